From an optimization exercise on the open Yosys and OpenROAD flow, aimed at small area; shortcuts taken in it are not production practice.
RTL that was checked went through simulation tests only; none was proved equivalent to the original.
Order is by start time. A run may have started before the one above it ended, and the first run may already hold edits.
Not every run is shown, and edits may drop behaviour that the tests do not exercise.
For runs 4 and 5, only the layout was checked, not whether the RTL still works.

## flow/run.sh

```bash
#!/bin/bash
# synth_recipe.tcl (not shown) runs the flow's synth.tcl, then flattens the netlist and writes it again
# the make line also repeats each setting of config.mk as NAME=value (left out here)
make -C /OpenROAD-flow-scripts/flow DESIGN_CONFIG=/design/flow/config.mk WORK_HOME=/design/flow/orfs CLKGATE_MAP_FILE= SYNTH_SCRIPT=/design/flow/synth_recipe.tcl finish
```

## flow/config.mk

```make
export PLATFORM = sky130hd
export DESIGN_NAME = priority_command_queue_with_cancel
export DESIGN_NICKNAME = priority_command_queue_with_cancel
export VERILOG_FILES = /design/flow/design.v
export SDC_FILE = /design/flow/constraint.sdc
export NUM_CORES = 4
export LEC_CHECK = 0
export CAP_MARGIN = 20
export CORE_MARGIN = 2
export CORE_UTILIZATION = 40
export SLEW_MARGIN = 20
```

## flow/constraint.sdc

```tcl
create_clock -name core_clock -period 7.0 [get_ports {clk}]
set_input_delay 1.4000 -clock core_clock [delete_from_list [all_inputs] [get_ports {clk}]]
set_output_delay 1.4000 -clock core_clock [all_outputs]
set_load 0.01 [all_outputs]
```

## flow/design.v

```verilog
package pcq_pkg;
  localparam logic [2:0] CMD_INIT     = 3'd0;
  localparam logic [2:0] CMD_ENQUEUE  = 3'd1;
  localparam logic [2:0] CMD_CANCEL   = 3'd2;
  localparam logic [2:0] CMD_DISPATCH = 3'd3;
  localparam logic [2:0] CMD_MARK_ALL = 3'd4;
endpackage
module priority_command_queue_with_cancel #(
  parameter int MAX_COMMANDS   = 32,
  parameter int MAX_PRIORITIES = 8
) (
  input  logic        clk,
  input  logic        rst_n,
  input  logic        in_tvalid,
  output logic        in_tready,
  input  logic [15:0] in_tdata,    
  output logic        out_tvalid,
  input  logic        out_tready,
  output logic [15:0] out_tdata,   
  input  logic        cfg_valid,
  output logic        cfg_ready,
  input  logic [0:0]  cfg_index,
  input  logic [3:0]  cfg_data
);
  localparam logic [2:0] S_CLR  = 3'd0;
  localparam logic [2:0] S_IDLE = 3'd1;
  localparam logic [2:0] S_WAIT = 3'd2;
  localparam logic [2:0] S_A    = 3'd3;
  localparam logic [2:0] S_B    = 3'd4;
  localparam logic [2:0] S_OUT  = 3'd5;
  logic       running_r;
  logic [2:0] npm1_r;
  assign cfg_ready = 1'b1;
  always_ff @(posedge clk) begin
    if (!rst_n) begin
      running_r <= 1'b0;
      npm1_r    <= 3'd0;
    end else if (cfg_valid) begin
      if (cfg_index == 1'b0) running_r <= cfg_data[0];
      else if (cfg_data == 4'd0) npm1_r <= 3'd0;
      else if (cfg_data[3]) npm1_r <= 3'd7;
      else npm1_r <= cfg_data[2:0] - 3'd1;
    end
  end
  logic [8:0] ring [32];
  logic [8:0] fb;
  logic [4:0] ph;
  logic [5:0] n_r;
  logic [2:0] st_r;
  logic [2:0] cmd_r;
  logic [4:0] id_r;    
  logic [2:0] pr_r;    
  logic [4:0] rk_r;    
  logic       f_r;     
  logic       mk_r;    
  always_ff @(posedge clk) begin
    for (int i = 0; i < 31; i++) ring[i] <= ring[i+1];
    ring[31] <= fb;
  end
  logic [2:0] e_lvl;
  logic       e_mk;
  logic [4:0] e_rk;
  assign {e_lvl, e_mk, e_rk} = ring[0];
  logic q, hit, lvl_ok, better, last, enq_ok, rm;
  assign q      = n_r[5] || (e_rk < n_r[4:0]);
  assign hit    = ph == id_r;
  assign lvl_ok = e_lvl <= npm1_r;
  assign better = !f_r || ({e_lvl, ~e_rk} > {pr_r, ~rk_r});
  assign last   = ph == 5'd31;
  assign enq_ok = hit && !q && running_r && (pr_r <= npm1_r);
  assign rm     = f_r && (cmd_r == pcq_pkg::CMD_CANCEL || cmd_r == pcq_pkg::CMD_DISPATCH);
  always_comb begin
    fb = ring[0];
    case (st_r)
      S_CLR: fb = {e_lvl, 1'b0, 5'd31};
      S_A: begin
        case (cmd_r)
          pcq_pkg::CMD_INIT:     if (hit && !q) fb[5] = 1'b0;
          pcq_pkg::CMD_ENQUEUE:  if (enq_ok) fb = {pr_r, e_mk, n_r[4:0]};
          pcq_pkg::CMD_MARK_ALL: if (q && lvl_ok) fb[5] = 1'b1;
          default: ;
        endcase
      end
      S_B: begin
        if (rm) begin
          if (hit) fb[4:0] = 5'd31;
          else if (q && e_rk > rk_r) fb[4:0] = e_rk - 5'd1;
        end
      end
      default: ;
    endcase
  end
  always_ff @(posedge clk) begin
    if (!rst_n) begin
      ph   <= 5'd0;
      n_r  <= 6'd0;
      st_r <= S_CLR;
    end else begin
      ph <= ph + 5'd1;
      case (st_r)
        S_CLR:  if (last) st_r <= S_IDLE;
        S_IDLE: if (in_tvalid) st_r <= S_WAIT;
        S_WAIT: if (last) st_r <= S_A;
        S_A: begin
          if (cmd_r == pcq_pkg::CMD_ENQUEUE && enq_ok) n_r <= n_r + 6'd1;
          if (last) st_r <= S_B;
        end
        S_B: begin
          if (last) begin
            if (rm) n_r <= n_r - 6'd1;
            st_r <= S_OUT;
          end
        end
        S_OUT:  if (out_tready) st_r <= S_IDLE;
        default: st_r <= S_IDLE;
      endcase
    end
  end
  always_ff @(posedge clk) begin
    if (st_r == S_IDLE) begin
      cmd_r <= in_tdata[2:0];
      id_r  <= in_tdata[7:3];
      pr_r  <= in_tdata[10:8];
      f_r   <= 1'b0;
    end else if (st_r == S_A) begin
      case (cmd_r)
        pcq_pkg::CMD_INIT, pcq_pkg::CMD_ENQUEUE: if (hit) f_r <= q;
        pcq_pkg::CMD_CANCEL: begin
          if (hit && q) begin
            f_r  <= 1'b1;
            pr_r <= e_lvl;
            rk_r <= e_rk;
          end
        end
        pcq_pkg::CMD_DISPATCH: begin
          if (q && lvl_ok && better) begin
            f_r  <= 1'b1;
            id_r <= ph;
            pr_r <= e_lvl;
            rk_r <= e_rk;
            mk_r <= e_mk;
          end
        end
        default: ;
      endcase
    end
  end
  logic [2:0] status;
  logic [1:0] kind;
  always_comb begin
    status = 3'd0;
    kind   = 2'd0;
    case (cmd_r)
      pcq_pkg::CMD_INIT: if (f_r) status = 3'd2;
      pcq_pkg::CMD_ENQUEUE: begin
        if (!running_r) status = 3'd1;
        else if (f_r) status = 3'd2;
        else if (pr_r > npm1_r) status = 3'd4;
      end
      pcq_pkg::CMD_CANCEL:   if (f_r) kind = 2'd2; else status = 3'd3;
      pcq_pkg::CMD_DISPATCH: if (f_r) kind = 2'd1; else status = 3'd3;
      default: ;
    endcase
  end
  assign in_tready  = st_r == S_IDLE;
  assign out_tvalid = st_r == S_OUT;
  assign out_tdata  = {2'b00, (kind == 2'd1) && mk_r, (kind != 2'd0) ? pr_r : 3'd0,
                       (kind != 2'd0) ? id_r : 5'd0, kind, status};
endmodule
```

==> flow_metrics.tcl, run 1 <==
set metrics [dict create \
    fin_tns_setup_ns 0 \
    track_usage 0.117 \
    status "complete, no violations" \
    cts_hold_buf 0 \
    portBuffers 36 \
    rsz0062_at_grt "no" \
    grt_pass1_vias 4274 \
    period_share 0.554 \
    end_kind "primary output" \
    die-width_microns 151 \
    chipHeight_microns 151 \
    syn_area_sq_um 8610 \
    fmax_ghz 0.258 \
    cts_tree "done" \
    postRouteAntennaNets 0 \
    drive_gt1_frac 0.104 \
    dpl.hpwl_microns 8170 \
    finalCriticalPeriod_ns 3.88 \
    worstSkewPairLatency_ns 0.53 \
    start_kind "flip-flop" \
    drt_iter0_markers 157 \
    core_sq_um 21100 \
    place_congestion 0.810 \
    wl_microns 12700 \
    wl_per_cell_microns 13.3 \
    antenna_found_initial 0 \
    finalNetCount 718 \
    drt-vias-per-instance 4.41 \
    root_buffer "clkbuf_16" \
    hold_class "reg2reg" \
    dominantRegCellSynth "dfxtp_1" \
    fin_skew_ns 0.0132 \
    synth-warning-count 2 \
    synth-edff-count 17 \
    dr.pass1.iters 4 \
    tightest_slew_ns 0.620 \
    die-area_sq_um 22700 \
    final_cell_mix "dfxtp_1 (307), clkdlybuf4s50_1 (36), ha_1 (31)" \
    vias 4227 \
    regArea_sq_um 6660 \
    setup_viol 0 \
    clk_pin_slew_ns 0.07 \
    route.detailed.drc 0 \
    cp.required_ns 5.60 \
    synth_cells 604 \
    multiInputGateArea_sq_um 1790 \
    syn_to_final_growth_pct 19.2 \
    cts_max_level 1 \
    postCtsSetupBuffers 0 \
    cts_inserted_buffers 29 \
    slew_violations 0 \
    cts_resized 0 \
    ys_seq_area_frac 0.773 \
    clk_path_buf_depth 3 \
    antenna_cells 0 \
    n_fill_cell 1863 \
    path_max_fanout 3 \
    async_flop_share 0 \
    grt_max_degree 19 \
    hold_viol_final 0 \
    worstSetupPathType "reg2out" \
    ys_ff_latch 324 \
    start_util 0.408 \
    grt_pass1_wl_microns 21200 \
    final_common_cell "dfxtp_1" \
    overflow 0 \
    maxCapViolations 0 \
    avgSynthCellArea_sq_um 14.3 \
    cp.arrival_ns 2.48 \
    slew_headroom 0.585 \
    io_pins 45 \
    ys_types 58 \
    rows 53 \
    clock_sinks 324 \
]
layer usage:
metal / routed length (microns) / track usage
met1: 6540 / 0.164
met2: 5310 / 0.175
met3: 535 / 0.0261
met4: 356 / 0.0486
met5: 0 / 0
cells in the mapped netlist, drive strengths merged (4+ instances only):
cell | n | area share
buf | 5 | 0.0041
nor3b | 4 | 0.0035
ha | 31 | 0.045
a21oi | 20 | 0.012
nor3 | 11 | 0.0064
mux2 | 11 | 0.014
nand3b | 5 | 0.0044
o21ai | 16 | 0.0093
clkbuf | 9 | 0.0039
mux2i | 5 | 0.0058
nand3 | 8 | 0.0052
nor2 | 18 | 0.0078
and3b | 4 | 0.0041
and2 | 14 | 0.010
nand2 | 16 | 0.0070
inv | 28 | 0.012
o21a | 4 | 0.0035
a211oi | 6 | 0.0058
nor2b | 11 | 0.0080
xnor2 | 8 | 0.011
dfxtp | 307 | 0.71
edfxtp | 17 | 0.059
worst max-delay path, cell delays in order (launching register included):
cell             delay [ns]
edfxtp_1               0.44
ha_1                   0.32
nand3_1                0.10
o21ai_0                0.11
nor4_1                 0.37
clkdlybuf4s50_1        0.62
registers in the layout, summed over array words and instances (netlist names):
name	flops
npm1_r	3
id_r	5
rk_r	5
pr_r	3
st_r	3
ring	288
mk_r	1
f_r	1
cmd_r	3
n_r	6
running_r	1
ph	5
final cells by class:
cell class / instances / share of cell area
Multi-Input combinational cell: 239 / 0.174
Inverter: 28 / 0.0102
Clock inverter: 10 / 0.0112
Clock buffer: 44 / 0.0860
Tap cell: 275 / 0.0335
Sequential cell: 324 / 0.648
Timing Repair Buffer: 38 / 0.0365
metrics by stage:
step / util / area, sq um / std cells / hold WS [ns] / setup WS [ns]
6_report: 0.487 / 10300 / 958 / 0.318 / 3.12
5_1_grt: 0.487 / 10300 / 958 / 0.325 / 3.03
4_1_cts: 0.487 / 10300 / 958 / 0.324 / 3.10
3_5_place_dp: 0.440 / 9270 / 904 / 0.312 / 3.71
3_3_place_gp: 0.440 / 9270 / 904 / 0.311 / 3.75
2_1_floorplan: - / 8620 / 605 / 0.310 / 4.23
logic make-up after synthesis:
group | share of synthesized area
XOR/XNOR | 0.0138
AO/OA/AOI/OAI | 0.0539
buffers and inverters | 0.0202
AND/OR/NAND/NOR | 0.0708
multiplexers | 0.0202
adder cells (fa/ha/maj) | 0.0474
flip-flops | 0.773
other | 0.000872
final timing paths:
check                   start           end  slack [ns]  depth (start not counted)
hold / removal    ring[22][2]   ring[21][2]        0.32                          0
setup reg to reg   ring[0][4]       id_r[1]        4.06                          7
setup / recovery      pr_r[2]  out_tdata[2]        3.12                          5
hold reg to reg   ring[22][2]   ring[21][2]        0.32                          0
Power of run 1 is not shown: the default activity estimate is doubtful for this run.
==> run 2, diff against run 1 <==
--- a/flow/config.mk
+++ b/flow/config.mk
@@ -7,2 +7,3 @@
 export LEC_CHECK = 0
+export ABC_AREA = 1
 export CAP_MARGIN = 20
@@ -10,2 +11,4 @@
 export CORE_UTILIZATION = 40
+export CTS_BUF_LIST = sky130_fd_sc_hd__clkbuf_4
+export CTS_CLUSTER_SIZE = 30
 export SLEW_MARGIN = 20
==> run 2 against run 1 <==
- still clean
- flip-flop and latch count is the same
- routed wire length shrank 2.5%
- register-to-register slack gained 0.18 ns
- critical endpoint is now in_tready
- highest routed layer unchanged
==> flow_metrics.tcl, run 2 <==
set metrics [dict create \
    cts_hold_buf 0 \
    hold_class "reg2reg" \
    cts_tree "done" \
    cts_resized 0 \
    finalCriticalPeriod_ns 4.05 \
    wl_met1_microns 6360 \
    vias 4805 \
    cts_inserted_buffers 74 \
    synthAdderAreaFrac 0.0467 \
    ys_types 39 \
    syn_to_final_growth_pct 18.6 \
    postRouteAntennaNets 0 \
    synth-warning-count 2 \
    crit_buf_inv 3 \
    synth_xor_area_frac 0.00803 \
    top_layer_used "met4" \
    dpl.cell_count 1022 \
    largestRegisters "ring x288, n_r x6" \
    ys_ff_latch 324 \
    postCtsSetupBuffers 0 \
    cpLargestDelayFamily "buffers and inverters" \
    chipHeight_microns 152 \
    dominantRegCellSynth "dfxtp_1" \
    yosys.area_share.simple 0.112 \
    critPathSlowestCell "clkdlybuf4s50_1" \
    clock_sinks 324 \
    synth_area_leaders "dfxtp_1 (70%), edfxtp_1 (5.8%), nand2_1 (4.9%), ha_1 (4.4%), inv_1 (2.7%)" \
    io_pins 45 \
    tightest_slew_ns 0.741 \
    cp.required_ns 5.60 \
    die-area_sq_um 23000 \
    path_max_fanout 15 \
    worstSkewPairLatency_ns 0.64 \
    grt_pass1_wl_microns 21200 \
    yosysMostFrequentCell "dfxtp_1" \
    setup_ws_ns 2.95 \
    place_congestion 0.785 \
    dr.pass1.iters 7 \
    start_kind "flip-flop" \
    rsz0062_at_grt "no" \
    antenna_found_initial 1 \
    portBuffers 36 \
    place_ws_ns 3.62 \
    die-width_microns 152 \
    rows 54 \
    avgSynthCellArea_sq_um 12.2 \
    grt_max_degree 16 \
    overflow 0 \
    max_stage_delay_ns 0.63 \
    maxCapViolations 0 \
    fin_skew_ns 0.0256 \
    status "complete, no violations" \
    ys_seq_area_frac 0.763 \
    synth-edff-count 17 \
    route.detailed.drc 0 \
    slew_headroom 0.501 \
    n_fill_cell 1982 \
    synth_compound_area_frac 0.0327 \
    drt_iter0_markers 187 \
    synth_cells 713 \
    dpl.hpwl_microns 7850 \
    grt_pass1_vias 4766 \
    final_cells 1151 \
    fin_tns_setup_ns 0 \
    final_cell_mix "dfxtp_1 (307), nand2_1 (114), clkbuf_4 (109)" \
    drive_gt1_frac 0.162 \
    final_common_cell "dfxtp_1" \
    top_register "ring" \
    cts_max_level 3 \
    met2RoutedLength_microns 5200 \
    start_util 0.404 \
    synth_commonest_cells "dfxtp_1 (307), nand2_1 (114), inv_1 (62)" \
    finalNetCount 876 \
    async_flop_share 0 \
    synth_top_area_frac 0.704 \
    wl_microns 12400 \
    fmax_ghz 0.247 \
    largest_reg_flops 288 \
    holdWs_ns 0.303 \
    clk_path_buf_depth 3 \
    met3WireLength_microns 568 \
    wl_per_cell_microns 10.8 \
    track_usage 0.119 \
    end_kind "primary output" \
    yosysTopAreaCell "dfxtp_1" \
    hold_viol_final 0 \
    syn_area_sq_um 8730 \
    period_share 0.578 \
    cp.arrival_ns 2.65 \
    setup_viol 0 \
    slew_violations 0 \
    drt-vias-per-instance 4.17 \
    root_buffer "clkbuf_4" \
    path_cells "inv_2 -> nor2_1 -> nand2_1 -> inv_1 -> clkdlybuf4s50_1" \
    synth_mux_area_frac 0 \
    synth_comb_area_leader "simple AND/OR/NAND/NOR gates" \
    core_sq_um 21600 \
    worstSetupPathType "reg2out" \
    clk_pin_slew_ns 0.07 \
]
-- run 2: routing by layer --
layer / GRT usage / up-vias
li1: - / 2527
met1: 0.156 / 2177
met2: 0.167 / 80
met3: 0.0440 / 21
met4: 0.0690 / 0
met5: 0 / -
-- run 2: cell families (layout without fill, tap and decap cells) --
logic type | count (synthesis) | count (layout)
flops | 324 | 324
simple gates | 219 | 219
compound gates | 48 | 48
other cells | 2 | 4
buf+inv | 80 | 236
xor+xnor | 8 | 8
fa+ha+maj | 32 | 32
-- run 2: worst paths after layout --
kind / startpoint / end / slack (ns) / depth (start not counted)
setup / recovery: st_r[0] / in_tready / 2.95 / 5
hold / removal: ring[2][6] / ring[1][6] / 0.30 / 0
setup reg to reg: ring[0][1] / id_r[4] / 4.24 / 10
hold reg to reg: ring[2][6] / ring[1][6] / 0.30 / 0
-- run 2: through the flow --
stage / util / area [sq um]
after global routing: 0.479 / 10400
after detailed placement: 0.435 / 9400
after floorplan: - / 8730
after global placement: 0.435 / 9400
final: 0.479 / 10400
after CTS: 0.479 / 10300
-- run 2: area by class of cell --
class	instances	area [sq um]	share of cell area
flip-flops and latches	324	6660	0.643
diodes	1	2.50	0.000242
repair buffers	36	360	0.0348
inverters	72	275	0.0266
multi-input cells	310	1750	0.169
clock inverters	19	134	0.0129
clock buffers	109	818	0.0791
well taps	280	350	0.0338
Power of run 2 is not shown: the default activity estimate is doubtful for this run.
==> run 3, diff against run 2 <==
--- a/flow/config.mk
+++ b/flow/config.mk
@@ -11,4 +11,2 @@
 export CORE_UTILIZATION = 40
-export CTS_BUF_LIST = sky130_fd_sc_hd__clkbuf_4
-export CTS_CLUSTER_SIZE = 30
 export SLEW_MARGIN = 20
==> run 3 against run 2 <==
- flip-flop and latch count unchanged
- final cell count shrank 7.0%
- design area fell by 0.13%
- first-iteration DRC count increased by 2.7%
- critical endpoint unchanged
- highest routed layer unchanged
==> flow_metrics.tcl, run 3 <==
set metrics [dict create \
    status "complete, no violations" \
    die-width_microns 152 \
    ys_types 39 \
    cp.arrival_ns 2.51 \
    final_cells 1071 \
    drive_gt1_frac 0.0885 \
    portBuffers 36 \
    path_max_fanout 15 \
    setup_ws_ns 3.09 \
    start_util 0.404 \
    wl_per_cell_microns 11.2 \
    die-area_sq_um 23000 \
    avgSynthCellArea_sq_um 12.2 \
    overflow 0 \
    finalNetCount 830 \
    period_share 0.559 \
    async_flop_share 0 \
    dpl.hpwl_microns 7850 \
    clk_path_buf_depth 3 \
    rr_worst_depth 10 \
    top_register "ring" \
    dominantRegCellSynth "dfxtp_1" \
    io_pins 45 \
    drt-vias-per-instance 4.23 \
    yosysTopAreaCell "dfxtp_1" \
    worstSkewPairLatency_ns 0.53 \
    r2r_setup_slack_ns 4.22 \
    drt_iter0_markers 192 \
    clk_pin_slew_ns 0.06 \
    final_cell_mix "dfxtp_1 (307), nand2_1 (114), inv_1 (62)" \
    grt_pass1_wl_microns 20300 \
    holdCritStartpoint "ring[5][3]" \
    root_buffer "clkbuf_16" \
    reg2reg_from "ring[0][1]" \
    track_usage 0.110 \
    yosysMostFrequentCell "dfxtp_1" \
    ys_ff_latch 324 \
    chipHeight_microns 152 \
    end_kind "primary output" \
    r2r_end "id_r[4]" \
    final_common_cell "dfxtp_1" \
    core_sq_um 21600 \
    worstSetupPathType "reg2out" \
    dr.pass1.iters 4 \
    finalCriticalPeriod_ns 3.91 \
    antenna_found_initial 0 \
    synth-warning-count 2 \
    syn_area_sq_um 8730 \
    n_fill_cell 1917 \
    ys_seq_area_frac 0.763 \
    holdPathStages 0 \
    cp.required_ns 5.60 \
    cts_hold_buf 0 \
    start_kind "flip-flop" \
    dpl.cell_count 1022 \
    hold_class "reg2reg" \
    place_congestion 0.785 \
    antenna_cells 0 \
    synth_top_area_frac 0.704 \
    tightest_slew_ns 0.750 \
    fmax_ghz 0.256 \
    synth_commonest_cells "dfxtp_1 (307), nand2_1 (114), inv_1 (62)" \
    synth_area_leaders "dfxtp_1 (70%), edfxtp_1 (5.8%), nand2_1 (4.9%), ha_1 (4.4%), inv_1 (2.7%)" \
    postRouteAntennaNets 0 \
    rows 54 \
    fin_tns_setup_ns 0 \
    cp-startpoint "st_r[0]" \
    largest_reg_flops 288 \
    hold_viol_final 0 \
    clock_sinks 324 \
    cts_resized 0 \
    cts_max_level 1 \
    route.detailed.drc 0 \
    fin_skew_ns 0.00786 \
    slew_headroom 0.495 \
    syn_to_final_growth_pct 18.4 \
    place_ws_ns 3.62 \
    grt_max_degree 17 \
    maxCapViolations 0 \
    min_to "ring[4][3]" \
    wl_microns 12000 \
    cts_inserted_buffers 28 \
    postCtsSetupBuffers 0 \
    final_core_util 0.478 \
    synth-edff-count 17 \
    slew_violations 0 \
    grt_pass1_vias 4309 \
    cts_tree "done" \
    setup_viol 0 \
    vias 4535 \
    largestRegisters "ring x288, n_r x6" \
    synth_cells 713 \
    rsz0062_at_grt "no" \
]
[run 3: changes by cell type in the layout (fill, tap and decap cells not counted), moves of 8 or more]
cell and delta:
clkbuf_4 -109, clkinv_1 -10, clkbuf_16 +29, clkbuf_8 +8
[run 3: worst max-delay path by stage]
stage,to,slack (ns)
final,in_tready,3.09
after global routing,in_tready,2.88
after CTS,in_tready,3.05
after detailed placement,in_tready,3.62
after global placement,in_tready,3.63
after floorplan,out_tdata[2],4.28
[run 3: layout make-up]
class,instances,area (sq um),share of cell area
sequential,324,6660,0.644
inverter,72,275,0.0266
tap,280,350,0.0339
clock inverter,10,97.6,0.00944
clock buffer,39,843,0.0816
timing repair buffer,36,360,0.0349
multi-input combinational,310,1750,0.170
[run 3: cell families after synthesis]
kind of cell	share of synthesized area
AO/OA/AOI/OAI	0.0327
other	0.000860
flip-flops	0.763
adder cells (fa/ha/maj)	0.0467
XOR/XNOR	0.00803
AND/OR/NAND/NOR	0.112
buffers and inverters	0.0370
[run 3: metal layers]
metal  vias up  wire, microns  GRT usage  part of all wire
li1       2384              -          -                 -
met1      2057           6270      0.156              0.52
met2        66           4890      0.165              0.41
met3        28            507     0.0263             0.042
met4         0            310     0.0366             0.026
met5         -              0          0                 0
[run 3: worst max-delay path, cell delays in order, from the launching register on]
cell	delay (ns)
dfxtp_1	0.37
inv_2	0.05
nor2_1	0.17
nand2_1	0.31
inv_1	0.46
clkdlybuf4s50_1	0.62
[run 3: per-stage QoR]
stage	hold slack, ns	instance area, sq um
CTS	0.318	10300
global placement	0.310	9400
global route	0.325	10300
finish	0.318	10300
floorplan	0.310	8730
detailed placement	0.312	9400
Power of run 3 is not shown: the default activity estimate is doubtful for this run.
==> run 4, diff against run 3 <==
--- a/flow/design.v
+++ b/flow/design.v
@@ -30,2 +30,20 @@
   localparam logic [2:0] S_OUT  = 3'd5;
+  function automatic logic lt5(input logic [4:0] a, input logic [4:0] b);
+    logic r;
+    r = 1'b0;
+    for (int i = 0; i < 5; i++) r = (~a[i] & b[i]) | ((~a[i] | b[i]) & r);
+    lt5 = r;
+  endfunction
+  function automatic logic lt8(input logic [7:0] a, input logic [7:0] b);
+    logic r;
+    r = 1'b0;
+    for (int i = 0; i < 8; i++) r = (~a[i] & b[i]) | ((~a[i] | b[i]) & r);
+    lt8 = r;
+  endfunction
+  function automatic logic le3(input logic [2:0] a, input logic [2:0] b);
+    logic r;
+    r = 1'b1;
+    for (int i = 0; i < 3; i++) r = (~a[i] & b[i]) | ((~a[i] | b[i]) & r);
+    le3 = r;
+  endfunction
   logic       running_r;
@@ -47,3 +65,3 @@
   logic [4:0] ph;
-  logic [5:0] n_r;
+  logic [5:0] m_r;
   logic [2:0] st_r;
@@ -61,12 +79,41 @@
   logic       e_mk;
-  logic [4:0] e_rk;
-  assign {e_lvl, e_mk, e_rk} = ring[0];
-  logic q, hit, lvl_ok, better, last, enq_ok, rm;
-  assign q      = n_r[5] || (e_rk < n_r[4:0]);
+  logic [4:0] e_k;
+  assign {e_lvl, e_mk, e_k} = ring[0];
+  logic [5:0] m_dec, m_inc;
+  always_comb begin : m_step
+    logic b, c;
+    b = 1'b1;
+    c = 1'b1;
+    for (int i = 0; i < 6; i++) begin
+      m_dec[i] = m_r[i] ^ b;
+      m_inc[i] = m_r[i] ^ c;
+      b = b & ~m_r[i];
+      c = c & m_r[i];
+    end
+  end
+  logic [4:0] k_inc;
+  always_comb begin : k_step
+    logic c;
+    c = 1'b1;
+    for (int i = 0; i < 5; i++) begin
+      k_inc[i] = e_k[i] ^ c;
+      c = c & e_k[i];
+    end
+  end
+  logic is_enq, is_can, is_dis, is_ini, is_mrk;
+  assign is_ini = cmd_r == pcq_pkg::CMD_INIT;
+  assign is_enq = cmd_r == pcq_pkg::CMD_ENQUEUE;
+  assign is_can = cmd_r == pcq_pkg::CMD_CANCEL;
+  assign is_dis = cmd_r == pcq_pkg::CMD_DISPATCH;
+  assign is_mrk = cmd_r == pcq_pkg::CMD_MARK_ALL;
+  logic q, hit, lvl_ok, better, last, enq_ok, rm, in_a, in_b;
+  assign q      = ~m_r[5] & ~lt5(e_k, m_r[4:0]);
   assign hit    = ph == id_r;
-  assign lvl_ok = e_lvl <= npm1_r;
-  assign better = !f_r || ({e_lvl, ~e_rk} > {pr_r, ~rk_r});
-  assign last   = ph == 5'd31;
-  assign enq_ok = hit && !q && running_r && (pr_r <= npm1_r);
-  assign rm     = f_r && (cmd_r == pcq_pkg::CMD_CANCEL || cmd_r == pcq_pkg::CMD_DISPATCH);
+  assign lvl_ok = le3(e_lvl, npm1_r);
+  assign better = !f_r || lt8({pr_r, rk_r}, {e_lvl, e_k});
+  assign last   = ph == 5'd16;
+  assign enq_ok = hit && !q && running_r && le3(pr_r, npm1_r);
+  assign rm     = f_r && (is_can || is_dis);
+  assign in_a   = st_r == S_A;
+  assign in_b   = st_r == S_B;
   always_comb begin
@@ -74,10 +121,7 @@
     case (st_r)
-      S_CLR: fb = {e_lvl, 1'b0, 5'd31};
+      S_CLR: fb = {e_lvl, 1'b0, 5'd0};
       S_A: begin
-        case (cmd_r)
-          pcq_pkg::CMD_INIT:     if (hit && !q) fb[5] = 1'b0;
-          pcq_pkg::CMD_ENQUEUE:  if (enq_ok) fb = {pr_r, e_mk, n_r[4:0]};
-          pcq_pkg::CMD_MARK_ALL: if (q && lvl_ok) fb[5] = 1'b1;
-          default: ;
-        endcase
+        if (is_ini && hit && !q) fb[5] = 1'b0;
+        if (is_enq && enq_ok) fb = {pr_r, e_mk, m_dec[4:0]};
+        if (is_mrk && q && lvl_ok) fb[5] = 1'b1;
       end
@@ -85,4 +129,4 @@
         if (rm) begin
-          if (hit) fb[4:0] = 5'd31;
-          else if (q && e_rk > rk_r) fb[4:0] = e_rk - 5'd1;
+          if (hit) fb[4:0] = 5'd0;
+          else if (q && lt5(e_k, rk_r)) fb[4:0] = k_inc;
         end
@@ -95,6 +139,6 @@
       ph   <= 5'd0;
-      n_r  <= 6'd0;
+      m_r  <= 6'd32;
       st_r <= S_CLR;
     end else begin
-      ph <= ph + 5'd1;
+      ph <= {ph[3:0], ph[4] ^ ph[2] ^ (ph[3:0] == 4'd0)};
       case (st_r)
@@ -104,3 +148,3 @@
         S_A: begin
-          if (cmd_r == pcq_pkg::CMD_ENQUEUE && enq_ok) n_r <= n_r + 6'd1;
+          if (is_enq && enq_ok) m_r <= m_dec;
           if (last) st_r <= S_B;
@@ -109,3 +153,3 @@
           if (last) begin
-            if (rm) n_r <= n_r - 6'd1;
+            if (rm) m_r <= m_inc;
             st_r <= S_OUT;
@@ -124,23 +168,11 @@
       f_r   <= 1'b0;
-    end else if (st_r == S_A) begin
-      case (cmd_r)
-        pcq_pkg::CMD_INIT, pcq_pkg::CMD_ENQUEUE: if (hit) f_r <= q;
-        pcq_pkg::CMD_CANCEL: begin
-          if (hit && q) begin
-            f_r  <= 1'b1;
-            pr_r <= e_lvl;
-            rk_r <= e_rk;
-          end
-        end
-        pcq_pkg::CMD_DISPATCH: begin
-          if (q && lvl_ok && better) begin
-            f_r  <= 1'b1;
-            id_r <= ph;
-            pr_r <= e_lvl;
-            rk_r <= e_rk;
-            mk_r <= e_mk;
-          end
-        end
-        default: ;
-      endcase
+    end else if (in_a) begin
+      if ((is_ini || is_enq) && hit) f_r <= q;
+      if ((is_can && hit && q) || (is_dis && q && lvl_ok && better)) begin
+        f_r  <= 1'b1;
+        id_r <= ph;
+        pr_r <= e_lvl;
+        rk_r <= e_k;
+        mk_r <= e_mk;
+      end
     end
@@ -157,3 +189,3 @@
         else if (f_r) status = 3'd2;
-        else if (pr_r > npm1_r) status = 3'd4;
+        else if (!le3(pr_r, npm1_r)) status = 3'd4;
       end
@@ -166,3 +198,3 @@
   assign out_tvalid = st_r == S_OUT;
-  assign out_tdata  = {2'b00, (kind == 2'd1) && mk_r, (kind != 2'd0) ? pr_r : 3'd0,
+  assign out_tdata  = {2'b00, kind[0] && mk_r, (kind != 2'd0) ? pr_r : 3'd0,
                        (kind != 2'd0) ? id_r : 5'd0, kind, status};
==> flow/flow/run.sh (new file) <==
#!/bin/bash
# Standard layout, with CTS not inserting dummy loads and ports buffered with buf_1.
set -euo pipefail
bash standard.sh \
  'CTS_ARGS=-sink_clustering_enable -repair_clock_nets -dont_use_dummy_load -buf_list sky130_fd_sc_hd__clkbuf_4 -sink_clustering_size 20' \
  'BUFFER_PORTS_ARGS=-buffer_cell sky130_fd_sc_hd__buf_1' \
  finish > make_finish.log 2>&1
==> flow/standard.sh (new file) <==
#!/bin/bash
# synth_recipe.tcl (not shown) runs the flow's synth.tcl, then flattens the netlist and writes it again
# the make line also repeats each setting of config.mk as NAME=value (left out here)
make -C /OpenROAD-flow-scripts/flow DESIGN_CONFIG=/design/flow/config.mk WORK_HOME=/design/flow/orfs CLKGATE_MAP_FILE= SYNTH_SCRIPT=/design/flow/synth_recipe.tcl "${@:-finish}"
--- a/flow/config.mk
+++ b/flow/config.mk
@@ -7,3 +7,2 @@
 export LEC_CHECK = 0
-export ABC_AREA = 1
 export CAP_MARGIN = 20
removed: flow/run.sh
==> run 4 against run 3 <==
- first-iteration DRC count shrank 38%
- global-route usage grew 1.2 points
- register-to-register slack gained 0.29 ns
- non-clock buffer count grew 1
- highest routed layer unchanged
- worst hold slack lost 0.031 ns
- sequential share of layout area grew 6.7 points
- clock skew grew 0.037 ns
- design area shrank 9.4%
- critical path depth is the same
- still clean on timing, DRC and antenna
- critical path type unchanged
- routed wire length grew 4.0%
==> flow_metrics.tcl, run 4 <==
set metrics [dict create \
    status "complete, no violations" \
    overflow 0 \
    grt_pass1_wl_microns 21300 \
    final_cell_mix "dfxtp_1 (307), clkbuf_4 (77), buf_1 (36)" \
    syn_to_final_growth_pct 12.1 \
    largest_reg_flops 288 \
    dr.pass1.iters 4 \
    cts_inserted_buffers 77 \
    fmax_ghz 0.276 \
    drive_gt1_frac 0.145 \
    finalCriticalPeriod_ns 3.63 \
    synth_top_area_frac 0.736 \
    worstSkewPairLatency_ns 0.63 \
    synthAdderAreaFrac 0.0253 \
    cp.arrival_ns 2.23 \
    synth_commonest_cells "dfxtp_1 (307), nor2_1 (22), nand2_1 (21)" \
    hold_viol_final 0 \
    synth_comb_area_leader "simple AND/OR/NAND/NOR gates" \
    die-area_sq_um 22100 \
    route.detailed.drc 0 \
    worstSetupPathType "reg2out" \
    io_pins 45 \
    synth_compound_area_frac 0.0527 \
    ys_types 55 \
    yosysMostFrequentCell "dfxtp_1" \
    place_ws_ns 4.01 \
    slew_violations 0 \
    reg2reg_from "st_r[0]" \
    syn_area_sq_um 8350 \
    maxCapViolations 0 \
    antenna_found_initial 0 \
    cp.required_ns 5.60 \
    root_buffer "clkbuf_4" \
    ys_seq_area_frac 0.797 \
    synth_xor_area_frac 0.00734 \
    period_share 0.519 \
    cts_resized 0 \
    top_register "ring" \
    clk_path_buf_depth 3 \
    synth_cells 584 \
    rsz0062_at_grt "no" \
    cts_hold_buf 0 \
    cts_max_level 3 \
    place_congestion 0.818 \
    grt_pass1_vias 4561 \
    async_flop_share 0 \
    track_usage 0.122 \
    avgSynthCellArea_sq_um 14.3 \
    synth-warning-count 2 \
    fin_tns_setup_ns 0 \
    clock_sinks 324 \
    synth-edff-count 17 \
    vias 4304 \
    core_sq_um 20400 \
    synth_mux_area_frac 0.0166 \
    drt_iter0_markers 119 \
    chipHeight_microns 149 \
    dpl.hpwl_microns 7720 \
    dominantRegCellSynth "dfxtp_1" \
    setup_ws_ns 3.37 \
    die-width_microns 149 \
    hold_class "reg2reg" \
    finalNetCount 728 \
    yosysTopAreaCell "dfxtp_1" \
    setup_viol 0 \
    fin_skew_ns 0.0452 \
    postCtsSetupBuffers 0 \
    start_kind "flip-flop" \
    portBuffers 36 \
    rows 52 \
    drt-vias-per-instance 4.49 \
    ys_ff_latch 324 \
    grt_max_degree 18 \
    clk_pin_slew_ns 0.06 \
    endpoint "out_tdata[2]" \
    synth_area_leaders "dfxtp_1 (74%), edfxtp_1 (6.1%), ha_1 (1.8%), nor3_1 (1.1%), and2_1 (1.0%)" \
    r2r_setup_slack_ns 4.51 \
    cp-startpoint "pr_r[2]" \
    end_kind "primary output" \
    slew_headroom 0.466 \
    largestRegisters "ring x288, m_r x6" \
    start_util 0.410 \
    cts_tree "done" \
    path_max_fanout 6 \
    final_common_cell "dfxtp_1" \
    tightest_slew_ns 0.798 \
    rr_worst_depth 5 \
    r2r_end "m_r[5]" \
    postRouteAntennaNets 0 \
    wl_per_cell_microns 13.0 \
    antenna_cells 0 \
    wl_microns 12500 \
    yosys.area_share.simple 0.0845 \
]
[run 4: cell count changes in the layout (fill, tap and decap cells not counted), sizes merged, moves of 24 or more]
cell | before | now
inv | 74 | 20
nor2 | 47 | 23
clkbuf | 39 | 77
clkdlybuf4s50 | 36 | 0
nand2 | 117 | 21
buf | 0 | 37
nand3 | 33 | 7
[run 4: layer usage]
| metal | share of wire | GRT usage | vias to the layer above |
|---|---|---|---|
| met2 | 0.43 | 0.176 | 100 |
| met4 | 0.028 | 0.0762 | 0 |
| li1 | - | - | 2153 |
| met3 | 0.056 | 0.0420 | 34 |
| met1 | 0.48 | 0.157 | 2017 |
| met5 | 0 | 0 | - |
[run 4: cell families (layout without fill, tap and decap cells)]
logic type	count (synthesis)	after routing
fa+ha+maj	18	18
buf+inv	32	135
xor+xnor	7	7
other cells	2	3
simple gates	129	129
mux	13	13
flops	324	324
compound gates	59	59
[run 4: how the worst min path moves through the flow]
stage,start,end,slack [ns],cells past startpoint
after global placement,ring[30][4],ring[29][4],0.31,0
after CTS,ring[28][0],ring[27][0],0.28,0
after floorplan,ring[1][0],ring[0][0],0.31,0
final,ring[30][2],ring[29][2],0.29,0
after detailed placement,ring[21][5],ring[20][5],0.31,0
after global routing,ring[30][2],ring[29][2],0.29,0
[run 4: area by class of cell]
cell class                      count  area [sq um]
Timing Repair Buffer               37           143
Clock buffer                       77           578
Sequential cell                   324          6660
Fill cell                        1825         11000
Multi-Input combinational cell    229          1570
Tap cell                          270           338
Inverter                           21          78.8
[run 4: through the flow]
stage          std cells  hold WS [ns]   util  cell area (sq um)
3_5_place_dp         881         0.312  0.432               8790
6_report             958         0.287  0.460               9370
4_1_cts              958         0.278  0.460               9370
2_1_floorplan        585         0.310      -               8360
5_1_grt              958         0.291  0.460               9370
3_3_place_gp         881         0.310  0.432               8790
[run 4: worst max-delay path, stage by stage, from the launching register on]
cell and delay (ns):
edfxtp_1 0.45, nor2b_2 0.07, nor4b_1 0.45, nor2_1 0.13, nor3_1 0.31, buf_1 0.19
Power of run 4 is not shown: the default activity estimate is doubtful for this run.
==> run 5, diff against run 4 <==
==> flow/flow/run.sh (replaced) <==
#!/bin/bash
# Standard layout, with CTS not inserting dummy loads and ports buffered with buf_1.
set -euo pipefail
bash standard.sh \
  'CTS_ARGS=-sink_clustering_enable -repair_clock_nets -dont_use_dummy_load' \
  'BUFFER_PORTS_ARGS=-buffer_cell sky130_fd_sc_hd__buf_1' \
  finish > make_finish.log 2>&1
==> run 5 against run 4 <==
- still clean
- worst hold slack gained 0.016 ns
- fmax is 2.8% higher
- critical path depth unchanged
- via count decreased by 5.7%
- synthesized cell count unchanged
- first-iteration DRC count up 33%
- clock skew decreased by 0.0065 ns
- design area is 1.8% higher
- die area unchanged
- non-clock buffer count stayed put
- utilization grew 0.85 points
- global-route usage fell by 0.78 points
- critical endpoint unchanged
==> flow_metrics.tcl, run 5 <==
set metrics [dict create \
    status "complete, no violations" \
    period_share 0.504 \
    crit_buf_inv 1 \
    synth_area_leaders "dfxtp_1 (74%), edfxtp_1 (6.1%), ha_1 (1.8%), nor3_1 (1.1%), and2_1 (1.0%)" \
    setup_ws_ns 3.47 \
    ys_types 55 \
    syn_to_final_growth_pct 14.2 \
    start_kind "flip-flop" \
    rsz0062_at_grt "no" \
    setup_viol 0 \
    fin_skew_ns 0.0387 \
    final_cell_mix "dfxtp_1 (307), buf_1 (36), clkbuf_16 (30)" \
    wl_per_cell_microns 13.3 \
    final_common_cell "dfxtp_1" \
    max_stage_delay_ns 0.46 \
    end_kind "primary output" \
    cts_resized 0 \
    drt_iter0_markers 158 \
    maxCapViolations 0 \
    place_ws_ns 4.01 \
    portBuffers 36 \
    worstSkewPairLatency_ns 0.54 \
    die-width_microns 149 \
    hold_viol_final 0 \
    postRouteAntennaNets 0 \
    overflow 0 \
    fmax_ghz 0.283 \
    cts_inserted_buffers 30 \
    avgSynthCellArea_sq_um 14.3 \
    tightest_slew_ns 0.799 \
    ys_seq_area_frac 0.797 \
    chipHeight_microns 149 \
    io_pins 45 \
    grt_pass1_wl_microns 20400 \
    syn_area_sq_um 8350 \
    track_usage 0.114 \
    finalCriticalPeriod_ns 3.53 \
    rows 52 \
    yosysMostFrequentCell "dfxtp_1" \
    cp.arrival_ns 2.13 \
    worstSetupPathType "reg2out" \
    cts_tree "done" \
    place_congestion 0.818 \
    final_cell_area_sq_um 9540 \
    largest_reg_flops 288 \
    dominantRegCellSynth "dfxtp_1" \
    cpLargestDelayFamily "simple AND/OR/NAND/NOR gates" \
    finalNetCount 681 \
    clk_path_buf_depth 3 \
    drt-vias-per-instance 4.45 \
    synth-edff-count 17 \
    fin_tns_setup_ns 0 \
    top_register "ring" \
    clock_sinks 324 \
    vias 4057 \
    die-area_sq_um 22100 \
    path_cells "nor2b_2 -> nor4b_1 -> nor2_1 -> nor3_1 -> buf_1" \
    antenna_found_initial 0 \
    cts_max_level 1 \
    clk_pin_slew_ns 0.06 \
    core_sq_um 20400 \
    slew_headroom 0.465 \
    root_buffer "clkbuf_16" \
    cp.required_ns 5.60 \
    hold_class "reg2reg" \
    async_flop_share 0 \
    synth_commonest_cells "dfxtp_1 (307), nor2_1 (22), nand2_1 (21)" \
    largestRegisters "ring x288, m_r x6" \
    start_util 0.410 \
    path_max_fanout 6 \
    antenna_cells 0 \
    dpl.hpwl_microns 7720 \
    grt_max_degree 18 \
    cts_hold_buf 0 \
    slew_violations 0 \
    synth_top_area_frac 0.736 \
    postCtsSetupBuffers 0 \
    drive_gt1_frac 0.0827 \
    wl_microns 12100 \
    dr.pass1.iters 4 \
    ys_ff_latch 324 \
    critPathSlowestCell "edfxtp_1" \
    place_area_sq_um 8790 \
    route.detailed.drc 0 \
    yosysTopAreaCell "dfxtp_1" \
    synth-warning-count 2 \
    grt_pass1_vias 4163 \
    synth_cells 584 \
]
[run 5: cell counts after synthesis]
Identical to the previous run, type by type.
[run 5: through the flow]
step | util | std cells | hold WS [ns]
floorplan | - | 585 | 0.310
global placement | 0.432 | 881 | 0.310
detailed placement | 0.432 | 881 | 0.312
CTS | 0.468 | 911 | 0.303
global route | 0.468 | 911 | 0.304
finish | 0.468 | 911 | 0.303
[run 5: area by class of cell]
type | instances | area, sq um
multi-input combinational | 229 | 1570
fill | 1768 | 10800
inverter | 21 | 78.8
tap | 270 | 338
sequential | 324 | 6660
clock buffer | 30 | 751
timing repair buffer | 37 | 143
[run 5: routing by layer]
metal  GRT usage  vias to the layer above  wire length, microns
li1            -                     2040                     -
met1       0.159                     1906                  6030
met2       0.175                       88                  5230
met3      0.0273                       23                   608
met4      0.0405                        0                   258
met5           0                        -                     0
[run 5: kinds of logic after synthesis]
family,synth area share
flops,0.797
simple gates,0.0845
compound gates,0.0527
buf+inv,0.0159
fa+ha+maj,0.0253
mux,0.0166
xor+xnor,0.00734
other cells,0.000899
[run 5: path summary, 6_finish.rpt]
kind / depth (start not counted) / to / slack, ns / startpoint
hold / removal: 0 / ring[2][4] / 0.30 / ring[3][4]
hold reg to reg: 0 / ring[2][4] / 0.30 / ring[3][4]
setup / recovery: 5 / out_tdata[2] / 3.47 / pr_r[2]
setup reg to reg: 5 / m_r[5] / 4.45 / st_r[0]
Power of run 5 is not shown: the default activity estimate is doubtful for this run.
==> run 6, diff against run 5 <==
--- a/flow/design.v
+++ b/flow/design.v
@@ -81,12 +81,12 @@
   assign {e_lvl, e_mk, e_k} = ring[0];
-  logic [5:0] m_dec, m_inc;
+  logic in_a, in_b;
+  assign in_a = st_r == S_A;
+  assign in_b = st_r == S_B;
+  logic [5:0] m_nxt;
   always_comb begin : m_step
-    logic b, c;
-    b = 1'b1;
-    c = 1'b1;
+    logic t;
+    t = 1'b1;
     for (int i = 0; i < 6; i++) begin
-      m_dec[i] = m_r[i] ^ b;
-      m_inc[i] = m_r[i] ^ c;
-      b = b & ~m_r[i];
-      c = c & m_r[i];
+      m_nxt[i] = m_r[i] ^ t;
+      t = t & (m_r[i] ^ in_a);
     end
@@ -108,4 +108,4 @@
   assign is_mrk = cmd_r == pcq_pkg::CMD_MARK_ALL;
-  logic q, hit, lvl_ok, better, last, enq_ok, rm, in_a, in_b;
-  assign q      = ~m_r[5] & ~lt5(e_k, m_r[4:0]);
+  logic q, hit, lvl_ok, better, last, enq_ok, rm;
+  assign q      = (|e_k) | (m_r == 6'd0);
   assign hit    = ph == id_r;
@@ -116,4 +116,2 @@
   assign rm     = f_r && (is_can || is_dis);
-  assign in_a   = st_r == S_A;
-  assign in_b   = st_r == S_B;
   always_comb begin
@@ -124,3 +122,3 @@
         if (is_ini && hit && !q) fb[5] = 1'b0;
-        if (is_enq && enq_ok) fb = {pr_r, e_mk, m_dec[4:0]};
+        if (is_enq && enq_ok) fb = {pr_r, e_mk, m_nxt[4:0]};
         if (is_mrk && q && lvl_ok) fb[5] = 1'b1;
@@ -148,3 +146,3 @@
         S_A: begin
-          if (is_enq && enq_ok) m_r <= m_dec;
+          if (is_enq && enq_ok) m_r <= m_nxt;
           if (last) st_r <= S_B;
@@ -153,3 +151,3 @@
           if (last) begin
-            if (rm) m_r <= m_inc;
+            if (rm) m_r <= m_nxt;
             st_r <= S_OUT;
==> flow/flow/run.sh (replaced) <==
#!/bin/bash
# Standard layout, with CTS not inserting dummy loads and ports buffered with buf_1.
set -euo pipefail
bash standard.sh \
  'CTS_ARGS=-sink_clustering_enable -repair_clock_nets -dont_use_dummy_load -buf_list sky130_fd_sc_hd__clkbuf_4 -sink_clustering_size 10 -sink_clustering_max_diameter 50' \
  'BUFFER_PORTS_ARGS=-buffer_cell sky130_fd_sc_hd__buf_1' \
  RECOVER_POWER=100 \
  finish > make_finish.log 2>&1
==> run 6 against run 5 <==
- critical path depth fell by 1
- design area shrank 7.3%
- sequential share of layout area is 5.5 points higher
- routed wire length is 4.9% lower
- synthesized cell count down 5.1%
- fmax down 0.95%
- synthesized area down 2.7%
- utilization decreased by 2.9 points
- non-clock buffer count did not move
==> flow_metrics.tcl, run 6 <==
set metrics [dict create \
    status "complete, no violations" \
    start_kind "flip-flop" \
    ys_ff_latch 324 \
    clk_pin_slew_ns 0.09 \
    synth_commonest_cells "dfxtp_1 (307), nor2_1 (20), edfxtp_1 (17)" \
    path_max_fanout 16 \
    cts_resized 0 \
    core_sq_um 20100 \
    final_cells 892 \
    postRouteAntennaNets 0 \
    holdCritStartpoint "ring[30][4]" \
    clk_path_buf_depth 3 \
    dpl.cell_count 851 \
    cts_tree "done" \
    hold_viol_final 0 \
    end_kind "primary output" \
    r2r_end "id_r[1]" \
    grt_max_degree 17 \
    synth_top_area_frac 0.756 \
    chipHeight_microns 147 \
    avgSynthCellArea_sq_um 14.7 \
    place_congestion 0.810 \
    io_pins 45 \
    antenna_found_initial 1 \
    fmax_ghz 0.281 \
    setup_viol 0 \
    r2r_setup_slack_ns 3.80 \
    fin_skew_ns 0.0690 \
    die-width_microns 147 \
    tightest_slew_ns 1.01 \
    yosysTopAreaCell "dfxtp_1" \
    synth_mux_area_frac 0.00816 \
    holdPathStages 0 \
    min_to "ring[29][4]" \
    synth_compound_area_frac 0.0546 \
    synth_comb_area_leader "simple AND/OR/NAND/NOR gates" \
    synth_xor_area_frac 0.0140 \
    top_layer_used "met4" \
    ys_seq_area_frac 0.819 \
    largestRegisters "ring x288, m_r x6" \
    rows 52 \
    vias 3976 \
    drive_gt1_frac 0.0790 \
    grt_pass1_vias 3933 \
    clock_sinks 324 \
    wl_met1_microns 5450 \
    hold_class "reg2reg" \
    overflow 0 \
    yosys.area_share.simple 0.0736 \
    synthAdderAreaFrac 0.0151 \
    async_flop_share 0 \
    dominantRegCellSynth "dfxtp_1" \
    final_cell_mix "dfxtp_1 (307), clkbuf_4 (39), buf_1 (35)" \
    postCtsSetupBuffers 0 \
    rsz0062_at_grt "no" \
    dr.pass1.iters 4 \
    cp.required_ns 5.60 \
    maxCapViolations 0 \
    yosysMostFrequentCell "dfxtp_1" \
    track_usage 0.112 \
    fin_tns_setup_ns 0 \
    finalNetCount 653 \
    drt-vias-per-instance 4.46 \
    root_buffer "clkbuf_4" \
    synth-edff-count 17 \
    met3WireLength_microns 675 \
    cp.arrival_ns 2.16 \
    route.detailed.drc 0 \
    worstSkewPairLatency_ns 0.62 \
    wl_microns 11500 \
    syn_area_sq_um 8130 \
    reg2reg_from "pr_r[0]" \
    portBuffers 36 \
    met2RoutedLength_microns 4990 \
    largest_reg_flops 288 \
    finalCriticalPeriod_ns 3.56 \
    top_register "ring" \
    die-area_sq_um 21500 \
    cts_inserted_buffers 39 \
    dpl.hpwl_microns 7210 \
    grt_pass1_wl_microns 19200 \
    final_common_cell "dfxtp_1" \
    n_fill_cell 1807 \
    drt_iter0_markers 173 \
    start_util 0.404 \
    period_share 0.509 \
    slew_violations 0 \
    synth_cells 554 \
    synth-warning-count 2 \
    rr_worst_depth 6 \
    syn_to_final_growth_pct 8.74 \
    cts_hold_buf 0 \
    ys_types 61 \
    worstSetupPathType "reg2out" \
    cts_max_level 2 \
    synth_area_leaders "dfxtp_1 (76%), edfxtp_1 (6.3%), and2_1 (1.2%), a21oi_1 (0.92%), nor2_1 (0.92%)" \
    slew_headroom 0.325 \
    wl_per_cell_microns 12.9 \
]
run 6: per-stage QoR:
step / setup slack [ns] / hold slack (ns) / instance area [sq um] / util
after floorplan: 4.36 / 0.310 / 8130 / -
after global placement: 3.89 / 0.311 / 8550 / 0.425
after detailed placement: 3.86 / 0.312 / 8550 / 0.425
after CTS: 3.47 / 0.285 / 8850 / 0.440
after global routing: 3.25 / 0.280 / 8840 / 0.440
final: 3.44 / 0.291 / 8840 / 0.440
run 6: cell type report:
class / instances / area (sq um) / area share
well taps: 270 / 338 / 0.0382
multi-input cells: 204 / 1350 / 0.153
clock buffers: 39 / 293 / 0.0331
flip-flops and latches: 324 / 6660 / 0.753
repair buffers: 37 / 139 / 0.0157
inverters: 16 / 60.1 / 0.00679
diodes: 2 / 5.00 / 0.000566
run 6: worst max path at each step:
stage	from	endpoint	slack, ns	cells past startpoint
final	st_r[2]	in_tready	3.44	4
after global routing	st_r[2]	in_tready	3.25	4
after CTS	cmd_r[2]	out_tdata[13]	3.47	3
after detailed placement	pr_r[0]	pr_r[0]	3.86	6
after global placement	pr_r[0]	pr_r[0]	3.89	6
after floorplan	st_r[0]	in_tready	4.36	4
run 6: logic make-up (layout without fill, tap and decap cells):
group,count (synthesis),after routing
xor+xnor,13,13
other cells,2,5
buf+inv,27,92
simple gates,105,105
fa+ha+maj,11,11
compound gates,66,66
flops,324,324
mux,6,6
run 6: routing by layer:
metal  global-route usage  vias up
li1                     -     1965
met1                0.146     1867
met2                0.168      108
met3               0.0319       36
met4               0.0617        0
met5                    0        -
run 6: worst max-delay path, cell delays in order (launching register included):
cell and delay, ns:
dfxtp_1 0.39, nand2b_1 0.22, nor2_1 0.10, clkbuf_1 0.63, buf_1 0.22
Power of run 6 is not shown: the default activity estimate is doubtful for this run.
==> run 7, diff against run 6 <==
==> flow/flow/run.sh (replaced) <==
#!/bin/bash
# Standard layout, with CTS not inserting dummy loads and ports buffered with buf_1.
set -euo pipefail
bash standard.sh \
  'CTS_ARGS=-sink_clustering_enable -repair_clock_nets -dont_use_dummy_load -buf_list sky130_fd_sc_hd__clkbuf_4 -sink_clustering_size 11 -sink_clustering_max_diameter 60' \
  'BUFFER_PORTS_ARGS=-buffer_cell sky130_fd_sc_hd__buf_1' \
  RECOVER_POWER=100 \
  finish > make_finish.log 2>&1
==> run 7 against run 6 <==
- critical path type unchanged
- still clean
- largest cell class unchanged
- count of clock-buffer cells in the layout is 4 lower
- synthesized cell count stayed put
- first-iteration DRC count is 18% higher
- global-route usage hardly changed
- synthesized area stayed put
- fmax is 1.1% lower
- worst hold slack hardly changed
- design area is 0.37% lower
- setup slack worse by 0.040 ns
==> flow_metrics.tcl, run 7 <==
set metrics [dict create \
    synth-edff-count 17 \
    grt_max_degree 17 \
    fin_tns_setup_ns 0 \
    place_area_sq_um 8550 \
    rr_worst_depth 6 \
    top_register "ring" \
    yosysMostFrequentCell "dfxtp_1" \
    postRouteAntennaNets 0 \
    cts_hold_buf 0 \
    final_common_cell "dfxtp_1" \
    synthAdderAreaFrac 0.0151 \
    overflow 0 \
    synth_compound_area_frac 0.0546 \
    cts_inserted_buffers 35 \
    slew_headroom 0.349 \
    holdWs_ns 0.290 \
    syn_to_final_growth_pct 8.34 \
    met3WireLength_microns 575 \
    cts_tree "done" \
    largestRegisters "ring x288, m_r x6" \
    max_stage_delay_ns 0.64 \
    grt_pass1_vias 3901 \
    fmax_ghz 0.278 \
    drt_iter0_markers 204 \
    synth_area_leaders "dfxtp_1 (76%), edfxtp_1 (6.3%), and2_1 (1.2%), a21oi_1 (0.92%), nor2_1 (0.92%)" \
    dpl.hpwl_microns 7210 \
    synth_xor_area_frac 0.0140 \
    cp.required_ns 5.60 \
    yosysTopAreaCell "dfxtp_1" \
    top_layer_used "met4" \
    maxCapViolations 0 \
    hold_class "reg2reg" \
    final_cell_mix "dfxtp_1 (307), clkbuf_4 (35), buf_1 (35)" \
    crit_cells 4 \
    period_share 0.515 \
    antenna_found_initial 1 \
    avgSynthCellArea_sq_um 14.7 \
    chipHeight_microns 147 \
    dpl.cell_count 851 \
    setup_viol 0 \
    clock_sinks 324 \
    root_buffer "clkbuf_4" \
    critPathSlowestCell "clkbuf_1" \
    ys_types 61 \
    final_cells 887 \
    cts_max_level 2 \
    slew_violations 0 \
    worstSkewPairLatency_ns 0.63 \
    syn_area_sq_um 8130 \
    dominantRegCellSynth "dfxtp_1" \
    track_usage 0.112 \
    clk_path_buf_depth 3 \
    tightest_slew_ns 0.976 \
    synth_top_area_frac 0.756 \
    crit_buf_inv 2 \
    synth_cells 554 \
    cpLargestDelayFamily "buffers and inverters" \
    cts_resized 0 \
    vias 3932 \
    grt_pass1_wl_microns 19200 \
    rows 52 \
    wl_microns 11600 \
    final_cell_area_sq_um 8810 \
    worstSetupPathType "reg2out" \
    path_cells "nand2b_1 -> nor2_1 -> clkbuf_1 -> buf_1" \
    rsz0062_at_grt "no" \
    core_sq_um 20100 \
    status "complete, no violations" \
    route.detailed.drc 0 \
    synth_comb_area_leader "simple AND/OR/NAND/NOR gates" \
    drive_gt1_frac 0.0731 \
    cp.arrival_ns 2.20 \
    n_fill_cell 1816 \
    start_kind "flip-flop" \
    postCtsSetupBuffers 0 \
    ys_seq_area_frac 0.819 \
    io_pins 45 \
    place_congestion 0.810 \
    fin_skew_ns 0.0650 \
    synth_commonest_cells "dfxtp_1 (307), nor2_1 (20), edfxtp_1 (17)" \
    synth_mux_area_frac 0.00816 \
    largest_reg_flops 288 \
    portBuffers 36 \
    die-width_microns 147 \
    start_util 0.404 \
    drt-vias-per-instance 4.43 \
    wl_met1_microns 5520 \
    wl_per_cell_microns 13.0 \
    finalNetCount 649 \
    clk_pin_slew_ns 0.11 \
    yosys.area_share.simple 0.0736 \
    synth-warning-count 2 \
    finalCriticalPeriod_ns 3.60 \
    dr.pass1.iters 4 \
    end_kind "primary output" \
    async_flop_share 0 \
    met2RoutedLength_microns 5040 \
    die-area_sq_um 21500 \
    hold_viol_final 0 \
    path_max_fanout 16 \
    holdPathStages 0 \
    ys_ff_latch 324 \
]
[run 7: routing by layer]
metal  up-vias  track usage
li1       1957            -
met1      1845        0.147
met2       101        0.169
met3        29       0.0281
met4         0       0.0621
met5         -            0
[run 7: path summary, 6_finish.rpt]
path / slack, ns / end / from
min reg2reg: 0.29 / ring[29][1] / ring[30][1]
max reg2reg: 3.87 / id_r[4] / pr_r[0]
max: 3.40 / in_tready / st_r[0]
min: 0.29 / ring[29][1] / ring[30][1]
[run 7: kinds of logic (layout without fill, tap and decap cells)]
| logic type | Yosys count | in the layout |
|---|---|---|
| flip-flops | 324 | 324 |
| AND/OR/NAND/NOR | 105 | 105 |
| AO/OA/AOI/OAI | 66 | 66 |
| buffers and inverters | 27 | 88 |
| XOR/XNOR | 13 | 13 |
| adder cells (fa/ha/maj) | 11 | 11 |
| multiplexers | 6 | 6 |
| other | 2 | 4 |
[run 7: stage by stage]
step	utilization	setup slack, ns
2_1_floorplan	-	4.36
3_3_place_gp	0.425	3.89
3_5_place_dp	0.425	3.86
4_1_cts	0.439	3.45
5_1_grt	0.438	3.23
6_report	0.438	3.40
[run 7: cell type report]
type	count	area, sq um	area share
tap	270	338	0.0384
sequential	324	6660	0.756
inverter	16	60.1	0.00682
clock buffer	35	263	0.0298
antenna	1	2.50	0.000284
timing repair buffer	37	139	0.0158
multi-input combinational	204	1350	0.153
Power of run 7 is not shown: the default activity estimate is doubtful for this run.
==> run 8, diff against run 7 <==
==> flow/flow/run.sh (replaced) <==
#!/bin/bash
# Standard layout with these changes: the combinational logic is re-mapped for
# area after floorplanning (flow/post_floorplan.tcl), CTS inserts no dummy loads
# and uses small clusters of clkbuf_4, ports are buffered with buf_1, and
# non-critical gates are downsized after global routing.
set -euo pipefail
here=$(pwd)
bash standard.sh \
  "POST_FLOORPLAN_TCL=$here/flow/post_floorplan.tcl" \
  'CTS_ARGS=-sink_clustering_enable -repair_clock_nets -dont_use_dummy_load -buf_list sky130_fd_sc_hd__clkbuf_4 -sink_clustering_size 11 -sink_clustering_max_diameter 60' \
  'BUFFER_PORTS_ARGS=-buffer_cell sky130_fd_sc_hd__buf_1' \
  RECOVER_POWER=100 \
  finish > make_finish.log 2>&1
==> flow/flow/post_floorplan.tcl (new file) <==
# Run after ORFS's floorplan step: re-map the combinational logic for area.
# Registers, ports and function stay the same.
set rs_dir [file join $::env(OBJECTS_DIR) restructure]
file mkdir $rs_dir
report_design_area
restructure -target area \
  -liberty_file [lindex $::env(LIB_FILES) 0] \
  -tielo_port [join $::env(TIELO_CELL_AND_PORT) /] \
  -tiehi_port [join $::env(TIEHI_CELL_AND_PORT) /] \
  -work_dir $rs_dir
report_design_area
==> run 8 against run 7 <==
- final cell count down 0.23%
- clock skew fell by 0.020 ns
- synthesized area unchanged
- flip-flop and latch count is the same
- via count is 0.79% higher
- critical endpoint is now ring[31][0]
- highest routed layer unchanged
==> flow_metrics.tcl, run 8 <==
set metrics [dict create \
    largest_reg_flops 288 \
    synth_comb_area_leader "simple AND/OR/NAND/NOR gates" \
    synth_top_area_frac 0.756 \
    slew_headroom 0.258 \
    cts_max_level 2 \
    cts_tree "done" \
    synth-edff-count 17 \
    synth_commonest_cells "dfxtp_1 (307), nor2_1 (20), edfxtp_1 (17)" \
    rows 52 \
    synth_cells 554 \
    async_flop_share 0 \
    wl_microns 11300 \
    synth_area_leaders "dfxtp_1 (76%), edfxtp_1 (6.3%), and2_1 (1.2%), a21oi_1 (0.92%), nor2_1 (0.92%)" \
    dpl.hpwl_microns 7130 \
    cts_inserted_buffers 35 \
    setup_viol 0 \
    fmax_ghz 0.248 \
    synth_mux_area_frac 0.00816 \
    fin_tns_setup_ns 0 \
    end_kind "flip-flop" \
    hold_viol_final 0 \
    chipHeight_microns 147 \
    finalNetCount 641 \
    maxCapViolations 0 \
    postRouteAntennaNets 0 \
    grt_pass1_wl_microns 18900 \
    finalCriticalPeriod_ns 4.03 \
    slew_violations 0 \
    largestRegisters "ring x288, m_r x6" \
    route.detailed.drc 0 \
    ys_types 61 \
    worstSkewPairLatency_ns 0.58 \
    regArea_sq_um 6660 \
    synth-warning-count 2 \
    n_fill_cell 1826 \
    portBuffers 36 \
    place_congestion 0.916 \
    postCtsSetupBuffers 0 \
    final_cell_mix "dfxtp_1 (307), clkinv_1 (46), clkbuf_4 (35), buf_1 (35), nor2_1 (35)" \
    vias 3963 \
    track_usage 0.108 \
    synth_compound_area_frac 0.0546 \
    clock_sinks 324 \
    cts_hold_buf 0 \
    syn_to_final_growth_pct 5.60 \
    drt_iter0_markers 187 \
    avgSynthCellArea_sq_um 14.7 \
    cp.arrival_ns 4.48 \
    ys_seq_area_frac 0.819 \
    dominantRegCellSynth "dfxtp_1" \
    cts_resized 0 \
    dr.pass1.iters 4 \
    syn_area_sq_um 8130 \
    worstSetupPathType "reg2reg" \
    path_max_fanout 9 \
    yosysMostFrequentCell "dfxtp_1" \
    yosys.area_share.simple 0.0736 \
    multiInputGateArea_sq_um 1000 \
    drive_gt1_frac 0.0571 \
    yosysTopAreaCell "dfxtp_1" \
    synthAdderAreaFrac 0.0151 \
    io_pins 45 \
    start_util 0.404 \
    die-width_microns 147 \
    grt_pass1_vias 3928 \
    cp.required_ns 7.45 \
    rsz0062_at_grt "no" \
    top_register "ring" \
    tightest_slew_ns 1.10 \
    period_share 0.576 \
    drt-vias-per-instance 4.48 \
    wl_per_cell_microns 12.8 \
    die-area_sq_um 21500 \
    overflow 0 \
    antenna_found_initial 1 \
    ys_ff_latch 324 \
    final_common_cell "dfxtp_1" \
    place_area_sq_um 8330 \
    status "complete, no violations" \
    synth_xor_area_frac 0.0140 \
    final_cell_area_sq_um 8580 \
    core_sq_um 20100 \
    start_kind "flip-flop" \
    grt_max_degree 14 \
    fin_skew_ns 0.0450 \
    clk_pin_slew_ns 0.11 \
    root_buffer "clkbuf_4" \
    clk_path_buf_depth 3 \
    hold_class "reg2reg" \
]
run 8: per-layer routing:
layer  routed length (microns)  vias up  track usage
met3                       648       28       0.0303
met4                       267        0       0.0408
met1                      5770     1876        0.158
met2                      4640       93        0.151
li1                          -     1966            -
met5                         0        -            0
run 8: layout make-up:
cell class / count / area share
Antenna cell: 2 / 0.000583
Clock buffer: 35 / 0.0306
Inverter: 46 / 0.0201
Multi-Input combinational cell: 169 / 0.117
Sequential cell: 324 / 0.775
Tap cell: 270 / 0.0394
Timing Repair Buffer: 39 / 0.0171
run 8: worst max-delay path: stages (launching register included):
cell,delay (ns)
dfxtp_1,0.42
clkinv_1,0.16
nor3_1,0.55
clkinv_1,0.42
nor2_1,0.25
clkinv_1,0.12
nor4b_1,0.95
clkinv_1,0.55
a21oi_1,0.37
o221ai_1,0.15
run 8: cell families (layout without fill, tap and decap cells):
logic type / count (synthesis) / after routing
other: 2 / 8
XOR/XNOR: 13 / 0
AO/OA/AOI/OAI: 66 / 91
buffers and inverters: 27 / 120
adder cells (fa/ha/maj): 11 / 0
flip-flops: 324 / 324
AND/OR/NAND/NOR: 105 / 72
multiplexers: 6 / 0
run 8: worst paths after layout:
| kind | slack, ns | start | endpoint | cells past startpoint |
|---|---|---|---|---|
| hold reg to reg | 0.29 | ring[24][5] | ring[23][5] | 0 |
| setup / recovery | 2.97 | st_r[0] | ring[31][0] | 9 |
| setup reg to reg | 2.97 | st_r[0] | ring[31][0] | 9 |
| hold / removal | 0.29 | ring[24][5] | ring[23][5] | 0 |
run 8: stage by stage:
stage          hold WS, ns  setup slack [ns]  instances   util
2_1_floorplan        0.310              4.36        555      -
3_3_place_gp         0.312              3.16        848  0.414
3_5_place_dp         0.312              3.08        848  0.414
4_1_cts              0.274              3.09        883  0.427
5_1_grt              0.287              2.63        885  0.427
6_report             0.286              2.97        885  0.427
Power of run 8 is not shown: the default activity estimate is doubtful for this run.
==> run 9, diff against run 8 <==
==> flow/design.v (replaced) <==
package pcq_pkg;
  localparam logic [2:0] CMD_INIT     = 3'd0;
  localparam logic [2:0] CMD_ENQUEUE  = 3'd1;
  localparam logic [2:0] CMD_CANCEL   = 3'd2;
  localparam logic [2:0] CMD_DISPATCH = 3'd3;
  localparam logic [2:0] CMD_MARK_ALL = 3'd4;
endpackage
module priority_command_queue_with_cancel #(
  parameter int MAX_COMMANDS   = 32,
  parameter int MAX_PRIORITIES = 8
) (
  input  logic        clk,
  input  logic        rst_n,
  input  logic        in_tvalid,
  output logic        in_tready,
  input  logic [15:0] in_tdata,    
  output logic        out_tvalid,
  input  logic        out_tready,
  output logic [15:0] out_tdata,   
  input  logic        cfg_valid,
  output logic        cfg_ready,
  input  logic [0:0]  cfg_index,
  input  logic [3:0]  cfg_data
);
  localparam logic [2:0] S_CLR  = 3'd0;
  localparam logic [2:0] S_IDLE = 3'd1;
  localparam logic [2:0] S_WAIT = 3'd2;
  localparam logic [2:0] S_A    = 3'd3;
  localparam logic [2:0] S_B    = 3'd4;
  localparam logic [2:0] S_OUT  = 3'd5;
  function automatic logic lt6(input logic [5:0] a, input logic [5:0] b);
    logic r;
    r = 1'b0;
    for (int i = 0; i < 6; i++) r = (~a[i] & b[i]) | ((~a[i] | b[i]) & r);
    lt6 = r;
  endfunction
  function automatic logic lt3(input logic [2:0] a, input logic [2:0] b);
    logic r;
    r = 1'b0;
    for (int i = 0; i < 3; i++) r = (~a[i] & b[i]) | ((~a[i] | b[i]) & r);
    lt3 = r;
  endfunction
  logic       running_r;
  logic [2:0] np_r;
  assign cfg_ready = 1'b1;
  always_ff @(posedge clk) begin
    if (!rst_n) begin
      running_r <= 1'b0;
      np_r      <= 3'd1;
    end else if (cfg_valid) begin
      if (cfg_index == 1'b0) running_r <= cfg_data[0];
      else if (cfg_data[3]) np_r <= 3'd0;
      else if (cfg_data[2:0] == 3'd0) np_r <= 3'd1;
      else np_r <= cfg_data[2:0];
    end
  end
  logic [5:0] sring [32];   
  logic [5:0] bring [8];    
  logic [5:0] sfb, bfb;
  logic [4:0] ph;
  logic [2:0] st_r;
  logic [2:0] cmd_r;
  logic [4:0] id_r;    
  logic [2:0] pr_r;    
  logic [5:0] th_r;    
  logic       f_r;     
  logic       mk_r;    
  logic       aq_r;    
  always_ff @(posedge clk) begin
    for (int i = 0; i < 31; i++) sring[i] <= sring[i+1];
    sring[31] <= sfb;
    for (int i = 0; i < 7; i++) bring[i] <= bring[i+1];
    bring[7] <= bfb;
  end
  logic       e_mk;
  logic [4:0] e_r;
  logic [5:0] bnd;
  logic [2:0] bi;
  assign {e_mk, e_r} = sring[0];
  assign bnd = bring[0];
  assign bi  = ph[2:0];
  logic is_enq, is_can, is_dis, is_ini, is_mrk;
  assign is_ini = cmd_r == pcq_pkg::CMD_INIT;
  assign is_enq = cmd_r == pcq_pkg::CMD_ENQUEUE;
  assign is_can = cmd_r == pcq_pkg::CMD_CANCEL;
  assign is_dis = cmd_r == pcq_pkg::CMD_DISPATCH;
  assign is_mrk = cmd_r == pcq_pkg::CMD_MARK_ALL;
  logic in_a, in_b, last, rot0;
  assign in_a = st_r == S_A;
  assign in_b = st_r == S_B;
  assign last = ph == 5'd31;
  assign rot0 = ph[4:3] == 2'd0;
  logic q, hit, prio_ok, enq_ok, rm, r_lt, r_eq, b_le;
  assign q       = (e_r != 5'd31) | aq_r;
  assign hit     = ph == id_r;
  assign prio_ok = (np_r == 3'd0) || lt3(pr_r, np_r);
  assign enq_ok  = is_enq && running_r && !f_r && prio_ok;
  assign rm      = f_r && (is_can || is_dis);
  assign r_lt    = lt6({1'b0, e_r}, th_r);
  assign r_eq    = {1'b0, e_r} == th_r;
  assign b_le    = !lt6(th_r, bnd);
  logic [4:0] r_step;
  always_comb begin : r_stepper
    logic t;
    t = 1'b1;
    for (int i = 0; i < 5; i++) begin
      r_step[i] = e_r[i] ^ t;
      t = t & (e_r[i] ^ rm);
    end
  end
  logic [5:0] b_step;
  always_comb begin : b_stepper
    logic t;
    t = 1'b1;
    for (int i = 0; i < 6; i++) begin
      b_step[i] = bnd[i] ^ t;
      t = t & (bnd[i] ^ rm);
    end
  end
  always_comb begin
    sfb = sring[0];
    case (st_r)
      S_CLR: sfb = {1'b0, 5'd31};
      S_A:   if (is_ini && hit && !q) sfb[5] = 1'b0;
      S_B: begin
        if (enq_ok) begin
          if (hit) sfb[4:0] = th_r[4:0];
          else if (q && !r_lt) sfb[4:0] = r_step;
        end
        if (rm && q) begin
          if (r_eq) sfb[4:0] = 5'd31;
          else if (!r_lt) sfb[4:0] = r_step;
        end
        if (is_mrk && q && !r_lt) sfb[5] = 1'b1;
      end
      default: ;
    endcase
  end
  always_comb begin
    bfb = bring[0];
    case (st_r)
      S_CLR: bfb = 6'd0;
      S_B: begin
        if (rot0 && enq_ok && !lt3(pr_r, bi)) bfb = b_step;
        if (rot0 && rm && !b_le) bfb = b_step;
      end
      default: ;
    endcase
  end
  always_ff @(posedge clk) begin
    if (!rst_n) begin
      ph   <= 5'd0;
      aq_r <= 1'b0;
      st_r <= S_CLR;
    end else begin
      ph <= ph + 5'd1;
      case (st_r)
        S_CLR:  if (last) st_r <= S_IDLE;
        S_IDLE: if (in_tvalid) st_r <= S_WAIT;
        S_WAIT: if (last) st_r <= S_A;
        S_A:    if (last) st_r <= S_B;
        S_B: begin
          if (last) begin
            aq_r <= bring[1] == 6'd32;
            st_r <= S_OUT;
          end
        end
        S_OUT:  if (out_tready) st_r <= S_IDLE;
        default: st_r <= S_IDLE;
      endcase
    end
  end
  always_ff @(posedge clk) begin
    if (st_r == S_IDLE) begin
      cmd_r <= in_tdata[2:0];
      id_r  <= in_tdata[7:3];
      pr_r  <= in_tdata[10:8];
      f_r   <= 1'b0;
    end else if (in_a) begin
      if ((is_ini || is_enq) && hit) f_r <= q;
      if (is_can && hit && q) begin
        f_r  <= 1'b1;
        th_r <= {1'b0, e_r};
      end
      if (bi == (is_enq ? pr_r : np_r) && (is_enq || is_dis || is_mrk))
        th_r <= (bi == 3'd0 && !is_enq) ? 6'd0 : bnd;
      if (is_dis && bi == 3'd0) f_r <= !b_le;
      if (is_can || is_dis) pr_r <= 3'd7;
    end else if (in_b) begin
      if (rot0 && rm && bi != 3'd0 && b_le && pr_r == 3'd7) pr_r <= bi - 3'd1;
      if (is_dis && rm && q && r_eq) begin
        id_r <= ph;
        mk_r <= e_mk;
      end
    end
  end
  logic [2:0] status;
  logic [1:0] kind;
  always_comb begin
    status = 3'd0;
    kind   = 2'd0;
    case (cmd_r)
      pcq_pkg::CMD_INIT: if (f_r) status = 3'd2;
      pcq_pkg::CMD_ENQUEUE: begin
        if (!running_r) status = 3'd1;
        else if (f_r) status = 3'd2;
        else if (!prio_ok) status = 3'd4;
      end
      pcq_pkg::CMD_CANCEL:   if (f_r) kind = 2'd2; else status = 3'd3;
      pcq_pkg::CMD_DISPATCH: if (f_r) kind = 2'd1; else status = 3'd3;
      default: ;
    endcase
  end
  assign in_tready  = st_r == S_IDLE;
  assign out_tvalid = st_r == S_OUT;
  assign out_tdata  = {2'b00, kind[0] && mk_r, rm ? pr_r : 3'd0, rm ? id_r : 5'd0, kind, status};
endmodule
--- a/flow/flow/run.sh
+++ b/flow/flow/run.sh
@@ -9,3 +9,3 @@
   "POST_FLOORPLAN_TCL=$here/flow/post_floorplan.tcl" \
-  'CTS_ARGS=-sink_clustering_enable -repair_clock_nets -dont_use_dummy_load -buf_list sky130_fd_sc_hd__clkbuf_4 -sink_clustering_size 11 -sink_clustering_max_diameter 60' \
+  'CTS_ARGS=-sink_clustering_enable -repair_clock_nets -dont_use_dummy_load -buf_list sky130_fd_sc_hd__clkbuf_4 -sink_clustering_size 10 -sink_clustering_max_diameter 50' \
   'BUFFER_PORTS_ARGS=-buffer_cell sky130_fd_sc_hd__buf_1' \
==> flow/flow/post_floorplan.tcl (replaced) <==
# Run after ORFS's floorplan step: re-map the combinational logic for area.
# Registers, ports and function stay the same. ABC gets a copy of the
# liberty file without the cells the platform marks don't-use.

# Writes a copy of liberty file lib to flib without the cells matching any
# pattern in patterns; returns how many cells it left out.
proc write_lib_without {lib flib patterns} {
  set in [open $lib r]
  set out [open $flib w]
  set skip 0
  set depth 0
  set dropped 0
  while {[gets $in line] >= 0} {
    if {!$skip && [regexp {^\s*cell\s*\(\s*"?([A-Za-z0-9_]+)"?\s*\)} $line -> name]} {
      foreach p $patterns {
        if {[string match $p $name]} {
          set skip 1
          set depth 0
          incr dropped
          break
        }
      }
    }
    if {$skip} {
      incr depth [expr {[regexp -all {\{} $line] - [regexp -all {\}} $line]}]
      if {$depth <= 0 && [regexp {\}} $line]} {
        set skip 0
      }
      continue
    }
    puts $out $line
  }
  close $in
  close $out
  return $dropped
}

set rs_dir [file join $::env(OBJECTS_DIR) restructure]
file mkdir $rs_dir
set rs_lib [file join $rs_dir usable.lib]
puts "restructure: left out [write_lib_without [lindex $::env(LIB_FILES) 0] $rs_lib $::env(DONT_USE_CELLS)] don't-use cells"
report_design_area
restructure -target area \
  -liberty_file $rs_lib \
  -tielo_port [join $::env(TIELO_CELL_AND_PORT) /] \
  -tiehi_port [join $::env(TIEHI_CELL_AND_PORT) /] \
  -work_dir $rs_dir
report_design_area
==> run 9 against run 8 <==
- final cell count is 0.56% higher
- utilization is 0.85 points lower
- die area decreased by 4.3%
- routed wire length grew 13%
- critical endpoint is now out_tdata[11]
- highest routed layer unchanged
==> flow_metrics.tcl, run 9 <==
set metrics [dict create \
    grt_pass1_vias 4409 \
    overflow 0 \
    end_kind "primary output" \
    start_kind "flip-flop" \
    avgSynthCellArea_sq_um 12.9 \
    final_core_util 0.418 \
    clk_pin_slew_ns 0.09 \
    portBuffers 36 \
    finalCriticalPeriod_ns 4.97 \
    worstSetupPathType "reg2out" \
    yosysTopAreaCell "dfxtp_1" \
    clk_path_buf_depth 3 \
    route.detailed.drc 0 \
    hold_class "reg2reg" \
    slew_headroom 0.321 \
    grt_pass1_wl_microns 21300 \
    clock_sinks 272 \
    die-width_microns 143 \
    cts_max_level 2 \
    syn_area_sq_um 7770 \
    vias 4328 \
    dominantRegCellSynth "dfxtp_1" \
    yosysMostFrequentCell "dfxtp_1" \
    yosys.area_share.simple 0.114 \
    fin_skew_ns 0.0493 \
    met2RoutedLength_microns 5580 \
    worstSkewPairLatency_ns 0.61 \
    status "complete, no violations" \
    top_register "sring" \
    synth_area_leaders "dfxtp_1 (65%), edfxtp_1 (7.0%), ha_1 (2.1%), xnor2_1 (2.0%), nor2_1 (1.7%)" \
    tightest_slew_ns 1.01 \
    rsz0062_at_grt "no" \
    postRouteAntennaNets 0 \
    grt_max_degree 19 \
    slew_violations 0 \
    ys_seq_area_frac 0.724 \
    chipHeight_microns 143 \
    wl_per_cell_microns 14.4 \
    drive_gt1_frac 0.0540 \
    rows 50 \
    synth-warning-count 3 \
    finalNetCount 658 \
    fmax_ghz 0.201 \
    largestRegisters "sring x192, bring x48, th_r x6" \
    period_share 0.709 \
    met3WireLength_microns 882 \
    synth_commonest_cells "dfxtp_1 (254), nor2_1 (36), nand2_1 (34)" \
    syn_to_final_growth_pct 1.76 \
    maxCapViolations 0 \
    root_buffer "clkbuf_4" \
    cts_tree "done" \
    wl_met1_microns 6030 \
    dr.pass1.iters 5 \
    cp.arrival_ns 3.57 \
    dpl.hpwl_microns 8600 \
    core_sq_um 18900 \
    antenna_cells 0 \
    ys_ff_latch 272 \
    fin_tns_setup_ns 0 \
    synthAdderAreaFrac 0.0251 \
    synth_cells 603 \
    track_usage 0.131 \
    path_max_fanout 18 \
    cts_inserted_buffers 34 \
    die-area_sq_um 20600 \
    cts_resized 0 \
    antenna_found_initial 0 \
    io_pins 45 \
    drt_iter0_markers 230 \
    cp.required_ns 5.60 \
    hold_viol_final 0 \
    synth_compound_area_frac 0.0709 \
    synth-edff-count 18 \
    postCtsSetupBuffers 0 \
    synth_comb_area_leader "simple AND/OR/NAND/NOR gates" \
    largest_reg_flops 192 \
    final_cell_mix "dfxtp_1 (254), clkinv_1 (59), nor2_1 (52)" \
    setup_viol 0 \
    top_layer_used "met4" \
    place_congestion 0.890 \
    wl_microns 12800 \
    synth_top_area_frac 0.654 \
    synth_xor_area_frac 0.0271 \
    start_util 0.411 \
    ys_types 77 \
    cts_hold_buf 0 \
    async_flop_share 0 \
    drt-vias-per-instance 4.86 \
    synth_mux_area_frac 0.00805 \
    final_common_cell "dfxtp_1" \
]
==> run 9: changes by cell type in the layout (fill, tap and decap cells not counted), sizes merged, moves of 4 or more <==
| cell | change |
|---|---|
| clkinv | +13 |
| o21ai | +4 |
| dfxtp | -53 |
| clkbuf | -5 |
| nor3 | +7 |
| o22ai | +11 |
| a211oi | +7 |
| nor2 | +17 |
==> run 9: worst paths after layout <==
check	start	end	slack, ns	cells after the start
setup reg to reg	cmd_r[1]	bring[7][5]	2.84	12
setup / recovery	cmd_r[1]	out_tdata[11]	2.03	7
hold reg to reg	sring[23][3]	sring[22][3]	0.30	0
hold / removal	sring[23][3]	sring[22][3]	0.30	0
==> run 9: cell type report <==
class | instances | area [sq um]
Timing Repair Buffer | 36 | 135
Sequential cell | 272 | 5630
Inverter | 59 | 221
Multi-Input combinational cell | 229 | 1340
Fill cell | 1820 | 11000
Tap cell | 260 | 325
Clock buffer | 34 | 255
==> run 9: kinds of logic (layout without fill, tap and decap cells) <==
group / Yosys count / after routing
flops: 272 / 272
simple gates: 156 / 101
compound gates: 82 / 121
buf+inv: 45 / 129
xor+xnor: 24 / 1
fa+ha+maj: 16 / 0
mux: 6 / 0
other cells: 2 / 6
==> run 9: per-stage QoR <==
stage	setup WS [ns]	hold slack (ns)	cells	cell area (sq um)
floorplan	4.31	0.310	604	7770
global placement	2.79	0.310	856	7650
detailed placement	2.73	0.312	856	7650
CTS	2.05	0.306	890	7910
global route	1.62	0.306	890	7910
finish	2.03	0.301	890	7910
==> run 9: per-layer routing <==
metal	GRT usage	vias up
met3	0.0377	32
met2	0.201	160
met5	0	-
met4	0.0526	0
li1	-	2088
met1	0.175	2048
==> run 9: critical path, stage by stage (launching register included) <==
cell and delay [ns]:
edfxtp_1 0.44, clkinv_1 0.16, nor2_1 0.22, clkinv_1 0.12
nor2_1 0.69, clkinv_1 0.78, nor2_1 0.35, buf_1 0.20
Power of run 9 is not shown: the default activity estimate is doubtful for this run.
==> run 10, diff against run 9 <==
--- a/flow/flow/run.sh
+++ b/flow/flow/run.sh
@@ -9,3 +9,3 @@
   "POST_FLOORPLAN_TCL=$here/flow/post_floorplan.tcl" \
-  'CTS_ARGS=-sink_clustering_enable -repair_clock_nets -dont_use_dummy_load -buf_list sky130_fd_sc_hd__clkbuf_4 -sink_clustering_size 10 -sink_clustering_max_diameter 50' \
+  'CTS_ARGS=-sink_clustering_enable -repair_clock_nets -dont_use_dummy_load -buf_list sky130_fd_sc_hd__clkbuf_4 -sink_clustering_size 12 -sink_clustering_max_diameter 45' \
   'BUFFER_PORTS_ARGS=-buffer_cell sky130_fd_sc_hd__buf_1' \
==> run 10 against run 9 <==
- still clean
- via count shrank 1.3%
- final cell count shrank 0.56%
- utilization shrank 0.20 points
- synthesized cell count is the same
- clock skew grew 0.0060 ns
- largest cell class unchanged
- highest routed layer unchanged
==> flow_metrics.tcl, run 10 <==
set metrics [dict create \
    synth_commonest_cells "dfxtp_1 (254), nor2_1 (36), nand2_1 (34)" \
    start_kind "flip-flop" \
    wl_microns 12700 \
    synth_top_area_frac 0.654 \
    largest_reg_flops 192 \
    synth-warning-count 3 \
    end_kind "primary output" \
    fin_skew_ns 0.0553 \
    grt_pass1_vias 4368 \
    fmax_ghz 0.202 \
    vias 4271 \
    tightest_slew_ns 0.994 \
    clk_pin_slew_ns 0.11 \
    antenna_found_initial 0 \
    place_congestion 0.890 \
    syn_area_sq_um 7770 \
    wl_per_cell_microns 14.3 \
    setup_viol 0 \
    grt_max_degree 19 \
    hold_viol_final 0 \
    final_cell_mix "dfxtp_1 (254), clkinv_1 (59), nor2_1 (52)" \
    drt_iter0_markers 220 \
    setup_ws_ns 2.04 \
    finalCriticalPeriod_ns 4.96 \
    syn_to_final_growth_pct 1.27 \
    cp.arrival_ns 3.56 \
    holdPathStages 0 \
    drive_gt1_frac 0.0464 \
    grt_pass1_wl_microns 21200 \
    ys_ff_latch 272 \
    n_fill_cell 1845 \
    cp.required_ns 5.60 \
    rsz0062_at_grt "no" \
    cts_resized 0 \
    maxCapViolations 0 \
    path_max_fanout 18 \
    synth_cells 603 \
    postCtsSetupBuffers 0 \
    fin_tns_setup_ns 0 \
    yosysTopAreaCell "dfxtp_1" \
    critPathSlowestCell "clkinv_1" \
    r2r_setup_slack_ns 2.90 \
    status "complete, no violations" \
    rr_worst_depth 12 \
    final_core_util 0.416 \
    regArea_sq_um 5630 \
    async_flop_share 0 \
    cts_inserted_buffers 29 \
    path_cells "clkinv_1 -> nor2_1 -> clkinv_1 -> nor2_1 -> clkinv_1 -> nor2_1 -> buf_1" \
    ys_seq_area_frac 0.724 \
    ys_types 77 \
    worstSkewPairLatency_ns 0.64 \
    root_buffer "clkbuf_4" \
    track_usage 0.128 \
    io_pins 45 \
    max_stage_delay_ns 0.79 \
    dominantRegCellSynth "dfxtp_1" \
    portBuffers 36 \
    drt-vias-per-instance 4.83 \
    holdCritStartpoint "bring[6][1]" \
    final_common_cell "dfxtp_1" \
    start_util 0.411 \
    place_ws_ns 2.73 \
    yosysMostFrequentCell "dfxtp_1" \
    finalNetCount 653 \
    r2r_end "bring[7][5]" \
    multiInputGateArea_sq_um 1340 \
    dpl.hpwl_microns 8600 \
    die-width_microns 143 \
    avgSynthCellArea_sq_um 12.9 \
    period_share 0.709 \
    overflow 0 \
    cts_hold_buf 0 \
    synth-edff-count 18 \
    hold_class "reg2reg" \
    core_sq_um 18900 \
    cts_max_level 1 \
    worstSetupPathType "reg2out" \
    die-area_sq_um 20600 \
    top_register "sring" \
    cts_tree "done" \
    slew_violations 0 \
    cp-startpoint "cmd_r[1]" \
    slew_headroom 0.331 \
    min_to "bring[5][1]" \
    postRouteAntennaNets 0 \
    largestRegisters "sring x192, bring x48, th_r x6" \
    antenna_cells 0 \
    route.detailed.drc 0 \
    holdWs_ns 0.272 \
    dr.pass1.iters 5 \
    rows 50 \
    chipHeight_microns 143 \
    synth_area_leaders "dfxtp_1 (65%), edfxtp_1 (7.0%), ha_1 (2.1%), xnor2_1 (2.0%), nor2_1 (1.7%)" \
    reg2reg_from "cmd_r[1]" \
    clock_sinks 272 \
    clk_path_buf_depth 3 \
]
run 10: cell counts after synthesis:
No cell type changed its count.
run 10: logic make-up after synthesis:
family,share of synthesized area
compound gates,0.0709
xor+xnor,0.0271
fa+ha+maj,0.0251
buf+inv,0.0296
flops,0.724
mux,0.00805
other cells,0.000967
simple gates,0.114
run 10: metrics by stage:
step,cell area [sq um],instances
2_1_floorplan,7770,604
3_3_place_gp,7650,856
3_5_place_dp,7650,856
4_1_cts,7870,885
5_1_grt,7870,885
6_report,7870,885
run 10: cell type report:
class,instances,area share
clock buffers,29,0.0277
well taps,260,0.0413
flip-flops and latches,272,0.715
inverters,59,0.0281
multi-input cells,229,0.171
repair buffers,36,0.0172
run 10: worst max-delay path by stage:
stage,slack (ns),cells past startpoint,to
6_report,2.04,7,out_tdata[11]
5_1_grt,1.62,7,out_tdata[11]
4_1_cts,2.05,7,out_tdata[11]
3_5_place_dp,2.73,7,out_tdata[4]
3_3_place_gp,2.79,7,out_tdata[4]
2_1_floorplan,4.31,5,out_tdata[13]
run 10: worst max-delay path, delay by kind of cell (launching register included):
kind	cells	cell delay (ns)
flip-flops	1	0.43
buffers and inverters	4	1.27
AND/OR/NAND/NOR	3	1.27
run 10: layer usage:
| metal | GRT usage | routed length [microns] | vias to the layer above |
|---|---|---|---|
| met2 | 0.199 | 5490 | 153 |
| met4 | 0.0449 | 240 | 0 |
| met5 | 0 | 0 | - |
| li1 | - | - | 2073 |
| met3 | 0.0290 | 912 | 23 |
| met1 | 0.175 | 6010 | 2022 |
Power of run 10 is not shown: the default activity estimate is doubtful for this run.
==> run 11, diff against run 10 <==
==> flow/flow/run.sh (replaced) <==
#!/bin/bash
# The standard layout with these changes:
# - synthesis is the standard flow's own (synth_recipe.tcl) except that ABC maps the
#   combinational logic with flow/area.abc (flow/synth.tcl); registers come
#   out as in the standard synthesis;
# - after floorplanning the combinational logic is re-mapped for area and
#   unused tie cells are removed (flow/post_floorplan.tcl);
# - CTS inserts no dummy loads and uses small clusters of clkbuf_4;
# - ports are buffered with buf_1;
# - non-critical gates are downsized after global routing.
# make's output goes to make_finish.log; each step's log is under orfs/logs.
set -euo pipefail
here=$(pwd)
export PCQ_FLOW_DIR="$here/flow"
export PCQ_WORK_DIR="$here"
bash standard.sh \
  "SYNTH_SCRIPT=$here/flow/synth.tcl" \
  "POST_FLOORPLAN_TCL=$here/flow/post_floorplan.tcl" \
  'CTS_ARGS=-sink_clustering_enable -repair_clock_nets -dont_use_dummy_load -buf_list sky130_fd_sc_hd__clkbuf_4 -sink_clustering_size 12 -sink_clustering_max_diameter 45' \
  'BUFFER_PORTS_ARGS=-buffer_cell sky130_fd_sc_hd__buf_1' \
  RECOVER_POWER=100 \
  finish > make_finish.log 2>&1
==> flow/flow/area.abc (new file) <==
strash
&get -n
&deepsyn -T 30
&put
dch -f
map -a
topo
--- a/flow/flow/post_floorplan.tcl
+++ b/flow/flow/post_floorplan.tcl
@@ -37,2 +37,36 @@
 
+# Removes tie cells whose output drives nothing, with their nets.
+proc remove_unused_ties {} {
+  set removed 0
+  foreach inst [[ord::get_db_block] getInsts] {
+    if {[[$inst getMaster] getName] ne [lindex $::env(TIELO_CELL_AND_PORT) 0]} {
+      continue
+    }
+    set used 0
+    set nets {}
+    foreach it [$inst getITerms] {
+      if {![$it isOutputSignal]} {
+        continue
+      }
+      set net [$it getNet]
+      if {$net eq "NULL"} {
+        continue
+      }
+      if {[llength [$net getITerms]] > 1 || [llength [$net getBTerms]] > 0} {
+        set used 1
+      } else {
+        lappend nets $net
+      }
+    }
+    if {!$used} {
+      odb::dbInst_destroy $inst
+      foreach net $nets {
+        odb::dbNet_destroy $net
+      }
+      incr removed
+    }
+  }
+  return $removed
+}
+
 set rs_dir [file join $::env(OBJECTS_DIR) restructure]
@@ -48 +82,3 @@
 report_design_area
+puts "restructure: removed [remove_unused_ties] unused tie cells"
+report_design_area
==> flow/flow/synth.tcl (new file) <==
# The standard synthesis (synth_recipe.tcl), except that ABC maps the
# combinational logic with flow/area.abc, a script aimed at area. Registers are
# mapped before ABC runs, so they come out as in the standard synthesis.
set ::area_abc_script [file join $::env(PCQ_FLOW_DIR) area.abc]
proc abc {args} {
  set i [lsearch -exact $args -script]
  if {$i >= 0} {
    lset args [expr {$i + 1}] $::area_abc_script
  }
  yosys abc {*}$args
}
source [file join $::env(PCQ_WORK_DIR) synth_recipe.tcl]
==> run 11 against run 10 <==
- still clean on timing, DRC and antenna
- clock skew increased by 0.020 ns
- synthesized cell count decreased by 0.83%
- final cell count decreased by 5.9%
- largest cell class unchanged
- highest routed layer unchanged
==> flow_metrics.tcl, run 11 <==
set metrics [dict create \
    finalNetCount 630 \
    die-width_microns 139 \
    yosysTopAreaCell "dfxtp_1" \
    synth_top_area_frac 0.700 \
    yosysMostFrequentCell "dfxtp_1" \
    slew_violations 0 \
    final_common_cell "dfxtp_1" \
    wl_microns 11400 \
    period_share 0.570 \
    start_kind "flip-flop" \
    clock_sinks 272 \
    route.detailed.drc 0 \
    drive_gt1_frac 0.0465 \
    cts_tree "done" \
    core_sq_um 17900 \
    rr_worst_depth 10 \
    synth_commonest_cells "dfxtp_1 (254), clkinv_1 (73), nor2_1 (68)" \
    largest_reg_flops 192 \
    cts_max_level 1 \
    path_max_fanout 15 \
    syn_area_sq_um 7260 \
    fmax_ghz 0.250 \
    postRouteAntennaNets 0 \
    start_util 0.406 \
    hold_viol_final 0 \
    finalCriticalPeriod_ns 3.99 \
    cp.arrival_ns 2.59 \
    ys_seq_area_frac 0.775 \
    clk_path_buf_depth 3 \
    rows 49 \
    async_flop_share 0 \
    io_pins 45 \
    track_usage 0.120 \
    holdCritStartpoint "sring[1][5]" \
    grt_pass1_vias 4037 \
    synth_area_leaders "dfxtp_1 (70%), edfxtp_1 (7.4%), clkinv_1 (3.8%), nor2_1 (3.5%), a21oi_1 (2.4%)" \
    fin_skew_ns 0.0749 \
    die-area_sq_um 19300 \
    maxCapViolations 0 \
    top_register "sring" \
    synth-edff-count 18 \
    dr.pass1.iters 5 \
    chipHeight_microns 139 \
    antenna_found_initial 2 \
    worstSkewPairLatency_ns 0.64 \
    synth_cells 598 \
    end_kind "primary output" \
    r2r_setup_slack_ns 3.31 \
    wl_per_cell_microns 13.7 \
    rsz0062_at_grt "no" \
    grt_max_degree 16 \
    root_buffer "clkbuf_4" \
    r2r_end "bring[7][5]" \
    dominantRegCellSynth "dfxtp_1" \
    setup_viol 0 \
    grt_pass1_wl_microns 19300 \
    worstSetupPathType "reg2out" \
    holdPathStages 0 \
    drt_iter0_markers 351 \
    status "complete, no violations" \
    final_cell_mix "dfxtp_1 (254), clkinv_1 (62), nor2_1 (44)" \
    ys_ff_latch 272 \
    place_congestion 0.854 \
    syn_to_final_growth_pct 6.29 \
    reg2reg_from "cmd_r[2]" \
    avgSynthCellArea_sq_um 12.1 \
    cp.required_ns 5.60 \
    cts_hold_buf 0 \
    ys_types 29 \
    synth-warning-count 3 \
    cts_resized 0 \
    fin_tns_setup_ns 0 \
    hold_class "reg2reg" \
    slew_headroom 0.446 \
    tightest_slew_ns 0.823 \
    dpl.hpwl_microns 7630 \
    drt-vias-per-instance 4.86 \
    min_to "sring[0][5]" \
    largestRegisters "sring x192, bring x48, th_r x6" \
    portBuffers 36 \
    vias 4050 \
    overflow 0 \
    cts_inserted_buffers 28 \
    postCtsSetupBuffers 0 \
    clk_pin_slew_ns 0.12 \
]
run 11: changes by cell type after synthesis, moves of 14 or more:
cell | before | now
inv_1 | 19 | 0
clkinv_1 | 0 | 73
nor2_1 | 36 | 68
o22ai_1 | 3 | 23
xnor2_1 | 18 | 1
a21oi_1 | 21 | 35
run 11: metrics by stage:
stage	area (sq um)	hold WS [ns]	utilization	instances	worst slack, ns
after floorplan	7270	0.310	-	599	4.08
final	7720	0.277	0.431	833	3.01
after detailed placement	7510	0.312	0.420	803	3.37
after global placement	7510	0.310	0.420	803	3.41
after CTS	7720	0.279	0.431	831	2.95
after global routing	7720	0.273	0.431	833	2.67
run 11: critical path, cell delays in order, from the launching register on:
cell and delay (ns):
edfxtp_1 0.43, clkinv_1 0.11, nand2_1 0.14, nor2_1 0.34, clkinv_1 0.53, nor2_1 0.27, buf_1 0.17
run 11: cells by family (layout without fill, tap and decap cells):
family | after synthesis | in the layout | share of synthesized area
compound gates | 104 | 112 | 0.0839
xor+xnor | 5 | 1 | 0.00603
buf+inv | 76 | 128 | 0.0408
flops | 272 | 272 | 0.775
fa+ha+maj | 13 | 0 | 0.0224
simple gates | 126 | 86 | 0.0713
other cells | 2 | 5 | 0.00103
run 11: per-layer routing:
layer	wire length, microns	vias to the layer above	global-route usage
met4	335	0	0.0494
li1	-	1995	-
met1	5460	1883	0.168
met5	0	-	0
met2	4850	136	0.180
met3	752	36	0.0294
run 11: how the worst max path moves through the flow:
stage	endpoint	from	cells after the start	slack (ns)
3_3_place_gp	bring[7][5]	cmd_r[2]	10	3.41
3_5_place_dp	bring[7][5]	cmd_r[2]	10	3.37
4_1_cts	out_tdata[9]	cmd_r[2]	6	2.95
5_1_grt	out_tdata[9]	cmd_r[2]	6	2.67
6_report	out_tdata[7]	cmd_r[2]	6	3.01
2_1_floorplan	out_tdata[10]	cmd_r[1]	6	4.08
run 11: layout make-up:
class	instances	area, sq um
Sequential cell	272	5630
Clock buffer	28	210
Tap cell	229	287
Antenna cell	2	5.00
Multi-Input combinational cell	202	1220
Timing Repair Buffer	38	143
Inverter	62	233
Fill cell	1694	10200
Power of run 11 is not shown: the default activity estimate is doubtful for this run.
==> run 12, diff against run 11 <==
--- a/flow/flow/run.sh
+++ b/flow/flow/run.sh
@@ -2,5 +2,2 @@
 # The standard layout with these changes:
-# - synthesis is the standard flow's own (synth_recipe.tcl) except that ABC maps the
-#   combinational logic with flow/area.abc (flow/synth.tcl); registers come
-#   out as in the standard synthesis;
 # - after floorplanning the combinational logic is re-mapped for area and
@@ -13,6 +10,3 @@
 here=$(pwd)
-export PCQ_FLOW_DIR="$here/flow"
-export PCQ_WORK_DIR="$here"
 bash standard.sh \
-  "SYNTH_SCRIPT=$here/flow/synth.tcl" \
   "POST_FLOORPLAN_TCL=$here/flow/post_floorplan.tcl" \
removed: flow/flow/area.abc
removed: flow/flow/synth.tcl
==> run 12 against run 11 <==
- still clean
- critical path depth is 1 higher
- setup slack lost 1.0 ns
- final cell count increased by 5.9%
- non-clock buffer count fell by 1
- fmax shrank 20%
- synthesized area grew 7.0%
- global-route usage rose by 1.2 points
- critical path type unchanged
==> flow_metrics.tcl, run 12 <==
set metrics [dict create \
    setup_viol 0 \
    drive_gt1_frac 0.0450 \
    rsz0062_at_grt "no" \
    max_stage_delay_ns 0.81 \
    synth-edff-count 18 \
    final_common_cell "dfxtp_1" \
    wl_microns 13000 \
    cts_inserted_buffers 28 \
    start_util 0.411 \
    avgSynthCellArea_sq_um 12.9 \
    io_pins 45 \
    cts_hold_buf 0 \
    cp.required_ns 5.60 \
    tightest_slew_ns 1.14 \
    place_area_sq_um 7650 \
    vias 4233 \
    die-area_sq_um 20600 \
    portBuffers 36 \
    syn_area_sq_um 7770 \
    clk_path_buf_depth 3 \
    synth_cells 603 \
    multiInputGateArea_sq_um 1330 \
    root_buffer "clkbuf_4" \
    synth_top_area_frac 0.654 \
    finalCriticalPeriod_ns 5.02 \
    ys_seq_area_frac 0.724 \
    status "complete, no violations" \
    drt-vias-per-instance 4.80 \
    dpl.hpwl_microns 8800 \
    hold_viol_final 0 \
    final_core_util 0.416 \
    cts_resized 0 \
    die-width_microns 143 \
    grt_pass1_wl_microns 21600 \
    cpLargestDelayFamily "simple AND/OR/NAND/NOR gates" \
    period_share 0.717 \
    path_max_fanout 18 \
    setup_ws_ns 1.98 \
    clock_sinks 272 \
    crit_buf_inv 4 \
    yosysTopAreaCell "dfxtp_1" \
    postCtsSetupBuffers 0 \
    grt_pass1_vias 4267 \
    ys_ff_latch 272 \
    clk_pin_slew_ns 0.11 \
    place_ws_ns 2.73 \
    slew_headroom 0.231 \
    cp.arrival_ns 3.62 \
    chipHeight_microns 143 \
    end_kind "primary output" \
    largest_reg_flops 192 \
    dr.pass1.iters 4 \
    wl_met1_microns 6240 \
    critPathSlowestCell "clkinv_1" \
    grt_max_degree 19 \
    largestRegisters "sring x192, bring x48, th_r x6" \
    synth-warning-count 3 \
    worstSetupPathType "reg2out" \
    path_cells "clkinv_1 -> nor2_1 -> clkinv_1 -> nor2_1 -> clkinv_1 -> nor2_1 -> buf_1" \
    yosysMostFrequentCell "dfxtp_1" \
    worstSkewPairLatency_ns 0.62 \
    ys_types 77 \
    n_fill_cell 1825 \
    top_register "sring" \
    regArea_sq_um 5630 \
    dominantRegCellSynth "dfxtp_1" \
    start_kind "flip-flop" \
    route.detailed.drc 0 \
    core_sq_um 18900 \
    postRouteAntennaNets 0 \
    syn_to_final_growth_pct 1.08 \
    final_cell_area_sq_um 7850 \
    met2RoutedLength_microns 5400 \
    fmax_ghz 0.199 \
    synth_area_leaders "dfxtp_1 (65%), edfxtp_1 (7.0%), ha_1 (2.1%), xnor2_1 (2.0%), nor2_1 (1.7%)" \
    synth_commonest_cells "dfxtp_1 (254), nor2_1 (36), nand2_1 (34)" \
    hold_class "reg2reg" \
    fin_tns_setup_ns 0 \
    rows 50 \
    fin_skew_ns 0.0670 \
    wl_per_cell_microns 14.7 \
    antenna_found_initial 0 \
    cts_max_level 1 \
    finalNetCount 650 \
    overflow 0 \
    antenna_cells 0 \
    final_cell_mix "dfxtp_1 (254), clkinv_1 (59), nor2_1 (52)" \
    met3WireLength_microns 967 \
    maxCapViolations 0 \
    drt_iter0_markers 277 \
    async_flop_share 0 \
    slew_violations 0 \
    place_congestion 0.880 \
    track_usage 0.133 \
    top_layer_used "met4" \
    cts_tree "done" \
]
==> run 12: worst paths after layout <==
check               from  cells after the start             to  slack (ns)
min reg2reg  sring[3][3]                      0    sring[2][3]        0.28
min          sring[3][3]                      0    sring[2][3]        0.28
max             cmd_r[1]                      7  out_tdata[11]        1.98
max reg2reg     cmd_r[1]                     12    bring[7][5]        2.89
==> run 12: cell type report <==
type,instances,share of cell area
clock buffer,28,0.0268
multi-input combinational,226,0.170
tap,260,0.0414
sequential,272,0.716
inverter,59,0.0282
timing repair buffer,37,0.0177
==> run 12: worst register-to-register path: stages (launching register included) <==
cell and delay (ns):
edfxtp_1 0.43, clkinv_1 0.15, nor2_1 0.22, clkinv_1 0.12
nor2_1 0.68, clkinv_1 0.81, nor4_1 0.48, o21ai_0 0.30
clkinv_1 0.14, o221ai_1 0.17, a221oi_1 0.32, nor2_1 0.07
a211oi_1 0.16
==> run 12: logic make-up after synthesis <==
family / after synthesis / share of synthesized area
other: 2 / 0.000967
adders and majority gates: 16 / 0.0251
xor gates and xnor gates: 24 / 0.0271
muxes: 6 / 0.00805
DFF: 272 / 0.724
AOI/OAI and AO/OA: 82 / 0.0709
buffers and inverters: 45 / 0.0296
and+or+nand+nor: 156 / 0.114
==> run 12: through the flow <==
step,hold WS [ns],std cells
after floorplan,0.310,604
after global placement,0.311,854
after detailed placement,0.312,854
after CTS,0.279,882
after global routing,0.283,882
final,0.281,882
==> run 12: per-layer routing <==
layer  vias to the layer above  global-route usage
li1                       2075                   -
met1                      1993               0.183
met2                       128               0.191
met3                        37              0.0397
met4                         0              0.0609
met5                         -                   0
Power of run 12 is not shown: the default activity estimate is doubtful for this run.
==> run 13, diff against run 12 <==
--- a/flow/design.v
+++ b/flow/design.v
@@ -26,3 +26,2 @@
   localparam logic [2:0] S_IDLE = 3'd1;
-  localparam logic [2:0] S_WAIT = 3'd2;
   localparam logic [2:0] S_A    = 3'd3;
@@ -158,4 +157,3 @@
         S_CLR:  if (last) st_r <= S_IDLE;
-        S_IDLE: if (in_tvalid) st_r <= S_WAIT;
-        S_WAIT: if (last) st_r <= S_A;
+        S_IDLE: if (in_tvalid && last) st_r <= S_A;
         S_A:    if (last) st_r <= S_B;
@@ -213,3 +211,3 @@
   end
-  assign in_tready  = st_r == S_IDLE;
+  assign in_tready  = st_r == S_IDLE && last;
   assign out_tvalid = st_r == S_OUT;
--- a/flow/flow/run.sh
+++ b/flow/flow/run.sh
@@ -2,2 +2,5 @@
 # The standard layout with these changes:
+# - synthesis is the standard flow's own (synth_recipe.tcl) except that ABC maps the
+#   combinational logic with flow/area.abc (flow/synth.tcl); registers come
+#   out as in the standard synthesis;
 # - after floorplanning the combinational logic is re-mapped for area and
@@ -10,3 +13,6 @@
 here=$(pwd)
+export PCQ_FLOW_DIR="$here/flow"
+export PCQ_WORK_DIR="$here"
 bash standard.sh \
+  "SYNTH_SCRIPT=$here/flow/synth.tcl" \
   "POST_FLOORPLAN_TCL=$here/flow/post_floorplan.tcl" \
==> flow/flow/area.abc (new file) <==
strash
&get -n
&deepsyn -T 30
&put
dch -f
map -a
topo
==> flow/flow/synth.tcl (new file) <==
# The standard synthesis (synth_recipe.tcl), except that ABC maps the
# combinational logic with flow/area.abc, a script aimed at area. Registers are
# mapped before ABC runs, so they come out as in the standard synthesis.
set ::area_abc_script [file join $::env(PCQ_FLOW_DIR) area.abc]
proc abc {args} {
  set i [lsearch -exact $args -script]
  if {$i >= 0} {
    lset args [expr {$i + 1}] $::area_abc_script
  }
  yosys abc {*}$args
}
source [file join $::env(PCQ_WORK_DIR) synth_recipe.tcl]
==> run 13 against run 12 <==
- still clean
- routed wire length is 12% lower
- design area is 2.5% lower
- clock skew is 0.054 ns higher
- synthesized cell count is 3.6% lower
- critical endpoint is now in_tready
- largest cell class unchanged
==> flow_metrics.tcl, run 13 <==
set metrics [dict create \
    overflow 0 \
    maxCapViolations 0 \
    worstSetupPathType "reg2out" \
    path_max_fanout 11 \
    die-width_microns 138 \
    cts_resized 0 \
    fin_skew_ns 0.121 \
    ys_seq_area_frac 0.782 \
    io_pins 45 \
    ys_types 31 \
    cts_max_level 1 \
    dpl.hpwl_microns 7480 \
    crit_buf_inv 4 \
    route.detailed.drc 0 \
    synth_xor_area_frac 0.00487 \
    vias 3975 \
    yosysMostFrequentCell "dfxtp_1" \
    cts_tree "done" \
    track_usage 0.120 \
    drt_iter0_markers 272 \
    final_common_cell "dfxtp_1" \
    synth_mux_area_frac 0 \
    slew_headroom 0.458 \
    grt_pass1_vias 3916 \
    drive_gt1_frac 0.0501 \
    dominantRegCellSynth "dfxtp_1" \
    critPathSlowestCell "nor2_1" \
    wl_microns 11400 \
    cts_hold_buf 0 \
    postRouteAntennaNets 0 \
    status "complete, no violations" \
    n_fill_cell 1683 \
    largest_reg_flops 192 \
    holdPathStages 0 \
    finalCriticalPeriod_ns 4.38 \
    postCtsSetupBuffers 0 \
    antenna_found_initial 1 \
    clk_path_buf_depth 3 \
    final_cell_mix "dfxtp_1 (254), clkinv_1 (58), nor2_1 (53)" \
    place_congestion 0.845 \
    top_register "sring" \
    synthAdderAreaFrac 0.0226 \
    max_stage_delay_ns 0.63 \
    core_sq_um 17800 \
    fmax_ghz 0.228 \
    drt-vias-per-instance 4.80 \
    dr.pass1.iters 4 \
    syn_to_final_growth_pct 6.42 \
    root_buffer "clkbuf_4" \
    synth_cells 581 \
    grt_max_degree 17 \
    tightest_slew_ns 0.805 \
    largestRegisters "sring x192, bring x48, th_r x6" \
    hold_viol_final 0 \
    start_kind "flip-flop" \
    finalNetCount 627 \
    grt_pass1_wl_microns 19200 \
    syn_area_sq_um 7190 \
    cpLargestDelayFamily "simple AND/OR/NAND/NOR gates" \
    cp.arrival_ns 2.98 \
    period_share 0.626 \
    rsz0062_at_grt "no" \
    end_kind "primary output" \
    hold_class "reg2reg" \
    synth-edff-count 18 \
    avgSynthCellArea_sq_um 12.4 \
    yosysTopAreaCell "dfxtp_1" \
    start_util 0.405 \
    clk_pin_slew_ns 0.11 \
    cp.required_ns 5.60 \
    async_flop_share 0 \
    slew_violations 0 \
    path_cells "clkinv_1 -> nor2_1 -> clkinv_1 -> nor2_1 -> clkinv_1 -> nor2_1 -> buf_1" \
    wl_per_cell_microns 13.8 \
    ys_ff_latch 272 \
    synth_commonest_cells "dfxtp_1 (254), clkinv_1 (71), nor2_1 (57)" \
    chipHeight_microns 138 \
    portBuffers 36 \
    cts_inserted_buffers 30 \
    die-area_sq_um 19100 \
    synth_area_leaders "dfxtp_1 (71%), edfxtp_1 (7.5%), clkinv_1 (3.7%), nor2_1 (3.0%), ha_1 (2.3%)" \
    crit_cells 7 \
    synth_compound_area_frac 0.0776 \
    synth_top_area_frac 0.707 \
    fin_tns_setup_ns 0 \
    antenna_cells 0 \
    rr_worst_depth 10 \
    rows 49 \
    yosys.area_share.simple 0.0715 \
    worstSkewPairLatency_ns 0.66 \
    holdWs_ns 0.268 \
    synth_comb_area_leader "compound AO/OA/AOI/OAI gates" \
    synth-warning-count 3 \
    setup_viol 0 \
    clock_sinks 272 \
]
## run 13: layout make-up
| type | instances | area (sq um) | area share |
|---|---|---|---|
| flip-flops and latches | 272 | 5630 | 0.735 |
| multi-input cells | 202 | 1160 | 0.152 |
| well taps | 229 | 287 | 0.0374 |
| clock buffers | 30 | 225 | 0.0294 |
| inverters | 58 | 218 | 0.0284 |
| repair buffers | 37 | 139 | 0.0181 |
## run 13: logic make-up (layout without fill, tap and decap cells)
kind of cell             Yosys count  count (layout)
AO/OA/AOI/OAI                     95             102
XOR/XNOR                           4               0
flip-flops                       272             272
other                              2               3
buffers and inverters             74             125
AND/OR/NAND/NOR                  121              97
adder cells (fa/ha/maj)           13               0
## run 13: path summary, 6_finish.rpt
path,start,end,slack (ns)
setup reg to reg,cmd_r[2],bring[7][3],3.48
setup / recovery,st_r[0],in_tready,2.62
hold reg to reg,bring[2][5],bring[1][5],0.27
hold / removal,bring[2][5],bring[1][5],0.27
## run 13: metrics by stage
step,cells,worst slack [ns],utilization,area [sq um]
final,828,2.62,0.430,7650
after global routing,828,2.23,0.430,7650
after CTS,828,2.54,0.431,7660
after detailed placement,798,3.21,0.418,7430
after global placement,798,3.24,0.418,7430
after floorplan,582,3.95,-,7200
## run 13: per-layer routing
layer	vias up	share of wire	GRT usage
met5	-	0	0
met4	0	0.029	0.0473
met3	33	0.054	0.0239
met2	120	0.43	0.186
met1	1860	0.48	0.168
li1	1962	-	-
## run 13: worst reg2reg max path: stages (launching register included)
cell and delay, ns:
edfxtp_1 0.42, clkinv_1 0.08, nand2_1 0.13, nor2_1 0.39, clkinv_1 0.56, o22a_1 0.37, nor4_1 0.56, o221ai_1 0.34
clkinv_1 0.13, o21ai_0 0.12, a211oi_1 0.26
Power of run 13 is not shown: the default activity estimate is doubtful for this run.
==> run 14, diff against run 13 <==
--- a/flow/config.mk
+++ b/flow/config.mk
@@ -9,3 +9,3 @@
 export CORE_MARGIN = 2
-export CORE_UTILIZATION = 40
+export CORE_UTILIZATION = 60
 export SLEW_MARGIN = 20
==> run 14 against run 13 <==
- still clean
- global-route usage is 4.7 points higher
- via count down 2.3%
- setup slack worse by 0.026 ns
- sequential share of layout area increased by 1.3 points
- final cell count down 11%
- first-iteration DRC count is 12% higher
- critical path type unchanged
==> flow_metrics.tcl, run 14 <==
set metrics [dict create \
    top_register "sring" \
    avgSynthCellArea_sq_um 12.4 \
    ys_seq_area_frac 0.782 \
    antenna_found_initial 0 \
    drt_iter0_markers 305 \
    yosysTopAreaCell "dfxtp_1" \
    syn_area_sq_um 7190 \
    start_kind "flip-flop" \
    n_fill_cell 916 \
    syn_to_final_growth_pct 4.61 \
    grt_pass1_wl_microns 17400 \
    fin_skew_ns 0.0386 \
    slew_violations 0 \
    die-width_microns 113 \
    wl_microns 10500 \
    portBuffers 36 \
    cts_resized 0 \
    grt_max_degree 16 \
    fmax_ghz 0.227 \
    postCtsSetupBuffers 0 \
    final_cell_mix "dfxtp_1 (254), clkinv_1 (58), nor2_1 (53)" \
    maxCapViolations 0 \
    start_util 0.622 \
    dr.pass1.iters 5 \
    hold_viol_final 0 \
    wl_per_cell_microns 14.2 \
    cp.arrival_ns 3.01 \
    rsz0062_at_grt "no" \
    setup_viol 0 \
    clock_sinks 272 \
    drt-vias-per-instance 5.25 \
    rows 39 \
    worstSetupPathType "reg2out" \
    ys_ff_latch 272 \
    cts_tree "done" \
    vias 3882 \
    dpl.hpwl_microns 6880 \
    synth_area_leaders "dfxtp_1 (71%), edfxtp_1 (7.5%), clkinv_1 (3.7%), nor2_1 (3.0%), ha_1 (2.3%)" \
    grt_pass1_vias 3730 \
    synth_top_area_frac 0.707 \
    synth_cells 581 \
    ys_types 31 \
    end_kind "primary output" \
    finalCriticalPeriod_ns 4.41 \
    finalNetCount 624 \
    place_congestion 0.824 \
    path_max_fanout 11 \
    overflow 0 \
    route.detailed.drc 0 \
    io_pins 45 \
    tightest_slew_ns 0.844 \
    final_common_cell "dfxtp_1" \
    cts_inserted_buffers 27 \
    status "complete, no violations" \
    root_buffer "clkbuf_4" \
    synth-edff-count 18 \
    largestRegisters "sring x192, bring x48, th_r x6" \
    largest_reg_flops 192 \
    cp.required_ns 5.60 \
    track_usage 0.167 \
    synth_commonest_cells "dfxtp_1 (254), clkinv_1 (71), nor2_1 (57)" \
    dominantRegCellSynth "dfxtp_1" \
    yosysMostFrequentCell "dfxtp_1" \
    worstSkewPairLatency_ns 0.61 \
    period_share 0.630 \
    holdWs_ns 0.314 \
    synth-warning-count 3 \
    hold_class "reg2reg" \
    slew_headroom 0.435 \
    antenna_cells 0 \
    die-area_sq_um 12900 \
    cts_hold_buf 0 \
    postRouteAntennaNets 0 \
    core_sq_um 11600 \
    clk_pin_slew_ns 0.10 \
    drive_gt1_frac 0.0453 \
    async_flop_share 0 \
    fin_tns_setup_ns 0 \
    cts_max_level 1 \
    clk_path_buf_depth 3 \
    chipHeight_microns 113 \
]
[run 14: cell counts after synthesis]
No cell type changed its count.
[run 14: area by class of cell]
| cell class | instances | area [sq um] | share of cell area |
|---|---|---|---|
| well taps | 143 | 179 | 0.0238 |
| flip-flops and latches | 272 | 5630 | 0.748 |
| clock buffers | 27 | 203 | 0.0269 |
| multi-input cells | 202 | 1160 | 0.154 |
| inverters | 58 | 218 | 0.0289 |
| repair buffers | 37 | 139 | 0.0185 |
[run 14: logic make-up after synthesis]
kind of cell | Yosys count | share of synthesized area
and+or+nand+nor | 121 | 0.0715
DFF | 272 | 0.782
adders and majority gates | 13 | 0.0226
AOI/OAI and AO/OA | 95 | 0.0776
xor gates and xnor gates | 4 | 0.00487
other | 2 | 0.00104
buffers and inverters | 74 | 0.0402
[run 14: worst max-delay path, cell delays in order (launching register included)]
cell	delay, ns
dfxtp_1	0.34
clkinv_1	0.09
nor2_1	0.17
clkinv_1	0.20
nor2_1	0.69
clkinv_1	0.51
nor2_1	0.26
buf_1	0.17
[run 14: metrics by stage]
stage,utilization,instances,setup slack (ns),instance area (sq um)
after floorplan,-,582,3.95,7200
after global placement,0.633,712,3.28,7320
after detailed placement,0.633,712,3.15,7320
after CTS,0.651,739,2.46,7530
after global routing,0.651,739,2.26,7520
final,0.651,739,2.59,7520
[run 14: per-layer routing]
layer	global-route usage	vias to the layer above	wire length [microns]
met5	0	-	0
met2	0.247	112	4510
met4	0.0642	0	193
met1	0.244	1804	5270
met3	0.0377	18	522
li1	-	1948	-
[run 14: path summary, 6_finish.rpt]
check        slack (ns)    startpoint  depth (start not counted)            to
min                0.31  sring[26][4]                          0  sring[25][4]
min reg2reg        0.31  sring[26][4]                          0  sring[25][4]
max reg2reg        3.57      cmd_r[1]                         11   bring[7][3]
max                2.59       st_r[0]                          7     in_tready
Power of run 14 is not shown: the default activity estimate is doubtful for this run.
==> run 15, diff against run 14 <==
--- a/flow/flow/run.sh
+++ b/flow/flow/run.sh
@@ -18,3 +18,3 @@
   "POST_FLOORPLAN_TCL=$here/flow/post_floorplan.tcl" \
-  'CTS_ARGS=-sink_clustering_enable -repair_clock_nets -dont_use_dummy_load -buf_list sky130_fd_sc_hd__clkbuf_4 -sink_clustering_size 12 -sink_clustering_max_diameter 45' \
+  'CTS_ARGS=-sink_clustering_enable -repair_clock_nets -dont_use_dummy_load -buf_list {sky130_fd_sc_hd__clkbuf_2 sky130_fd_sc_hd__clkbuf_4} -sink_clustering_size 12 -sink_clustering_max_diameter 45' \
   'BUFFER_PORTS_ARGS=-buffer_cell sky130_fd_sc_hd__buf_1' \
--- a/flow/config.mk
+++ b/flow/config.mk
@@ -9,3 +9,3 @@
 export CORE_MARGIN = 2
-export CORE_UTILIZATION = 60
+export CORE_UTILIZATION = 40
 export SLEW_MARGIN = 20
==> run 15 against run 14 <==
- still clean on timing, DRC and antenna
- global-route usage is 4.7 points lower
- register-to-register slack worse by 0.09 ns
- count of clock-buffer cells in the layout rose by 3
- critical path type unchanged
- largest cell class unchanged
==> flow_metrics.tcl, run 15 <==
set metrics [dict create \
    yosysTopAreaCell "dfxtp_1" \
    grt_pass1_vias 3916 \
    r2r_setup_slack_ns 3.48 \
    cts_max_level 1 \
    overflow 0 \
    portBuffers 36 \
    maxCapViolations 0 \
    rr_worst_depth 10 \
    fmax_ghz 0.228 \
    slew_violations 0 \
    top_register "sring" \
    antenna_found_initial 1 \
    cts_inserted_buffers 30 \
    tightest_slew_ns 0.805 \
    grt-busiest-layer "met2" \
    cp.required_ns 5.60 \
    largestRegisters "sring x192, bring x48, th_r x6" \
    holdCritStartpoint "bring[2][5]" \
    antenna_cells 0 \
    grt_use_met2 0.186 \
    drt-vias-per-instance 4.80 \
    synth_commonest_cells "dfxtp_1 (254), clkinv_1 (71), nor2_1 (57)" \
    postCtsSetupBuffers 0 \
    period_share 0.626 \
    setup_viol 0 \
    largest_reg_flops 192 \
    vias 3975 \
    use_met3 0.0239 \
    dpl.hpwl_microns 7480 \
    clk_pin_slew_ns 0.11 \
    start_kind "flip-flop" \
    drt_iter0_markers 272 \
    ys_ff_latch 272 \
    cts_tree "done" \
    route.detailed.drc 0 \
    cts_hold_buf 0 \
    cts_resized 0 \
    root_buffer "clkbuf_4" \
    wl_microns 11400 \
    final_common_cell "dfxtp_1" \
    rsz0062_at_grt "no" \
    reg2reg_from "cmd_r[2]" \
    final_cell_mix "dfxtp_1 (254), clkinv_1 (58), nor2_1 (53)" \
    avgSynthCellArea_sq_um 12.4 \
    dr.pass1.iters 4 \
    core_sq_um 17800 \
    final_core_util 0.430 \
    async_flop_share 0 \
    fin_skew_ns 0.121 \
    ys_seq_area_frac 0.782 \
    yosysMostFrequentCell "dfxtp_1" \
    place_area_sq_um 7430 \
    synth_cells 581 \
    fin_tns_setup_ns 0 \
    final_cell_area_sq_um 7650 \
    wl_per_cell_microns 13.8 \
    clk_path_buf_depth 3 \
    status "complete, no violations" \
    finalCriticalPeriod_ns 4.38 \
    setup_ws_ns 2.62 \
    hold_viol_final 0 \
    grt_max_degree 17 \
    io_pins 45 \
    r2r_end "bring[7][3]" \
    holdPathStages 0 \
    die-width_microns 138 \
    synth-edff-count 18 \
    worstSetupPathType "reg2out" \
    synth_top_area_frac 0.707 \
    synth_area_leaders "dfxtp_1 (71%), edfxtp_1 (7.5%), clkinv_1 (3.7%), nor2_1 (3.0%), ha_1 (2.3%)" \
    dominantRegCellSynth "dfxtp_1" \
    rows 49 \
    min_to "bring[1][5]" \
    die-area_sq_um 19100 \
    ys_types 31 \
    place_congestion 0.845 \
    n_fill_cell 1683 \
    end_kind "primary output" \
    drive_gt1_frac 0.0501 \
    worstSkewPairLatency_ns 0.66 \
    chipHeight_microns 138 \
    syn_to_final_growth_pct 6.42 \
    grt_pass1_wl_microns 19200 \
    synth-warning-count 3 \
    clock_sinks 272 \
    cp.arrival_ns 2.98 \
    track_usage 0.120 \
    path_max_fanout 11 \
    slew_headroom 0.458 \
    syn_area_sq_um 7190 \
    place_ws_ns 3.21 \
    hold_class "reg2reg" \
    postRouteAntennaNets 0 \
    start_util 0.405 \
    finalNetCount 627 \
    use_met1 0.168 \
]
==> run 15: cell counts after synthesis <==
No cell type changed its count.
==> run 15: logic make-up after synthesis <==
family,Yosys count,share of synthesized area
other,2,0.00104
adders and majority gates,13,0.0226
AOI/OAI and AO/OA,95,0.0776
DFF,272,0.782
and+or+nand+nor,121,0.0715
buffers and inverters,74,0.0402
xor gates and xnor gates,4,0.00487
==> run 15: worst max path at each step <==
stage             from         to  slack, ns  depth (start not counted)
6_report       st_r[0]  in_tready       2.62                          7
5_1_grt        st_r[0]  in_tready       2.23                          7
4_1_cts        st_r[0]  in_tready       2.54                          7
3_5_place_dp   st_r[0]  in_tready       3.21                          7
3_3_place_gp   st_r[0]  in_tready       3.24                          7
2_1_floorplan  st_r[2]  in_tready       3.95                          5
==> run 15: cell type report <==
cell class | count | area [sq um] | area share
clock buffers | 30 | 225 | 0.0294
inverters | 58 | 218 | 0.0284
multi-input cells | 202 | 1160 | 0.152
flip-flops and latches | 272 | 5630 | 0.735
well taps | 229 | 287 | 0.0374
repair buffers | 37 | 139 | 0.0181
==> run 15: metal layers <==
metal / vias up / share of wire
met3: 33 / 0.054
met4: 0 / 0.029
li1: 1962 / -
met5: - / 0
met1: 1860 / 0.48
met2: 120 / 0.43
==> run 15: per-stage QoR <==
step,std cells,hold slack (ns)
after floorplan,582,0.310
after global placement,798,0.310
after detailed placement,798,0.312
after CTS,828,0.261
after global routing,828,0.267
final,828,0.268
==> run 15: worst max-delay path, stage by stage (launching register included) <==
cell and delay, ns:
dfxtp_1 0.34, clkinv_1 0.09, nor2_1 0.19, clkinv_1 0.22, nor2_1 0.63, clkinv_1 0.48
nor2_1 0.26, buf_1 0.18
Power of run 15 is not shown: the default activity estimate is doubtful for this run.
==> run 16, diff against run 15 <==
--- a/flow/flow/run.sh
+++ b/flow/flow/run.sh
@@ -18,3 +18,3 @@
   "POST_FLOORPLAN_TCL=$here/flow/post_floorplan.tcl" \
-  'CTS_ARGS=-sink_clustering_enable -repair_clock_nets -dont_use_dummy_load -buf_list {sky130_fd_sc_hd__clkbuf_2 sky130_fd_sc_hd__clkbuf_4} -sink_clustering_size 12 -sink_clustering_max_diameter 45' \
+  'CTS_ARGS=-sink_clustering_enable -repair_clock_nets -dont_use_dummy_load -buf_list sky130_fd_sc_hd__clkbuf_4 -sink_clustering_size 12 -sink_clustering_max_diameter 45' \
   'BUFFER_PORTS_ARGS=-buffer_cell sky130_fd_sc_hd__buf_1' \
--- a/flow/config.mk
+++ b/flow/config.mk
@@ -9,3 +9,3 @@
 export CORE_MARGIN = 2
-export CORE_UTILIZATION = 40
+export CORE_UTILIZATION = 80
 export SLEW_MARGIN = 20
==> run 16 against run 15 <==
- critical path depth decreased by 1
- utilization is 43 points higher
- count of clock-buffer cells in the layout decreased by 4
- synthesized area about the same
- clock skew fell by 0.080 ns
- largest cell class unchanged
==> flow_metrics.tcl, run 16 <==
set metrics [dict create \
    fin_skew_ns 0.0411 \
    maxCapViolations 0 \
    synth-warning-count 3 \
    cts_max_level 1 \
    worstSetupPathType "reg2out" \
    path_max_fanout 14 \
    critPathSlowestCell "clkinv_1" \
    cp.arrival_ns 2.85 \
    avgSynthCellArea_sq_um 12.4 \
    clock_sinks 272 \
    rows 34 \
    final_cell_mix "dfxtp_1 (254), clkinv_1 (50), nor2_1 (48)" \
    ys_types 30 \
    grt_max_degree 15 \
    fin_tns_setup_ns 0 \
    synth_mux_area_frac 0 \
    final_common_cell "dfxtp_1" \
    place_congestion 0.859 \
    syn_area_sq_um 7190 \
    finalNetCount 612 \
    clk_pin_slew_ns 0.12 \
    wl_microns 13500 \
    tightest_slew_ns 1.03 \
    path_cells "clkinv_1 -> nand2_1 -> nor2_1 -> clkinv_1 -> nor2_1 -> buf_1" \
    die-area_sq_um 9760 \
    core_sq_um 8720 \
    synth_commonest_cells "dfxtp_1 (254), clkinv_1 (68), nor2_1 (52)" \
    largest_reg_flops 192 \
    dpl.hpwl_microns 8900 \
    slew_headroom 0.310 \
    grt_pass1_wl_microns 21800 \
    largestRegisters "sring x192, bring x48, th_r x6" \
    top_register "sring" \
    cts_tree "done" \
    drt-vias-per-instance 6.19 \
    root_buffer "clkbuf_4" \
    start_kind "flip-flop" \
    start_util 0.824 \
    grt_pass1_vias 4265 \
    async_flop_share 0 \
    die-width_microns 98.8 \
    synth_area_leaders "dfxtp_1 (71%), edfxtp_1 (7.5%), clkinv_1 (3.6%), nor2_1 (2.7%), a21oi_1 (2.3%)" \
    syn_to_final_growth_pct 3.86 \
    track_usage 0.287 \
    synth-edff-count 18 \
    clk_path_buf_depth 3 \
    slew_violations 0 \
    finalCriticalPeriod_ns 4.25 \
    wl_per_cell_microns 19.5 \
    period_share 0.607 \
    antenna_found_initial 0 \
    yosysMostFrequentCell "dfxtp_1" \
    fmax_ghz 0.235 \
    synth_cells 579 \
    cpLargestDelayFamily "simple AND/OR/NAND/NOR gates" \
    synth_compound_area_frac 0.0778 \
    cts_hold_buf 0 \
    drive_gt1_frac 0.0445 \
    dominantRegCellSynth "dfxtp_1" \
    status "complete, no violations" \
    portBuffers 36 \
    yosys.area_share.simple 0.0686 \
    final_core_util 0.856 \
    hold_viol_final 0 \
    max_stage_delay_ns 0.58 \
    hold_class "reg2reg" \
    chipHeight_microns 98.8 \
    n_fill_cell 402 \
    cts_inserted_buffers 26 \
    synth_xor_area_frac 0.00853 \
    crit_buf_inv 3 \
    overflow 0 \
    yosysTopAreaCell "dfxtp_1" \
    cp-startpoint "cmd_r[2]" \
    ys_seq_area_frac 0.783 \
    antenna_cells 0 \
    postCtsSetupBuffers 0 \
    end_kind "primary output" \
    holdCritStartpoint "sring[28][5]" \
    synth_comb_area_leader "compound AO/OA/AOI/OAI gates" \
    synth_top_area_frac 0.708 \
    worstSkewPairLatency_ns 0.60 \
    vias 4281 \
    dr.pass1.iters 6 \
    rsz0062_at_grt "no" \
    cp.required_ns 5.60 \
    io_pins 45 \
    postRouteAntennaNets 0 \
    drt_iter0_markers 510 \
    synthAdderAreaFrac 0.0226 \
    reg2reg_from "cmd_r[2]" \
    setup_viol 0 \
    cts_resized 0 \
    ys_ff_latch 272 \
    route.detailed.drc 0 \
]
## run 16: cells by family after synthesis
logic type,after synthesis
AOI/OAI and AO/OA,97
xor gates and xnor gates,7
adders and majority gates,13
buffers and inverters,71
DFF,272
other,2
and+or+nand+nor,117
## run 16: layout make-up
cell class | count | area [sq um] | area share
sequential | 272 | 5630 | 0.754
multi-input combinational | 199 | 1180 | 0.158
clock buffer | 26 | 195 | 0.0261
inverter | 50 | 188 | 0.0251
timing repair buffer | 37 | 139 | 0.0186
tap | 108 | 135 | 0.0181
## run 16: per-stage QoR
stage | std cells | area, sq um | setup WS [ns] | hold WS [ns]
CTS | 692 | 7470 | 2.81 | 0.324
finish | 692 | 7460 | 2.75 | 0.317
floorplan | 580 | 7190 | 3.93 | 0.310
detailed placement | 666 | 7270 | 3.47 | 0.312
global placement | 666 | 7270 | 3.55 | 0.311
global route | 692 | 7460 | 2.55 | 0.331
## run 16: worst register-to-register path, cell delays in order, from the launching register on
cell,delay [ns]
edfxtp_1,0.46
clkinv_1,0.10
nand2_1,0.15
nor2_1,0.52
clkinv_1,0.58
o22a_1,0.35
nor4_1,0.48
o221ai_1,0.37
a21oi_1,0.36
nor2_1,0.10
a211oi_1,0.23
## run 16: worst paths after layout
check / slack [ns] / depth (start not counted) / end
worst min-delay path: 0.32 / 0 / sring[27][5]
worst min register to register: 0.32 / 0 / sring[27][5]
worst max-delay path: 2.75 / 6 / out_tdata[10]
worst max register to register: 3.22 / 10 / bring[7][4]
## run 16: per-layer routing
metal | global-route usage | vias up | part of all wire
li1 | - | 1930 | -
met1 | 0.361 | 1973 | 0.39
met2 | 0.491 | 314 | 0.49
met3 | 0.0525 | 64 | 0.076
met4 | 0.120 | 0 | 0.047
met5 | 0 | - | 0
Power of run 16 is not shown: the default activity estimate is doubtful for this run.
==> run 17, diff against run 16 <==
--- a/flow/flow/run.sh
+++ b/flow/flow/run.sh
@@ -18,3 +18,3 @@
   "POST_FLOORPLAN_TCL=$here/flow/post_floorplan.tcl" \
-  'CTS_ARGS=-sink_clustering_enable -repair_clock_nets -dont_use_dummy_load -buf_list sky130_fd_sc_hd__clkbuf_4 -sink_clustering_size 12 -sink_clustering_max_diameter 45' \
+  'CTS_ARGS=-sink_clustering_enable -repair_clock_nets -dont_use_dummy_load -buf_list sky130_fd_sc_hd__clkbuf_4 -sink_clustering_size 11 -sink_clustering_max_diameter 45' \
   'BUFFER_PORTS_ARGS=-buffer_cell sky130_fd_sc_hd__buf_1' \
--- a/flow/config.mk
+++ b/flow/config.mk
@@ -9,3 +9,3 @@
 export CORE_MARGIN = 2
-export CORE_UTILIZATION = 80
+export CORE_UTILIZATION = 60
 export SLEW_MARGIN = 20
==> run 17 against run 16 <==
- still clean on timing, DRC and antenna
- critical path depth rose by 1
- via count decreased by 9.0%
- register-to-register slack better by 0.31 ns
- clock skew increased by 0.0056 ns
- setup slack lost 0.21 ns
- fmax decreased by 4.7%
- synthesized area is essentially flat
- flip-flop and latch count is the same
==> flow_metrics.tcl, run 17 <==
set metrics [dict create \
    dominantRegCellSynth "dfxtp_1" \
    period_share 0.637 \
    drt-vias-per-instance 5.26 \
    async_flop_share 0 \
    start_util 0.622 \
    final_common_cell "dfxtp_1" \
    rows 39 \
    cts_resized 0 \
    synth_commonest_cells "dfxtp_1 (254), clkinv_1 (71), nor2_1 (57)" \
    dr.pass1.iters 8 \
    die-area_sq_um 12900 \
    syn_to_final_growth_pct 4.82 \
    postCtsSetupBuffers 0 \
    postRouteAntennaNets 0 \
    synth-edff-count 18 \
    core_sq_um 11600 \
    die-width_microns 113 \
    path_cells "clkinv_1 -> nor2_1 -> clkinv_1 -> nor2_1 -> clkinv_1 -> nor2_1 -> buf_1" \
    cts_hold_buf 0 \
    yosysTopAreaCell "dfxtp_1" \
    cts_max_level 1 \
    maxCapViolations 0 \
    fin_skew_ns 0.0467 \
    drt_iter0_markers 302 \
    ys_ff_latch 272 \
    vias 3896 \
    hold_viol_final 0 \
    yosys.area_share.simple 0.0715 \
    synth_top_area_frac 0.707 \
    clock_sinks 272 \
    place_congestion 0.824 \
    ys_seq_area_frac 0.782 \
    root_buffer "clkbuf_4" \
    synth_cells 581 \
    tightest_slew_ns 0.852 \
    ys_types 31 \
    max_stage_delay_ns 0.70 \
    drive_gt1_frac 0.0485 \
    grt_max_degree 16 \
    end_kind "primary output" \
    cts_tree "done" \
    cts_inserted_buffers 29 \
    finalCriticalPeriod_ns 4.46 \
    slew_headroom 0.430 \
    chipHeight_microns 113 \
    antenna_found_initial 0 \
    path_max_fanout 11 \
    final_cell_mix "dfxtp_1 (254), clkinv_1 (58), nor2_1 (53)" \
    wl_microns 10600 \
    synthAdderAreaFrac 0.0226 \
    fin_tns_setup_ns 0 \
    worstSetupPathType "reg2out" \
    syn_area_sq_um 7190 \
    largestRegisters "sring x192, bring x48, th_r x6" \
    synth_compound_area_frac 0.0776 \
    hold_class "reg2reg" \
    status "complete, no violations" \
    synth_mux_area_frac 0 \
    fmax_ghz 0.224 \
    grt_pass1_vias 3740 \
    overflow 0 \
    synth-warning-count 3 \
    avgSynthCellArea_sq_um 12.4 \
    route.detailed.drc 0 \
    largest_reg_flops 192 \
    clk_path_buf_depth 3 \
    wl_per_cell_microns 14.2 \
    antenna_cells 0 \
    dpl.hpwl_microns 6880 \
    worstSkewPairLatency_ns 0.63 \
    rsz0062_at_grt "no" \
    synth_area_leaders "dfxtp_1 (71%), edfxtp_1 (7.5%), clkinv_1 (3.7%), nor2_1 (3.0%), ha_1 (2.3%)" \
    crit_buf_inv 4 \
    cp.required_ns 5.60 \
    grt_pass1_wl_microns 17500 \
    cpLargestDelayFamily "simple AND/OR/NAND/NOR gates" \
    track_usage 0.169 \
    critPathSlowestCell "nor2_1" \
    finalNetCount 626 \
    top_register "sring" \
    synth_comb_area_leader "compound AO/OA/AOI/OAI gates" \
    slew_violations 0 \
    synth_xor_area_frac 0.00487 \
    cp.arrival_ns 3.06 \
    setup_viol 0 \
    portBuffers 36 \
    start_kind "flip-flop" \
    clk_pin_slew_ns 0.11 \
    io_pins 45 \
    yosysMostFrequentCell "dfxtp_1" \
]
## run 17: cell count changes after synthesis, moves of 2 or more
cell,before,now
clkinv_1,68,71
nor3_1,9,6
nor2_1,52,57
a21oi_1,33,22
o21ai_0,24,31
nand2_1,36,33
nand3_1,8,10
xor2_1,5,2
## run 17: area by class of cell
type | instances | area, sq um
clock buffers | 29 | 218
fillers | 919 | 4030
inverters | 58 | 218
multi-input cells | 202 | 1160
flip-flops and latches | 272 | 5630
well taps | 143 | 179
repair buffers | 37 | 139
## run 17: layer usage
metal / wire length, microns / GRT usage / vias to the layer above
met1: 5450 / 0.246 / 1805
met5: 0 / 0 / -
met3: 493 / 0.0361 / 18
met2: 4430 / 0.247 / 110
li1: - / - / 1963
met4: 181 / 0.0691 / 0
## run 17: path summary, 6_finish.rpt
path / startpoint / end / depth (start not counted) / slack [ns]
hold / removal: sring[24][1] / sring[23][1] / 0 / 0.30
setup reg to reg: cmd_r[1] / bring[7][3] / 11 / 3.53
hold reg to reg: sring[24][1] / sring[23][1] / 0 / 0.30
setup / recovery: st_r[0] / in_tready / 7 / 2.54
## run 17: per-stage QoR
step                      cells  hold slack [ns]   util  area (sq um)  setup slack (ns)
after floorplan             582            0.310      -          7200              3.95
after global placement      712            0.310  0.633          7320              3.28
after detailed placement    712            0.312  0.633          7320              3.15
after CTS                   741            0.304  0.652          7540              2.45
after global routing        741            0.308  0.652          7540              2.23
final                       741            0.297  0.652          7540              2.54
## run 17: cell families (layout without fill, tap and decap cells)
family	count (synthesis)	after routing
other	2	3
adders and majority gates	13	0
buffers and inverters	74	124
xor gates and xnor gates	4	0
AOI/OAI and AO/OA	95	102
and+or+nand+nor	121	97
DFF	272	272
## run 17: worst reg2reg max path, cell delays in order (launching register included)
cell and delay (ns):
edfxtp_1 0.44, or2_0 0.31, nor2_1 0.31, nand3_1 0.15
nor2_1 0.31, clkinv_1 0.26, o22a_1 0.23, nor4_1 0.57
o221ai_1 0.34, clkinv_1 0.13, o21ai_0 0.12, a211oi_1 0.25
Power of run 17 is not shown: the default activity estimate is doubtful for this run.

-- afterwards: timing with drivers on the ports --
Ports are ideal in the flow. The routed layouts listed here were re-timed in OpenROAD. Step 1, drivers: a clkbuf_16 drives clk and a buf_2 each remaining input, both assumed. Step 2 adds t to the input delays and takes it off the output delays; t is the mean of the earliest and latest rising clock arrival at the registers after step 1. Input paths then give back, and output paths get back, about the clock's delay inside the block. a / b / c = ideal / step 1 / step 2; a / b = the first two.
run	shift t [ns]	slack for setup (ns)	hold WS [ns]	worst setup path after step 2
run 1	0.570	3.123 / 3.080 / 3.650	0.318 / 0.318 / 0.318	register to output
run 2	0.667	2.955 / 2.917 / 3.584	0.303 / 0.303 / 0.303	register to output
run 3	0.565	3.087 / 3.045 / 3.609	0.318 / 0.318 / 0.318	register to output
run 4	0.648	3.370 / 3.335 / 3.983	0.287 / 0.287 / 0.287	register to output
run 5	0.562	3.471 / 3.425 / 3.987	0.303 / 0.303 / 0.303	register to output
run 6	0.628	3.437 / 3.397 / 3.799	0.291 / 0.291 / 0.291	register to register
run 7	0.637	3.397 / 3.358 / 3.869	0.290 / 0.290 / 0.290	register to register
run 8	0.578	2.970 / 2.970 / 2.970	0.286 / 0.286 / 0.286	register to register
run 9	0.615	2.034 / 2.001 / 2.616	0.301 / 0.301 / 0.301	register to output
run 10	0.645	2.040 / 2.006 / 2.651	0.272 / 0.272 / 0.272	register to output
run 11	0.644	3.007 / 2.971 / 3.311	0.277 / 0.277 / 0.277	register to register
run 12	0.627	1.982 / 1.947 / 2.574	0.281 / 0.281 / 0.281	register to output
run 13	0.638	2.616 / 2.580 / 3.218	0.268 / 0.268 / 0.268	register to output
run 14	0.625	2.590 / 2.557 / 3.182	0.314 / 0.314 / 0.314	register to output
run 15	0.638	2.616 / 2.580 / 3.218	0.268 / 0.268 / 0.268	register to output
run 16	0.611	2.752 / 2.722 / 3.217	0.317 / 0.317 / 0.317	register to register
run 17	0.639	2.542 / 2.510 / 3.149	0.297 / 0.297 / 0.297	register to output
After both steps setup and hold are still met in every run listed.
